What follows belongs to an exercise in optimizing a design on an open flow for a short achievable clock period and few clock cycles; a production flow would make more cautious choices.
Function was checked by simulation only, so behaviour that the tests miss may differ from the original.
Runs are listed by start time; runs that overlapped did not see each other's results, and the first one shown may already differ from the original design.
Some runs may be left out. An edit can pass the tests and still lose a function that they never use.

==> flow/design.v <==
`timescale 1ns/100ps
`default_nettype none
package riscvPkg;
    typedef logic [3:0] AluOp;
    localparam AluOp opAdd  = 4'b0000;
    localparam AluOp opSub  = 4'b1000;
    localparam AluOp opSll  = 4'b0001;
    localparam AluOp opSlt  = 4'b0010;
    localparam AluOp opSltu = 4'b0011;
    localparam AluOp opXor  = 4'b0100;
    localparam AluOp opSrl  = 4'b0101;
    localparam AluOp opSra  = 4'b1101;
    localparam AluOp opOr   = 4'b0110;
    localparam AluOp opAnd  = 4'b0111;
    typedef enum logic [2:0] {
        insnFetch,
        insnDecode,
        regFetch,
        aluStep,
        dataFetch,
        regStore,
        insnDone
    } SeqState;
    typedef struct packed {
        logic [15-1:0] address;
        logic [32-1:0]       dataWrite;
        logic                   writeEnable;
        logic                   strobe;
    } MemReq;
    typedef struct packed {
        logic [32-1:0] dataRead;
        logic             ready;
    } MemRsp;
    typedef enum logic [1:0] {
        byteSize,
        halfSize,
        wordSize
    } TransferSize;
    typedef struct packed {
        logic                      isLoad;
        logic                      isStore;
        logic                      isLui;
        logic                      isAluOp;
        logic                      isLoadSigned;
        TransferSize               size;
        logic [4-1:0] rs1Idx;
        logic [4-1:0] rs2Idx;
        logic [4-1:0] rdIdx;
        logic [32-1:0]          immediate;
        AluOp                      aluOp;
    } DecodedInsn;
endpackage
`default_nettype wire
`timescale 1ns/100ps
`default_nettype none
import riscvPkg::*;
module insnDecoder (
    input  logic [32-1:0]      insnWord,
    output riscvPkg::DecodedInsn decoded
);
    typedef enum logic [4:0] {
        majLoad  = 5'b00000,
        majOpImm = 5'b00100,
        majStore = 5'b01000,
        majLui   = 5'b01101
    } MajorOpcode;
    logic [4:0] major;
    logic [2:0] funct3;
    logic       is32;
    assign major = insnWord[6:2];
    assign funct3 = insnWord[14:12];
    assign is32 = insnWord[1:0] == 2'b11;
    assign decoded.isLoad = is32 && major == majLoad;
    assign decoded.isStore = is32 && major == majStore;
    assign decoded.isLui = is32 && major == majLui;
    assign decoded.isAluOp = is32 && major == majOpImm;
    assign decoded.isLoadSigned = !funct3[2];
    assign decoded.rs1Idx = insnWord[15 +: 4];
    assign decoded.rs2Idx = insnWord[20 +: 4];
    assign decoded.rdIdx = insnWord[7 +: 4];
    assign decoded.aluOp = {funct3 == 3'b101 && insnWord[30], funct3};
    always_comb begin
        case (funct3[1:0])
            2'b00: decoded.size = byteSize;
            2'b01: decoded.size = halfSize;
            default: decoded.size = wordSize;
        endcase
    end
    always_comb begin
        case (major)
            majLoad, majOpImm:
                decoded.immediate = {{20{insnWord[31]}}, insnWord[31:20]};
            majStore:
                decoded.immediate = {{20{insnWord[31]}}, insnWord[31:25], insnWord[11:7]};
            majLui:
                decoded.immediate = {insnWord[31:12], 12'b0};
            default:
                decoded.immediate = '0;
        endcase
    end
endmodule
`default_nettype wire
`timescale 1ns/100ps
`default_nettype none
import riscvPkg::*;
module alu (
    input  riscvPkg::AluOp    op,
    input  logic [32-1:0] x,
    input  logic [32-1:0] y,
    output logic [32-1:0] result
);
    logic [4:0] shamt;
    assign shamt = y[4:0];
    always_comb begin
        case (op)
            opAdd: result = x + y;
            opSub: result = x - y;
            opAnd: result = x & y;
            opOr: result = x | y;
            opXor: result = x ^ y;
            opSll: result = x << shamt;
            opSrl: result = x >> shamt;
            opSra: result = $unsigned($signed(x) >>> shamt);
            opSlt: result = $signed(x) < $signed(y) ? {{(32-1){1'b0}}, 1'b1} : '0;
            default: result = x < y ? {{(32-1){1'b0}}, 1'b1} : '0;
        endcase
    end
endmodule
`default_nettype wire
`timescale 1ns/100ps
`default_nettype none
import riscvPkg::*;
module byteLanes (
    input  riscvPkg::DecodedInsn decoded,
    input  logic [1:0]           addrLow,
    input  logic [32-1:0]     rawWord,
    input  logic [32-1:0]     oldWord,
    output logic [32-1:0]     loadValue,
    output logic [32-1:0]     storeWord
);
    logic [7:0] laneByte;
    logic [15:0] laneHalf;
    logic byteSign;
    logic halfSign;
    assign laneByte = rawWord[{addrLow, 3'b000} +: 8];
    assign laneHalf = addrLow[1] ? rawWord[31:16] : rawWord[15:0];
    assign byteSign = decoded.isLoadSigned & laneByte[7];
    assign halfSign = decoded.isLoadSigned & laneHalf[15];
    always_comb begin
        case (decoded.size)
            byteSize: loadValue = {{24{byteSign}}, laneByte};
            halfSize: loadValue = {{16{halfSign}}, laneHalf};
            default: loadValue = rawWord;
        endcase
    end
    always_comb begin
        storeWord = oldWord;
        case (decoded.size)
            byteSize: storeWord[{addrLow, 3'b000} +: 8] = rawWord[7:0];
            halfSize: storeWord[{addrLow[1], 4'b0000} +: 16] = rawWord[15:0];
            default: storeWord = rawWord;
        endcase
    end
endmodule
`default_nettype wire
`timescale 1ns/100ps
`default_nettype none
import riscvPkg::*;
module coreSequencer (
    input  logic                 cpuSignals,
    input  logic                 rst,
    input  riscvPkg::MemRsp      memRsp,
    output riscvPkg::MemReq      memReq,
    output logic [32-1:0]     insnWord,
    input  riscvPkg::DecodedInsn decoded,
    output riscvPkg::AluOp       aluOp,
    output logic [32-1:0]     aluX,
    output logic [32-1:0]     aluY,
    input  logic [32-1:0]     aluResult,
    output logic [1:0]           addrLow,
    output logic [32-1:0]     rawWord,
    output logic [32-1:0]     oldWord,
    input  logic [32-1:0]     loadValue,
    input  logic [32-1:0]     storeWord
);
    riscvPkg::SeqState state;
    logic [15-1:0] pc;
    logic [15-1:0] dataAddr;
    logic fetchRs2;
    logic [15-1:0] writeAddr;
    logic [32-1:0] writeValue;
    function automatic logic [15-1:0] regAddr(input logic [4-1:0] idx);
        regAddr = {{(15-4){1'b0}}, idx};
    endfunction
    always_comb begin
        if (decoded.isStore) begin
            writeAddr = dataAddr;
        end else begin
            writeAddr = regAddr(decoded.rdIdx);
        end
        if (decoded.isLui) begin
            writeValue = decoded.immediate;
        end else if (decoded.isLoad) begin
            writeValue = loadValue;
        end else if (decoded.isStore) begin
            writeValue = storeWord;
        end else begin
            writeValue = aluResult;
        end
    end
    always_ff @(posedge cpuSignals) begin
        if (rst) begin
            state <= insnFetch;
            pc <= 'h1000 / 4;
            memReq.strobe <= 1'b0;
            memReq.writeEnable <= 1'b0;
            fetchRs2 <= 1'b0;
        end else begin
            case (state)
                insnFetch: begin
                    if (!memReq.strobe) begin
                        memReq.address <= pc;
                        memReq.writeEnable <= 1'b0;
                        memReq.strobe <= 1'b1;
                    end else if (memRsp.ready) begin
                        insnWord <= memRsp.dataRead;
                        memReq.strobe <= 1'b0;
                        state <= insnDecode;
                    end
                end
                insnDecode: begin
                    if (decoded.isLoad || decoded.isStore || decoded.isAluOp) begin
                        memReq.address <= regAddr(decoded.rs1Idx);
                        memReq.strobe <= 1'b1;
                        state <= regFetch;
                    end else if (decoded.isLui) begin
                        state <= regStore;
                    end else begin
                        state <= insnDone;
                    end
                end
                regFetch: begin
                    if (memRsp.ready) begin
                        memReq.strobe <= 1'b0;
                        if (fetchRs2) begin
                            rawWord <= memRsp.dataRead;
                            fetchRs2 <= 1'b0;
                            state <= regStore;
                        end else begin
                            aluX <= memRsp.dataRead;
                            aluY <= decoded.immediate;
                            aluOp <= decoded.isAluOp ? decoded.aluOp : opAdd;
                            state <= aluStep;
                        end
                    end
                end
                aluStep: begin
                    if (decoded.isAluOp) begin
                        state <= regStore;
                    end else begin
                        dataAddr <= aluResult[15+1:2];
                        addrLow <= aluResult[1:0];
                        memReq.address <= aluResult[15+1:2];
                        memReq.strobe <= 1'b1;
                        state <= dataFetch;
                    end
                end
                dataFetch: begin
                    if (memRsp.ready) begin
                        if (decoded.isStore) begin
                            oldWord <= memRsp.dataRead;
                            memReq.address <= regAddr(decoded.rs2Idx);
                            fetchRs2 <= 1'b1;
                            state <= regFetch;
                        end else begin
                            rawWord <= memRsp.dataRead;
                            memReq.strobe <= 1'b0;
                            state <= regStore;
                        end
                    end
                end
                regStore: begin
                    if (!memReq.strobe) begin
                        memReq.address <= writeAddr;
                        memReq.dataWrite <= writeValue;
                        memReq.writeEnable <= 1'b1;
                        memReq.strobe <= 1'b1;
                    end else if (memRsp.ready) begin
                        memReq.strobe <= 1'b0;
                        memReq.writeEnable <= 1'b0;
                        state <= insnDone;
                    end
                end
                insnDone: begin
                    pc <= pc + 1'b1;
                    state <= insnFetch;
                end
                default: begin
                    state <= insnFetch;
                end
            endcase
        end
    end
endmodule
`default_nettype wire
`timescale 1ns/100ps
`default_nettype none
import riscvPkg::*;
module riscvCore (
    input  logic            cpuSignals,
    input  logic            rst,
    input  riscvPkg::MemRsp memRsp,
    output riscvPkg::MemReq memReq
);
    logic [32-1:0] insnWord;
    riscvPkg::DecodedInsn decoded;
    riscvPkg::AluOp aluOp;
    logic [32-1:0] aluX;
    logic [32-1:0] aluY;
    logic [32-1:0] aluResult;
    logic [1:0] addrLow;
    logic [32-1:0] rawWord;
    logic [32-1:0] oldWord;
    logic [32-1:0] loadValue;
    logic [32-1:0] storeWord;
    coreSequencer seq0 (
        .cpuSignals(cpuSignals), .rst(rst), .memRsp(memRsp), .memReq(memReq),
        .insnWord(insnWord), .decoded(decoded), .aluOp(aluOp), .aluX(aluX),
        .aluY(aluY), .aluResult(aluResult), .addrLow(addrLow), .rawWord(rawWord),
        .oldWord(oldWord), .loadValue(loadValue), .storeWord(storeWord)
    );
    insnDecoder dec0 (.insnWord(insnWord), .decoded(decoded));
    alu alu0 (.op(aluOp), .x(aluX), .y(aluY), .result(aluResult));
    byteLanes lanes0 (
        .decoded(decoded), .addrLow(addrLow), .rawWord(rawWord), .oldWord(oldWord),
        .loadValue(loadValue), .storeWord(storeWord)
    );
endmodule
`default_nettype wire
`timescale 1ns/100ps
`default_nettype none
import riscvPkg::*;
module riscvTop (
    input  logic                   clk,
    input  logic                   rst,
    input  logic [32-1:0]       mem_rdata,
    input  logic                   mem_ready,
    output logic [15-1:0] mem_addr,
    output logic [32-1:0]       mem_wdata,
    output logic                   mem_we,
    output logic                   mem_strobe
);
    riscvPkg::MemReq memReq;
    riscvPkg::MemRsp memRsp;
    assign memRsp.dataRead = mem_rdata;
    assign memRsp.ready = mem_ready;
    riscvCore core0 (.cpuSignals(clk), .rst(rst), .memRsp(memRsp), .memReq(memReq));
    assign mem_addr = memReq.address;
    assign mem_wdata = memReq.dataWrite;
    assign mem_we = memReq.writeEnable;
    assign mem_strobe = memReq.strobe;
endmodule
`default_nettype wire
==> flow/run.sh <==
#!/bin/bash
# synth_recipe.tcl (not shown) runs the flow's synth.tcl, then flattens the netlist and writes it again
# the make line also repeats each setting of config.mk as NAME=value (left out here)
make -C /OpenROAD-flow-scripts/flow DESIGN_CONFIG=/design/flow/config.mk WORK_HOME=/design/flow/orfs CLKGATE_MAP_FILE= SYNTH_SCRIPT=/design/flow/synth_recipe.tcl finish
==> flow/config.mk <==
export PLATFORM = sky130hd
export DESIGN_NAME = riscvTop
export DESIGN_NICKNAME = riscvTop
export VERILOG_FILES = /design/flow/design.v
export SDC_FILE = /design/flow/constraint.sdc
export NUM_CORES = 4
export LEC_CHECK = 0
export CAP_MARGIN = 20
export CORE_MARGIN = 2
export CORE_UTILIZATION = 40
export SLEW_MARGIN = 20
==> flow/constraint.sdc <==
create_clock -name core_clock -period 6.0 [get_ports {clk}]
set_input_delay 1.2000 -clock core_clock [delete_from_list [all_inputs] [get_ports {clk}]]
set_output_delay 1.2000 -clock core_clock [all_outputs]
set_load 0.01 [all_outputs]
==> reports/qor.csv, run 1 <==
stage,metric,value,unit
synth,cell area after synthesis,0.02064,mm2
worst_setup_path,Critical path origin,core0.seq0.aluY[1]$_DFFE_PP_,
synth,Simple-Gate Fraction of Synth Area,15.36,%
clock_network,"Clk Latency, worst-skew pair",610,ps
synth,Synth warnings,4,
clock_network,Clock Sinks,249,
drt,Routed WL,93120,um
clock_network,Clock Path Buffers,3,
placed_design,GPL Wtd Cong,1.004,
hold_path,Worst Hold Class,register to register,
timing,# setup viols final,0,
finish,fraction of layout cells with a size suffix above 1,11.05,%
run_status,outcome,"complete, no violations",
synth,post-synthesis compound-gate area fraction,25.54,%
timing,final hold vios,0,
synth,sequential area share after synthesis,35.20,%
timing,Fin Clk Skew,26.46,ps
worst_setup_path,FF-to-FF Start,core0.seq0.aluY[1]$_DFFE_PP_,
die,Die W,231.2,um
synth,xor/xnor share of the synthesized area,0.9334,%
clock_network,clk root buf,clkbuf_16,
finish,final net count,2396,
global_route,GRT Util Overall,34.12,%
timing,Max Slew Vio Count,0,
timing,Final Critical Period,4926,ps
synth,syn_nets,2373,
die,row cnt,83,
clock_network,cts bufs inserted,30,
timing,Tcrit/Tclk final,82.10,%
worst_setup_path,Crit path required time,6270,ps
clock_network,PostCTS Resize Cnt,0,
finish,"most common cell after layout, fill and taps aside",edfxtp_1,
timing,f_max,0.2030,GHz
global_route,gr ovfl total,0,
worst_setup_path,crit path capture type,register,
clock_network,"Hold-fix buffers, CTS",0,
flow_run,Max-cap violations,0,
worst_setup_path,CP max FO,42,
finish,Antenna diodes,0,
global_route,first-pass GRT wire length,132800,um
synth,fraction of synthesized area in multiplexers,10.79,%
finish,most frequent cells in the layout,"228 x edfxtp_1, 211 x nor2_1, 196 x a21oi_1",
drt,DR pass1 iterations,6,
global_route,pin count of the biggest net entering global routing,73,
synth,cell taking the most area after synthesis,edfxtp_1,
placed_design,Post-DP HPWL,70010,um
die,core area,0.05120,mm2
drt,post-route antenna net violation count,0,
synth,prevailing post-synth register cell,edfxtp_1,
timing,RSZ-0062 raised after global routing,false,
global_route,vias in the first global route,18650,
die,Die Y,231.2,um
synth,ranking of synthesized cells by area,"edfxtp_1 33%, mux4_2 7.5%, ha_1 6.2%",
drt,via count,19950,
synth,top-area cell type share of the netlist area,33.17,%
clock_network,post-CTS setup buffers,0,
worst_setup_path,Worst EP arrival,5190,ps
die,die area,0.05344,mm2
timing,slew margin rel.,19.39,%
synth,asr flop ratio synth,0,%
placed_design,Port Buffers,83,
timing,Total Neg Setup Slack,0,ps
synth,count of cell types in the netlist,92,
drt,detailed-route wire length per cell,31.46,um
synth,largest family of logic cells by synthesized area,compound AO/OA/AOI/OAI gates,
synth,Syn Area/Cell,9.241,um2
timing,worst slew pin tran,1207,ps
synth,post-synthesis adder-cell area fraction,6.376,%
hold_path,worst hold start,core0.seq0.pc[7]$_SDFFE_PP0N_,
timing,final worst hold slack,501.6,ps
synth,#FFs+latches synth,249,
clock_network,"CTS clk-pin slew, worst paths",60,ps
drt,DRT iter0 DRCs,3167,
die,num ports,84,
worst_setup_path,startpoint types,register,
clock_network,TritonCTS clock tree,built,
clock_network,htree depth,1,
synth,cell count after synthesis,2234,
worst_setup_path,WS Path Type,register to register,
finish,Layout Area Growth over Synthesis,12.49,%
drt,via/cell ratio,6.741,
drt,Residual DRC,0,
synth,"EDFF count, synth",228,
global_route,initial antenna violation count,3,
die,starting density of the core,40.32,%
-- metal layers --
layer / share of wire [%] / track usage [%] / routed length [um]
met4: 6.1 / 17.50 / 5667
met3: 10 / 5.659 / 9313
met5: 0 / 0 / 0
met2: 44 / 52.61 / 40980
met1: 40 / 46.22 / 37160
-- registers in the layout (all words and copies together) (netlist names) --
name	count
core0.seq0.fetchRs2	1
core0.seq0.aluX	32
core0.seq0.oldWord	32
core0.seq0.dataAddr	15
core0.seq0.addrLow	2
core0.seq0.memReq	49
core0.seq0.pc	15
core0.seq0.state	3
core0.seq0.insnWord	32
core0.seq0.rawWord	32
core0.seq0.aluOp	4
core0.seq0.aluY	32
-- critical path, cell delays in order (launching register included) --
cell and delay (ps):
edfxtp_1 320, buf_4 380, buf_4 590, fa_1 340, a21oi_2 100, o211ai_1 290, nand4b_1 270, a21oi_1 310
a221oi_1 150, buf_4 210, o31ai_1 300, xnor2_1 150, a221oi_1 830, o21ai_0 350
-- synth_stat cells (all sizes together), types with 27 or more instances --
| cell | count |
|---|---|
| mux2i | 47 |
| a21oi | 197 |
| nor2 | 211 |
| o221ai | 27 |
| nor3 | 44 |
| o21ai | 156 |
| nor2b | 43 |
| clkbuf | 109 |
| a22oi | 42 |
| nand2 | 174 |
| a221oi | 27 |
| ha | 102 |
| a211oi | 51 |
| nand3 | 40 |
| edfxtp | 228 |
| a21o | 32 |
| inv | 115 |
| buf | 57 |
| mux4 | 69 |
-- cell type report --
| type | count | area, um2 |
|---|---|---|
| multi-input cells | 1695 | 12250 |
| repair buffers | 157 | 1413 |
| flip-flops and latches | 249 | 7267 |
| fillers | 4946 | 27980 |
| inverters | 124 | 465.4 |
| well taps | 680 | 850.8 |
| clock inverters | 16 | 180.2 |
| clock buffers | 39 | 794.5 |
-- kinds of logic (layout without fill, tap and decap cells) --
kind of cell             count (synthesis)  after routing
AO/OA/AOI/OAI                          770            770
multiplexers                           134            134
buffers and inverters                  290            336
XOR/XNOR                                22             22
flip-flops                             249            249
adder cells (fa/ha/maj)                104            104
AND/OR/NAND/NOR                        665            665
-- worst paths after layout --
| check | endpoint | slack [ps] | cells after the start |
|---|---|---|---|
| worst max-delay path | core0.seq0.memReq[26]$_DFFE_PP_ | 1070 | 13 |
| worst min register to register | core0.seq0.pc[7]$_SDFFE_PP0N_ | 500 | 2 |
| worst max register to register | core0.seq0.memReq[26]$_DFFE_PP_ | 1070 | 13 |
| worst min-delay path | core0.seq0.pc[7]$_SDFFE_PP0N_ | 500 | 2 |
-- stage by stage --
step	worst slack [ps]	area (um2)	instances	util (%)
global placement	1189	22210	2903	43.38
global route	978.5	23220	2960	45.36
CTS	1248	23200	2959	45.32
finish	1074	23220	2960	45.36
detailed placement	1271	22230	2904	43.42
floorplan	331.4	20650	2234	-
Testbench counts, summed over its fixed seeds: cycles 125,556.
Power of run 1 is not shown: the default activity estimate is doubtful for this run.
==> run 2, diff against run 1 <==
==> flow/design.v (replaced) <==
`timescale 1ns/100ps
`default_nettype none
package riscvPkg;
    localparam logic [1:0] kRegLoad = 2'd0;   
    localparam logic [1:0] kFetch   = 2'd1;   
    localparam logic [1:0] kData    = 2'd2;   
    localparam logic [1:0] kWrite   = 2'd3;   
    localparam logic [2:0] phInit  = 3'd0;
    localparam logic [2:0] phStart = 3'd1;
    localparam logic [2:0] phAfterD = 3'd2;
    localparam logic [2:0] phAfterF = 3'd3;
    localparam logic [2:0] phDone  = 3'd4;
endpackage
`default_nettype wire
`timescale 1ns/100ps
`default_nettype none
module insnDecoder (
    input  logic [31:0] insn,
    output logic        isLoad,
    output logic        isStore,
    output logic        isLui,
    output logic        isOpImm,
    output logic        writes,
    output logic [31:0] immI,
    output logic [31:0] immS
);
    logic is32;
    assign is32 = insn[1:0] == 2'b11;
    assign isLoad = is32 && insn[6:2] == 5'b00000;
    assign isOpImm = is32 && insn[6:2] == 5'b00100;
    assign isStore = is32 && insn[6:2] == 5'b01000;
    assign isLui = is32 && insn[6:2] == 5'b01101;
    assign writes = isLoad | isStore | isLui | isOpImm;
    assign immI = {{20{insn[31]}}, insn[31:20]};
    assign immS = {{20{insn[31]}}, insn[31:25], insn[11:7]};
endmodule
`default_nettype wire
`timescale 1ns/100ps
`default_nettype none
module alu (
    input  logic [2:0]  funct3,
    input  logic        arith,
    input  logic [31:0] x,
    input  logic [31:0] y,
    output logic [31:0] result
);
    logic [4:0] shamt;
    assign shamt = y[4:0];
    always_comb begin
        case (funct3)
            3'd0: result = x + y;
            3'd1: result = x << shamt;
            3'd2: result = {31'd0, $signed(x) < $signed(y)};
            3'd3: result = {31'd0, x < y};
            3'd4: result = x ^ y;
            3'd5: result = arith ? $unsigned($signed(x) >>> shamt) : x >> shamt;
            3'd6: result = x | y;
            default: result = x & y;
        endcase
    end
endmodule
`default_nettype wire
`timescale 1ns/100ps
`default_nettype none
module byteLanes (
    input  logic [2:0]  funct3,
    input  logic [1:0]  addrLow,
    input  logic [31:0] word,
    input  logic [31:0] rs2,
    output logic [31:0] loadValue,
    output logic [31:0] storeWord
);
    logic [7:0] laneByte;
    logic [15:0] laneHalf;
    assign laneByte = word[{addrLow, 3'b000} +: 8];
    assign laneHalf = addrLow[1] ? word[31:16] : word[15:0];
    always_comb begin
        case (funct3[1:0])
            2'b00: loadValue = {{24{~funct3[2] & laneByte[7]}}, laneByte};
            2'b01: loadValue = {{16{~funct3[2] & laneHalf[15]}}, laneHalf};
            default: loadValue = word;
        endcase
    end
    always_comb begin
        storeWord = word;
        case (funct3[1:0])
            2'b00: storeWord[{addrLow, 3'b000} +: 8] = rs2[7:0];
            2'b01: storeWord[{addrLow[1], 4'b0000} +: 16] = rs2[15:0];
            default: storeWord = rs2;
        endcase
    end
endmodule
`default_nettype wire
`timescale 1ns/100ps
`default_nettype none
import riscvPkg::*;
module coreSequencer (
    input  logic        clk,
    input  logic        rst,
    input  logic [31:0] memRdata,
    input  logic        memReady,
    output logic [14:0] memAddr,
    output logic [31:0] memWdata,
    output logic        memWe,
    output logic        memStrobe
);
    logic [1:0]  oKind;      
    logic        issQ;       
    logic [31:0] rdQ;        
    logic        rdvQ;       
    logic [1:0]  rdkQ;       
    logic [2:0]  ph;
    logic [4:0]  rCnt;       
    logic [3:0]  rDone;      
    logic [14:0] pcF;        
    logic [14:0] pcA;        
    logic [31:0] rf [0:15];
    logic        q1v, q2v;
    logic [31:0] q0i, q1i, q2i;
    logic [14:0] q1pc, q2pc;
    logic [1:0]  c1;         
    logic [31:0] opA1, opB1;
    logic [16:0] dS1;        
    logic [31:0] opA0, opB0;
    logic [16:0] dS0;
    logic        hasD0;
    logic        c0;         
    logic [31:0] aluR;
    logic [31:0] old0;
    logic [31:0] res0;
    logic        rv0;        
    logic        cm0;        
    logic ld0, st0, lui0, opi0, wr0;
    logic [31:0] immI0, immS0;
    insnDecoder dec0 (.insn(q0i), .isLoad(ld0), .isStore(st0), .isLui(lui0), .isOpImm(opi0),
                      .writes(wr0), .immI(immI0), .immS(immS0));
    logic ld1, st1, lui1, opi1, wr1;
    logic [31:0] immI1, immS1;
    insnDecoder dec1 (.insn(q1i), .isLoad(ld1), .isStore(st1), .isLui(lui1), .isOpImm(opi1),
                      .writes(wr1), .immI(immI1), .immS(immS1));
    logic [14:0] wA0;
    logic        wReg0;
    assign wA0 = st0 ? dS0[16:2] : {11'd0, q0i[10:7]};
    assign wReg0 = wr0 && wA0[14:4] == 11'd0;
    logic        nV;
    logic [1:0]  nK;
    logic [14:0] nA;
    always_comb begin
        nV = 1'b0;
        nK = kFetch;
        nA = pcF;
        case (ph)
            phInit: begin
                nV = 1'b1;
                nK = kRegLoad;
                nA = {11'd0, rCnt[3:0]};
            end
            phStart: begin
                nV = 1'b1;
                if (hasD0) begin
                    nK = kData;
                    nA = dS0[16:2];
                end
            end
            phAfterD: nV = 1'b1;
            phAfterF: begin
                nV = rv0;
                nK = kWrite;
                nA = wA0;
            end
            default: ;
        endcase
    end
    logic load;
    assign load = memReady | ~memStrobe;
    always_ff @(posedge clk) begin
        rdQ <= memRdata;
        if (rst) begin
            memStrobe <= 1'b0;
            memWe <= 1'b0;
            issQ <= 1'b0;
            rdvQ <= 1'b0;
        end else begin
            rdvQ <= memReady & memStrobe;
            rdkQ <= oKind;
            issQ <= load & nV;
            if (load) begin
                memStrobe <= nV;
                memAddr <= nA;
                memWe <= nK == kWrite;
                memWdata <= res0;
                oKind <= nK;
            end
        end
    end
    logic inV;
    logic wChk;
    logic patch1, patch2, patchIn;
    logic [31:0] q2iP, inP;
    logic shiftOk, lastIss, shift;
    assign inV = rdvQ && rdkQ == kFetch;
    assign wChk = issQ && oKind == kWrite;
    assign patch1 = wChk && q1v && q1pc == memAddr;
    assign patch2 = wChk && q2v && q2pc == memAddr;
    assign patchIn = wChk && inV && pcA == memAddr;
    assign q2iP = patch2 ? memWdata : q2i;
    assign inP = patchIn ? memWdata : rdQ;
    assign shiftOk = q1v && c1 == 2'd2 && !patch1 && (cm0 || !wr0);
    assign lastIss = issQ && (oKind == kWrite || (oKind == kFetch && !wr0));
    assign shift = (lastIss || ph == phDone) && shiftOk;
    logic final0;
    assign final0 = !wr0 || rv0;
    always_ff @(posedge clk) begin
        if (rst) begin
            ph <= phInit;
            rCnt <= 5'd0;
            rDone <= 4'd0;
            pcF <= 15'h400;
            pcA <= 15'h400;
            q0i <= 32'd0;
            q1i <= 32'd0;
            q1v <= 1'b1;
            q2v <= 1'b0;
            c1 <= 2'd2;
            hasD0 <= 1'b0;
            rv0 <= 1'b0;
            cm0 <= 1'b0;
            c0 <= 1'b0;
        end else begin
            if (issQ) begin
                case (oKind)
                    kRegLoad: begin
                        rCnt <= rCnt + 5'd1;
                        if (rCnt[3:0] == 4'd15) ph <= phStart;
                    end
                    kData: ph <= phAfterD;
                    kFetch: begin
                        pcF <= pcF + 15'd1;
                        if (wr0) ph <= phAfterF;
                        else ph <= shiftOk ? phStart : phDone;
                    end
                    default: ph <= shiftOk ? phStart : phDone;
                endcase
            end else if (ph == phDone && shiftOk) begin
                ph <= phStart;
            end
            if (inV) pcA <= pcA + 15'd1;
            if (rdvQ && rdkQ == kRegLoad) begin
                rf[rDone] <= rdQ;
                rDone <= rDone + 4'd1;
            end
            if (shift) begin
                q0i <= q1i;
                opA0 <= opA1;
                opB0 <= opB1;
                dS0 <= dS1;
                hasD0 <= dS1[16:6] != 11'd0 && (ld1 || (st1 && !q1i[13]));
                rv0 <= 1'b0;
                cm0 <= 1'b0;
                c0 <= 1'b0;
                if (q2v) begin
                    q1i <= q2iP;
                    q1pc <= q2pc;
                    q1v <= 1'b1;
                    q2i <= inP;
                    q2pc <= pcA;
                    q2v <= inV;
                end else begin
                    q1i <= inP;
                    q1pc <= pcA;
                    q1v <= inV;
                    q2v <= 1'b0;
                end
                c1 <= 2'd0;
            end else begin
                c0 <= 1'b1;
                if (patch1) q1i <= memWdata;
                if (patch2) q2i <= memWdata;
                if (inV) begin
                    if (!q1v) begin
                        q1i <= inP;
                        q1pc <= pcA;
                        q1v <= 1'b1;
                    end else begin
                        q2i <= inP;
                        q2pc <= pcA;
                        q2v <= 1'b1;
                    end
                end
                if (patch1 || (inV && !q1v) || !final0) c1 <= 2'd0;
                else if (c1 != 2'd2) c1 <= c1 + 2'd1;
                if (!rv0) begin
                    if (hasD0) begin
                        if (rdvQ && rdkQ == kData) begin
                            res0 <= ld0 ? ldRd : stRd;
                            rv0 <= 1'b1;
                        end
                    end else if (c0) begin
                        res0 <= lui0 ? {q0i[31:12], 12'd0} : opi0 ? aluR : ld0 ? ldOld : stOld;
                        rv0 <= wr0;
                    end
                end else if (!cm0) begin
                    cm0 <= 1'b1;
                    if (wReg0) rf[wA0[3:0]] <= res0;
                end
            end
        end
    end
    logic [31:0] aluOut;
    alu alu0 (.funct3(q0i[14:12]), .arith(q0i[30]), .x(opA0), .y(immI0), .result(aluOut));
    logic [31:0] ldRd, stRd, ldOld, stOld;
    byteLanes lanesD (.funct3(q0i[14:12]), .addrLow(dS0[1:0]), .word(rdQ), .rs2(opB0),
                      .loadValue(ldRd), .storeWord(stRd));
    byteLanes lanesR (.funct3(q0i[14:12]), .addrLow(dS0[1:0]), .word(old0), .rs2(opB0),
                      .loadValue(ldOld), .storeWord(stOld));
    logic fwdA, fwdB;
    assign fwdA = rv0 && wReg0 && wA0[3:0] == q1i[18:15];
    assign fwdB = rv0 && wReg0 && wA0[3:0] == q1i[23:20];
    always_ff @(posedge clk) begin
        aluR <= aluOut;
        old0 <= rf[dS0[5:2]];
        opA1 <= fwdA ? res0 : rf[q1i[18:15]];
        opB1 <= fwdB ? res0 : rf[q1i[23:20]];
        dS1 <= opA1[16:0] + (st1 ? immS1[16:0] : immI1[16:0]);
    end
endmodule
`default_nettype wire
`timescale 1ns/100ps
`default_nettype none
module riscvCore (
    input  logic        clk,
    input  logic        rst,
    input  logic [31:0] memRdata,
    input  logic        memReady,
    output logic [14:0] memAddr,
    output logic [31:0] memWdata,
    output logic        memWe,
    output logic        memStrobe
);
    coreSequencer seq0 (
        .clk(clk), .rst(rst), .memRdata(memRdata), .memReady(memReady),
        .memAddr(memAddr), .memWdata(memWdata), .memWe(memWe), .memStrobe(memStrobe)
    );
endmodule
`default_nettype wire
`timescale 1ns/100ps
`default_nettype none
module riscvTop (
    input  logic        clk,
    input  logic        rst,
    input  logic [31:0] mem_rdata,
    input  logic        mem_ready,
    output logic [14:0] mem_addr,
    output logic [31:0] mem_wdata,
    output logic        mem_we,
    output logic        mem_strobe
);
    riscvCore core0 (
        .clk(clk), .rst(rst), .memRdata(mem_rdata), .memReady(mem_ready),
        .memAddr(mem_addr), .memWdata(mem_wdata), .memWe(mem_we), .memStrobe(mem_strobe)
    );
endmodule
`default_nettype wire
==> run 2 against run 1 <==
Against the previous run: still clean on timing, DRC and antenna; worst setup slack better by 760 ps; die area grew to 3.1 times the previous value; utilization decreased by 0.71 points; via count increased by 130%; register-to-register slack gained 760 ps; critical path depth shrank 2; sequential share of layout area is 8.4 points higher; wire length rose to 2.5 times the previous value; hold slack worse by 99 ps; clock skew up 31 ps; first-iteration DRC count grew 100%; critical path type unchanged; critical endpoint is now core0.seq0.aluR[30]$_DFF_P_; highest routed layer is now met5.
==> reports/qor.csv, run 2 <==
stage,metric,value,unit
timing,# setup viols final,0,
timing,Tcrit/Tclk final,69.45,%
drt,DRT met1 WL,92660,um
clock_network,Clock Path Buffers,3,
timing,Fin Clk Skew,57.26,ps
drt,post-route antenna net violation count,0,
synth,"EDFF count, synth",738,
worst_setup_path,startpoint types,register,
drt,Max Used Layer,met5,
synth,top post-synthesis cells by count,"738 x edfxtp_1, 582 x mux2_2, 551 x mux4_2, 331 x clkbuf_1, 308 x nor2_1",
clock_network,cts bufs inserted,115,
run_status,outcome,"complete, no violations",
die,Die Y,403.9,um
drt,Routed WL,234800,um
finish,Util after Layout,44.64,%
finish,Final Cell Area,0.07079,mm2
clock_network,"CTS clk-pin slew, worst paths",60,ps
synth,count of cell types in the netlist,86,
synth,asr flop ratio synth,0,%
synth,syn_nets,5150,
synth,cell count after synthesis,4989,
worst_setup_path,"critical path, cell by cell",ha_1 -> inv_1 -> fa_1 -> nor2b_1 -> o31ai_1 -> a21oi_1 -> o2111ai_1 -> a211oi_1 -> o21ai_0 -> o211a_1 -> o22ai_1,
die,row cnt,146,
drt,DR pass1 iterations,9,
timing,RSZ-0062 raised after global routing,false,
die,num ports,84,
timing,Max Slew Vio Count,0,
die,Die W,403.9,um
placed_design,Port Buffers,83,
global_route,initial antenna violation count,12,
synth,top-count cell post-synth,edfxtp_1,
worst_setup_path,CP peak stage delay,880,ps
clock_network,"Clk Latency, worst-skew pair",770,ps
die,core area,0.1586,mm2
timing,worst slew pin tran,1211,ps
synth,cell area after synthesis,0.06395,mm2
timing,slew margin rel.,19.18,%
drt,Residual DRC,0,
finish,"most common cell after layout, fill and taps aside",edfxtp_1,
drt,WL met2,106500,um
finish,fraction of layout cells with a size suffix above 1,31.29,%
flow_run,Max-cap violations,0,
finish,Layout Area Growth over Synthesis,10.69,%
synth,prevailing post-synth register cell,edfxtp_1,
global_route,pin count of the biggest net entering global routing,114,
synth,cell taking the most area after synthesis,edfxtp_1,
timing,final hold vios,0,
hold_path,Worst Hold Class,register to register,
finish,FILL cells,14250,
worst_setup_path,Crit path required time,6660,ps
finish,most frequent cells in the layout,"738 x edfxtp_1, 582 x mux2_2, 551 x mux4_2",
drt,detailed-route wire length per cell,33.50,um
placed_design,Post-DP HPWL,151900,um
synth,sequential area share after synthesis,43.82,%
placed_design,GPL Wtd Cong,0.9627,
synth,top-area cell type share of the netlist area,34.65,%
global_route,GRT Util Overall,28.36,%
clock_network,PostCTS Resize Cnt,0,
clock_network,TritonCTS clock tree,built,
clock_network,post-CTS setup buffers,0,
clock_network,htree depth,3,
drt,via/cell ratio,6.665,
worst_setup_path,crit path max-delay cell type,dfxtp_4,
die,starting density of the core,40.33,%
placed_design,Inst Count DP,6781,
finish,final net count,4990,
worst_setup_path,crit path capture type,register,
worst_setup_path,Worst EP arrival,4830,ps
global_route,gr ovfl total,0,
synth,#FFs+latches synth,1031,
drt,DRT iter0 DRCs,6381,
clock_network,clk root buf,clkbuf_16,
finish,final instance count without filler cells,7007,
timing,Total Neg Setup Slack,0,ps
timing,f_max,0.2400,GHz
finish,Largest register FFs,512,
placed_design,Post-DP Area,0.06665,mm2
synth,ranking of synthesized cells by area,"edfxtp_1 35%, mux4_2 19%, mux2_2 10%",
global_route,first-pass GRT wire length,335200,um
finish,Reg with most FFs,core0.seq0.rf,
drt,met3 WL,23980,um
worst_setup_path,CP max FO,44,
timing,Final Critical Period,4167,ps
clock_network,Clock Sinks,1031,
synth,Synth warnings,3,
clock_network,"Hold-fix buffers, CTS",0,
worst_setup_path,WS Path Type,register to register,
synth,Syn Area/Cell,12.82,um2
drt,via count,46700,
die,die area,0.1631,mm2
global_route,vias in the first global route,44930,
-- run 2: changes by cell type in the layout (fill, tap and decap cells not counted), moves of 99 or more --
cell      change
mux2_2      +564
edfxtp_1    +510
nand2_1     +121
dfxtp_1     +254
mux4_2      +482
mux2i_1      +99
-- run 2: worst paths after layout --
kind                                   start                          end  slack (ps)  depth (start not counted)
max          core0.seq0.q0i[20]$_SDFFE_PP0P_  core0.seq0.aluR[30]$_DFF_P_        1830                         11
min reg2reg        core0.seq0.dS1[3]$_DFF_P_  core0.seq0.dS0[3]$_DFFE_PP_         400                          0
min                core0.seq0.dS1[3]$_DFF_P_  core0.seq0.dS0[3]$_DFFE_PP_         400                          0
max reg2reg  core0.seq0.q0i[20]$_SDFFE_PP0P_  core0.seq0.aluR[30]$_DFF_P_        1830                         11
-- run 2: metal layers --
metal  vias up  global-route usage [%]
met2      2859                   43.93
li1      19350                       -
met4         8                   11.84
met5         -                       0
met1     23900                   38.70
met3       592                   5.975
-- run 2: logic make-up (layout without fill, tap and decap cells) --
logic type | count (synthesis) | in the layout | share of synthesized area (%)
flops | 1031 | 1031 | 43.82
mux | 1299 | 1299 | 32.31
xor+xnor | 110 | 110 | 1.506
compound gates | 908 | 908 | 9.467
buf+inv | 608 | 550 | 3.895
other cells | 0 | 4 | 0
fa+ha+maj | 126 | 126 | 2.489
simple gates | 907 | 907 | 6.503
-- run 2: through the flow --
stage | hold slack (ps) | worst slack (ps)
6_report | 402.9 | 1833
2_1_floorplan | 385.5 | 305.3
4_1_cts | 402.9 | 1966
5_1_grt | 406.4 | 1641
3_3_place_gp | 388.8 | 2073
3_5_place_dp | 388.7 | 1994
-- run 2: layout make-up --
class                      instances  area, um2  share of cell area, %
multi-input combinational       3350      33630                  47.51
inverter                         113      424.2                 0.5992
clock inverter                    57      803.3                  1.135
sequential                      1031      28070                  39.66
clock buffer                     162       3248                  4.589
antenna                            4      10.01                0.01414
tap                             2072       2592                  3.662
timing repair buffer             218       2003                  2.830
-- run 2: worst max-delay path: cells and delay by family (launching register included) --
kind	cells	cell delay (ps)
compound gates	7	2230
fa+ha+maj	2	730
flops	1	880
buf+inv	1	80
simple gates	1	180
Testbench counts for the RTL of run 2, summed over its fixed seeds: cycles 58,452.
Power of run 2 is not shown: the default activity estimate is doubtful for this run.
==> run 3, diff against run 2 <==
--- a/flow/design.v
+++ b/flow/design.v
@@ -43,18 +43,42 @@
     input  logic [31:0] x,
     input  logic [31:0] y,
+    output logic [31:0] sum,
+    output logic [31:0] logic_,
+    output logic [31:0] shl,
+    output logic [31:0] shr,
+    output logic        lts,
+    output logic        ltu
+);
+    logic [4:0] coarse;
+    assign coarse = {y[4:2], 2'b00};
+    assign sum = x + y;
+    assign lts = $signed(x) < $signed(y);
+    assign ltu = x < y;
+    assign logic_ = funct3[1] ? (funct3[0] ? x & y : x | y) : x ^ y;
+    assign shl = x << coarse;
+    assign shr = $unsigned($signed({arith & x[31], x}) >>> coarse);
+endmodule
+module aluFinish (
+    input  logic [2:0]  funct3,
+    input  logic        arith,
+    input  logic [1:0]  shamt,
+    input  logic [31:0] sum,
+    input  logic [31:0] logic_,
+    input  logic [31:0] shl,
+    input  logic [31:0] shr,
+    input  logic        lts,
+    input  logic        ltu,
     output logic [31:0] result
 );
-    logic [4:0] shamt;
-    assign shamt = y[4:0];
+    logic [32:0] shrFill;
+    assign shrFill = {arith & shr[31], shr};
     always_comb begin
         case (funct3)
-            3'd0: result = x + y;
-            3'd1: result = x << shamt;
-            3'd2: result = {31'd0, $signed(x) < $signed(y)};
-            3'd3: result = {31'd0, x < y};
-            3'd4: result = x ^ y;
-            3'd5: result = arith ? $unsigned($signed(x) >>> shamt) : x >> shamt;
-            3'd6: result = x | y;
-            default: result = x & y;
+            3'd0: result = sum;
+            3'd1: result = shl << shamt;
+            3'd2: result = {31'd0, lts};
+            3'd3: result = {31'd0, ltu};
+            3'd5: result = 32'($signed(shrFill) >>> shamt);
+            default: result = logic_;
         endcase
     end
@@ -113,34 +137,38 @@
     logic [4:0]  rCnt;       
     logic [3:0]  rDone;      
-    logic [14:0] pcF;        
-    logic [14:0] pcA;        
+    logic [14:0] pc1;        
+    logic [14:0] pc2;        
+    logic        m1, m2;     
     logic [31:0] rf [0:15];
+    logic [15:0] rfWe;       
+    logic [31:0] rfWd;
     logic        q1v, q2v;
     logic [31:0] q0i, q1i, q2i;
-    logic [14:0] q1pc, q2pc;
     logic [1:0]  c1;         
-    logic [31:0] opA1, opB1;
-    logic [16:0] dS1;        
-    logic [31:0] opA0, opB0;
-    logic [16:0] dS0;
+    logic [31:0] opA1, opB1, imm1;
+    logic [31:0] sum1, log1, shl1, shr1;
+    logic        lts1, ltu1;
+    logic        ld0, st0, lui0, opi0, wr0, needOld0;
+    logic [31:0] opB0;
+    logic [31:0] sum0, log0, shl0, shr0;
+    logic        lts0, ltu0;
     logic        hasD0;
     logic        c0;         
-    logic [31:0] aluR;
     logic [31:0] old0;
     logic [31:0] res0;
     logic        rv0;        
     logic        cm0;        
-    logic ld0, st0, lui0, opi0, wr0;
-    logic [31:0] immI0, immS0;
-    insnDecoder dec0 (.insn(q0i), .isLoad(ld0), .isStore(st0), .isLui(lui0), .isOpImm(opi0),
-                      .writes(wr0), .immI(immI0), .immS(immS0));
+    logic [14:0] wA0;        
+    logic        wReg0;      
+    logic [15:0] wOh0;       
     logic ld1, st1, lui1, opi1, wr1;
     logic [31:0] immI1, immS1;
     insnDecoder dec1 (.insn(q1i), .isLoad(ld1), .isStore(st1), .isLui(lui1), .isOpImm(opi1),
                       .writes(wr1), .immI(immI1), .immS(immS1));
-    logic [14:0] wA0;
-    logic        wReg0;
-    assign wA0 = st0 ? dS0[16:2] : {11'd0, q0i[10:7]};
-    assign wReg0 = wr0 && wA0[14:4] == 11'd0;
+    logic [16:0] dS1;
+    logic [14:0] wA1;
+    assign dS1 = sum1[16:0];
+    assign wA1 = st1 ? dS1[16:2] : {11'd0, q1i[10:7]};
+    logic [16:0] dS0;
     logic        nV;
     logic [1:0]  nK;
@@ -149,5 +177,5 @@
         nV = 1'b0;
         nK = kFetch;
-        nA = pcF;
+        nA = pc2;
         case (ph)
             phInit: begin
@@ -179,6 +207,10 @@
             memStrobe <= 1'b0;
             memWe <= 1'b0;
+            memAddr <= 15'd0;
+            memWdata <= 32'd0;
+            oKind <= kFetch;
             issQ <= 1'b0;
             rdvQ <= 1'b0;
+            rdkQ <= kFetch;
         end else begin
             rdvQ <= memReady & memStrobe;
@@ -200,15 +232,29 @@
     logic shiftOk, lastIss, shift;
     assign inV = rdvQ && rdkQ == kFetch;
+    logic [31:0] src1;
+    logic stS, ldS, luiS, opiS, wrS;
+    logic [31:0] immIS, immSS;
+    logic in1;
+    assign in1 = inV && (!q1v || (shift && !q2v));
+    assign src1 = in1 ? rdQ : q1i;
+    insnDecoder decS (.insn(src1), .isLoad(ldS), .isStore(stS), .isLui(luiS), .isOpImm(opiS),
+                      .writes(wrS), .immI(immIS), .immS(immSS));
     assign wChk = issQ && oKind == kWrite;
-    assign patch1 = wChk && q1v && q1pc == memAddr;
-    assign patch2 = wChk && q2v && q2pc == memAddr;
-    assign patchIn = wChk && inV && pcA == memAddr;
-    assign q2iP = patch2 ? memWdata : q2i;
-    assign inP = patchIn ? memWdata : rdQ;
+    assign patch1 = wChk && m1;
+    assign patch2 = wChk && q2v && m2;
+    assign patchIn = wChk && inV && m2;
+    assign q2iP = patch2 ? res0 : q2i;
+    assign inP = patchIn ? res0 : rdQ;
     assign shiftOk = q1v && c1 == 2'd2 && !patch1 && (cm0 || !wr0);
     assign lastIss = issQ && (oKind == kWrite || (oKind == kFetch && !wr0));
     assign shift = (lastIss || ph == phDone) && shiftOk;
-    logic final0;
-    assign final0 = !wr0 || rv0;
+    logic dNow, final0;
+    logic [31:0] resN;
+    assign dNow = hasD0 && rdvQ && rdkQ == kData;
+    logic oNow;
+    assign oNow = !hasD0 && needOld0 && c0;
+    assign final0 = !wReg0 || rv0 || dNow || oNow;
+    assign resN = rv0 ? res0 : hasD0 ? ldRd : ld0 ? ldOld : stOld;
+    logic [31:0] aluB, ldRd, stRd, ldOld, stOld;
     always_ff @(posedge clk) begin
         if (rst) begin
@@ -216,15 +262,21 @@
             rCnt <= 5'd0;
             rDone <= 4'd0;
-            pcF <= 15'h400;
-            pcA <= 15'h400;
-            q0i <= 32'd0;
-            q1i <= 32'd0;
+            pc1 <= 15'h3ff;
+            pc2 <= 15'h400;
             q1v <= 1'b1;
+            q1i <= 32'd0;
             q2v <= 1'b0;
             c1 <= 2'd2;
+            ld0 <= 1'b0;
+            st0 <= 1'b0;
+            lui0 <= 1'b0;
+            opi0 <= 1'b0;
+            wr0 <= 1'b0;
             hasD0 <= 1'b0;
+            wReg0 <= 1'b0;
             rv0 <= 1'b0;
             cm0 <= 1'b0;
             c0 <= 1'b0;
+            rfWe <= 16'd0;
         end else begin
             if (issQ) begin
@@ -236,5 +288,4 @@
                     kData: ph <= phAfterD;
                     kFetch: begin
-                        pcF <= pcF + 15'd1;
                         if (wr0) ph <= phAfterF;
                         else ph <= shiftOk ? phStart : phDone;
@@ -245,15 +296,34 @@
                 ph <= phStart;
             end
-            if (inV) pcA <= pcA + 15'd1;
+            rfWe <= 16'd0;
             if (rdvQ && rdkQ == kRegLoad) begin
-                rf[rDone] <= rdQ;
+                rfWe <= 16'd1 << rDone;
+                rfWd <= rdQ;
                 rDone <= rDone + 4'd1;
+            end else if (rv0 && !cm0) begin
+                rfWe <= wReg0 ? wOh0 : 16'd0;
+                rfWd <= res0;
             end
             if (shift) begin
                 q0i <= q1i;
-                opA0 <= opA1;
+                ld0 <= ld1;
+                st0 <= st1;
+                lui0 <= lui1;
+                opi0 <= opi1;
+                wr0 <= wr1;
+                needOld0 <= ld1 || (st1 && !q1i[13]);
                 opB0 <= opB1;
-                dS0 <= dS1;
+                sum0 <= sum1;
+                log0 <= log1;
+                shl0 <= shl1;
+                shr0 <= shr1;
+                lts0 <= lts1;
+                ltu0 <= ltu1;
                 hasD0 <= dS1[16:6] != 11'd0 && (ld1 || (st1 && !q1i[13]));
+                wA0 <= wA1;
+                wReg0 <= wr1 && wA1[14:4] == 11'd0;
+                wOh0 <= 16'd1 << wA1[3:0];
+                pc1 <= pc1 + 15'd1;
+                pc2 <= pc2 + 15'd1;
                 rv0 <= 1'b0;
                 cm0 <= 1'b0;
@@ -261,32 +331,28 @@
                 if (q2v) begin
                     q1i <= q2iP;
-                    q1pc <= q2pc;
                     q1v <= 1'b1;
                     q2i <= inP;
-                    q2pc <= pcA;
                     q2v <= inV;
                 end else begin
                     q1i <= inP;
-                    q1pc <= pcA;
                     q1v <= inV;
                     q2v <= 1'b0;
                 end
-                c1 <= 2'd0;
+                c1 <= (in1 && !patchIn && !(wr1 && wA1[14:4] == 11'd0)) ? 2'd1 : 2'd0;
             end else begin
                 c0 <= 1'b1;
-                if (patch1) q1i <= memWdata;
-                if (patch2) q2i <= memWdata;
+                if (patch1) q1i <= res0;
+                if (patch2) q2i <= res0;
                 if (inV) begin
                     if (!q1v) begin
                         q1i <= inP;
-                        q1pc <= pcA;
                         q1v <= 1'b1;
                     end else begin
                         q2i <= inP;
-                        q2pc <= pcA;
                         q2v <= 1'b1;
                     end
                 end
-                if (patch1 || (inV && !q1v) || !final0) c1 <= 2'd0;
+                if (patch1 || (inV && !q1v && patchIn) || !final0) c1 <= 2'd0;
+                else if (inV && !q1v) c1 <= 2'd1;
                 else if (c1 != 2'd2) c1 <= c1 + 2'd1;
                 if (!rv0) begin
@@ -296,31 +362,46 @@
                             rv0 <= 1'b1;
                         end
-                    end else if (c0) begin
-                        res0 <= lui0 ? {q0i[31:12], 12'd0} : opi0 ? aluR : ld0 ? ldOld : stOld;
+                    end else if (c0 || !needOld0) begin
+                        res0 <= lui0 ? {q0i[31:12], 12'd0} : opi0 ? aluB : ld0 ? ldOld : stOld;
                         rv0 <= wr0;
                     end
                 end else if (!cm0) begin
                     cm0 <= 1'b1;
-                    if (wReg0) rf[wA0[3:0]] <= res0;
                 end
             end
         end
     end
-    logic [31:0] aluOut;
-    alu alu0 (.funct3(q0i[14:12]), .arith(q0i[30]), .x(opA0), .y(immI0), .result(aluOut));
-    logic [31:0] ldRd, stRd, ldOld, stOld;
+    always_ff @(posedge clk) begin
+        for (int i = 0; i < 16; i++) begin
+            if (rfWe[i]) rf[i] <= rfWd;
+        end
+    end
+    logic [31:0] sumOut, logOut, shlOut, shrOut;
+    logic        ltsOut, ltuOut;
+    alu alu0 (.funct3(q1i[14:12]), .arith(q1i[30]), .x(opA1), .y(imm1),
+              .sum(sumOut), .logic_(logOut), .shl(shlOut), .shr(shrOut), .lts(ltsOut), .ltu(ltuOut));
+    aluFinish alu1 (.funct3(q0i[14:12]), .arith(q0i[30]), .shamt(q0i[21:20]), .sum(sum0),
+                    .logic_(log0), .shl(shl0), .shr(shr0), .lts(lts0), .ltu(ltu0), .result(aluB));
     byteLanes lanesD (.funct3(q0i[14:12]), .addrLow(dS0[1:0]), .word(rdQ), .rs2(opB0),
                       .loadValue(ldRd), .storeWord(stRd));
     byteLanes lanesR (.funct3(q0i[14:12]), .addrLow(dS0[1:0]), .word(old0), .rs2(opB0),
                       .loadValue(ldOld), .storeWord(stOld));
+    assign dS0 = sum0[16:0];
     logic fwdA, fwdB;
-    assign fwdA = rv0 && wReg0 && wA0[3:0] == q1i[18:15];
-    assign fwdB = rv0 && wReg0 && wA0[3:0] == q1i[23:20];
+    assign fwdA = (rv0 || dNow || oNow) && wReg0 && wA0[3:0] == src1[18:15];
+    assign fwdB = (rv0 || dNow || oNow) && wReg0 && wA0[3:0] == src1[23:20];
     always_ff @(posedge clk) begin
-        aluR <= aluOut;
         old0 <= rf[dS0[5:2]];
-        opA1 <= fwdA ? res0 : rf[q1i[18:15]];
-        opB1 <= fwdB ? res0 : rf[q1i[23:20]];
-        dS1 <= opA1[16:0] + (st1 ? immS1[16:0] : immI1[16:0]);
+        opA1 <= fwdA ? resN : rf[src1[18:15]];
+        opB1 <= fwdB ? resN : rf[src1[23:20]];
+        imm1 <= stS ? immSS : immIS;
+        sum1 <= sumOut;
+        log1 <= logOut;
+        shl1 <= shlOut;
+        shr1 <= shrOut;
+        lts1 <= ltsOut;
+        ltu1 <= ltuOut;
+        m1 <= wA0 == pc1;
+        m2 <= wA0 == pc2;
     end
 endmodule
--- a/flow/config.mk
+++ b/flow/config.mk
@@ -6,6 +6,9 @@
 export NUM_CORES = 4
 export LEC_CHECK = 0
+export ABC_CLOCK_PERIOD_IN_PS = 2000
 export CAP_MARGIN = 20
 export CORE_MARGIN = 2
 export CORE_UTILIZATION = 40
+export SETUP_SLACK_MARGIN = 3.5
 export SLEW_MARGIN = 20
+export TNS_END_PERCENT = 100
==> run 3 against run 2 <==
Against the previous run: die area down 2.0%; synthesized cell count is 17% higher; critical endpoint is now core0.seq0.opB1[3]$_DFF_P_; still clean; wire length is 42% higher; non-clock buffer count up 511; highest routed layer unchanged; register-to-register slack gained 760 ps; utilization grew 7.4 points; final area rose by 15%; via count up 31%; synthesized area fell by 2.0%; final cell count increased by 21%; hold slack worse by 8.5 ps.
==> reports/qor.csv, run 3 <==
stage,metric,value,unit
run_status,outcome,"complete, no violations",
global_route,first-pass GRT wire length,444700,um
drt,detailed-route wire length per cell,39.35,um
clock_network,Clock Sinks,1251,
global_route,vias in the first global route,55580,
synth,top post-synthesis cells by count,"822 x edfxtp_1, 571 x nand2_1, 551 x a22oi_1, 429 x dfxtp_1, 369 x clkbuf_1",
worst_setup_path,Crit path required time,6720,ps
die,row cnt,145,
finish,fraction of layout cells with a size suffix above 1,27.65,%
global_route,gr ovfl total,0,
die,core area,0.1558,mm2
timing,# setup viols final,0,
clock_network,Clock Path Buffers,3,
timing,slew margin rel.,22.91,%
timing,final hold vios,0,
clock_network,"Clk Latency, worst-skew pair",840,ps
placed_design,Post-DP HPWL,195700,um
clock_network,htree depth,4,
synth,Syn Area/Cell,10.70,um2
finish,Largest register FFs,512,
global_route,pin count of the biggest net entering global routing,79,
synth,count of cell types in the netlist,91,
finish,"most common cell after layout, fill and taps aside",edfxtp_1,
clock_network,cts bufs inserted,140,
drt,via count,61290,
synth,sequential area share after synthesis,53.11,%
flow_run,Max-cap violations,0,
synth,top-count cell post-synth,edfxtp_1,
synth,syn_nets,5999,
placed_design,Inst Count DP,7710,
drt,via/cell ratio,7.241,
worst_setup_path,Worst EP arrival,4130,ps
synth,cell count after synthesis,5853,
timing,f_max,0.2931,GHz
global_route,GRT Util Overall,39.77,%
clock_network,clk root buf,clkbuf_16,
placed_design,Port Buffers,83,
synth,cell taking the most area after synthesis,edfxtp_1,
timing,Fin Clk Skew,60.28,ps
drt,Residual DRC,0,
die,Die Y,399.7,um
hold_path,Worst Hold Class,register to register,
synth,cell area after synthesis,0.06264,mm2
timing,Total Neg Setup Slack,0,ps
die,die area,0.1598,mm2
synth,Synth warnings,4,
die,num ports,84,
die,starting density of the core,40.20,%
die,Die W,399.7,um
clock_network,"CTS clk-pin slew, worst paths",60,ps
finish,Layout Area Growth over Synthesis,29.41,%
placed_design,GPL Wtd Cong,1.060,
finish,final instance count without filler cells,8465,
synth,top-area cell type share of the netlist area,39.40,%
drt,DR pass1 iterations,15,
timing,RSZ-0062 raised after global routing,true,
synth,asr flop ratio synth,0,%
clock_network,TritonCTS clock tree,built,
synth,"EDFF count, synth",822,
finish,Reg with most FFs,core0.seq0.rf,
synth,ranking of synthesized cells by area,"edfxtp_1 39%, dfxtp_1 14%, a22oi_1 6.6%",
worst_setup_path,crit path capture type,register,
drt,DRT iter0 DRCs,12720,
worst_setup_path,WS Path Type,register to register,
timing,Max Slew Vio Count,0,
timing,Tcrit/Tclk final,56.86,%
worst_setup_path,CP max FO,5,
drt,post-route antenna net violation count,0,
timing,worst slew pin tran,1156,ps
timing,Final Critical Period,3412,ps
finish,most frequent cells in the layout,"822 x edfxtp_1, 548 x nand2_1, 417 x a22oi_1",
synth,#FFs+latches synth,1251,
synth,prevailing post-synth register cell,edfxtp_1,
worst_setup_path,startpoint types,register,
drt,Routed WL,333100,um
finish,final net count,6406,
global_route,initial antenna violation count,28,
run 3: area by class of cell:
cell class                      count  area (um2)
Timing Repair Buffer              729        8657
Clock buffer                      193        3896
Multi-Input combinational cell   4042       31160
Tap cell                         2058        2575
Inverter                           96       396.6
Clock inverter                     65       825.8
Sequential cell                  1251       33480
Antenna cell                       31       77.57
Fill cell                       13160       74780
run 3: final timing paths:
kind	start	end	slack, ps	cells past startpoint
setup / recovery	core0.seq0.ph[1]$_SDFFE_PP0P_	core0.seq0.opB1[3]$_DFF_P_	2590	14
hold / removal	core0.seq0.shl1[21]$_DFF_P_	core0.seq0.shl0[21]$_DFFE_PP_	390	0
setup reg to reg	core0.seq0.ph[1]$_SDFFE_PP0P_	core0.seq0.opB1[3]$_DFF_P_	2590	14
hold reg to reg	core0.seq0.shl1[21]$_DFF_P_	core0.seq0.shl0[21]$_DFFE_PP_	390	0
run 3: kinds of logic (layout without fill, tap and decap cells):
| kind of cell | count (synthesis) | in the layout | synth area share (%) |
|---|---|---|---|
| simple gates | 1455 | 1466 | 10.68 |
| buf+inv | 571 | 1083 | 3.591 |
| other cells | 0 | 31 | 0 |
| compound gates | 1984 | 1984 | 22.08 |
| mux | 387 | 387 | 6.991 |
| fa+ha+maj | 112 | 112 | 2.245 |
| xor+xnor | 93 | 93 | 1.300 |
| flops | 1251 | 1251 | 53.11 |
run 3: metrics by stage:
stage                     setup slack (ps)  utilization (%)  instance area, um2  hold slack [ps]
final                                 2588            52.02               81070            394.4
after detailed placement              1548            42.75               66620            388.7
after global placement                1592            42.74               66610            386.4
after global routing                  2583            52.00               81030            399.2
after floorplan                      765.4                -               63680            385.5
after CTS                             2802            50.25               78320            395.4
run 3: what timing repair did:
action / in CTS / in global routing
gates resized for setup: 1064 / 329
pin swaps: 271 / 206
gates cloned: 46 / 13
hold buffers: 0 / 0
setup buffers: 295 / 111
setup endpoints to repair: 660 / 463
run 3: metal layers:
metal | GRT usage, % | up-vias | part of all wire, %
li1 | - | 23620 | -
met2 | 52.42 | 6331 | 37
met3 | 21.76 | 2155 | 18
met4 | 31.30 | 32 | 11
met5 | 3.814 | - | 0.31
met1 | 47.08 | 29160 | 33
run 3: critical path, stage by stage (launching register included):
cell and delay [ps]:
dfxtp_4 340, or3b_4 420, o21a_4 180, buf_6 130, buf_6 110, o311ai_4 250, o211ai_1 180, buf_4 200
a211oi_4 690, buf_6 260, buf_6 160, a222oi_1 70, nand3_1 120, nor3_2 60, o22ai_1 140
Testbench counts for the RTL of run 3, summed over its fixed seeds: cycles 56,637.
Power of run 3 is not shown: the default activity estimate is doubtful for this run.
==> run 4, diff against run 3 <==
--- a/flow/design.v
+++ b/flow/design.v
@@ -43,42 +43,33 @@
     input  logic [31:0] x,
     input  logic [31:0] y,
-    output logic [31:0] sum,
-    output logic [31:0] logic_,
-    output logic [31:0] shl,
-    output logic [31:0] shr,
-    output logic        lts,
-    output logic        ltu
+    output logic [16:0] sumLo,
+    output logic        carryLo,
+    output logic [14:0] sumHi0,
+    output logic [14:0] sumHi1,
+    output logic [31:0] other,
+    output logic        ltLo,
+    output logic        eqHi,
+    output logic        ltHiU,
+    output logic        ltHiS
 );
-    logic [4:0] coarse;
-    assign coarse = {y[4:2], 2'b00};
-    assign sum = x + y;
-    assign lts = $signed(x) < $signed(y);
-    assign ltu = x < y;
-    assign logic_ = funct3[1] ? (funct3[0] ? x & y : x | y) : x ^ y;
-    assign shl = x << coarse;
-    assign shr = $unsigned($signed({arith & x[31], x}) >>> coarse);
-endmodule
-module aluFinish (
-    input  logic [2:0]  funct3,
-    input  logic        arith,
-    input  logic [1:0]  shamt,
-    input  logic [31:0] sum,
-    input  logic [31:0] logic_,
-    input  logic [31:0] shl,
-    input  logic [31:0] shr,
-    input  logic        lts,
-    input  logic        ltu,
-    output logic [31:0] result
-);
-    logic [32:0] shrFill;
-    assign shrFill = {arith & shr[31], shr};
+    logic [4:0] shamt;
+    logic s, hiOnes;
+    assign shamt = y[4:0];
+    assign s = y[31];
+    assign {carryLo, sumLo} = {1'b0, x[16:0]} + {1'b0, y[16:0]};
+    assign sumHi0 = s ? x[31:17] - 15'd1 : x[31:17];
+    assign sumHi1 = s ? x[31:17] : x[31:17] + 15'd1;
+    assign hiOnes = x[31:16] == 16'hffff;
+    assign ltLo = x[15:0] < y[15:0];
+    assign eqHi = s ? hiOnes : x[31:16] == 16'd0;
+    assign ltHiU = s & ~hiOnes;
+    assign ltHiS = x[31] & ~(s & hiOnes);
     always_comb begin
         case (funct3)
-            3'd0: result = sum;
-            3'd1: result = shl << shamt;
-            3'd2: result = {31'd0, lts};
-            3'd3: result = {31'd0, ltu};
-            3'd5: result = 32'($signed(shrFill) >>> shamt);
-            default: result = logic_;
+            3'd1: other = x << shamt;
+            3'd5: other = $unsigned($signed({arith & x[31], x}) >>> shamt);
+            3'd6: other = x | y;
+            3'd7: other = x & y;
+            default: other = x ^ y;
         endcase
     end
@@ -88,29 +79,26 @@
 `default_nettype none
 module byteLanes (
-    input  logic [2:0]  funct3,
-    input  logic [1:0]  addrLow,
+    input  logic [3:0]  lb,
+    input  logic        isB,
+    input  logic        isH,
+    input  logic        isW,
+    input  logic        hHi,
+    input  logic        uns,
+    input  logic [3:0]  rep,
     input  logic [31:0] word,
-    input  logic [31:0] rs2,
+    input  logic [31:0] rs2x,
     output logic [31:0] loadValue,
     output logic [31:0] storeWord
 );
-    logic [7:0] laneByte;
-    logic [15:0] laneHalf;
-    assign laneByte = word[{addrLow, 3'b000} +: 8];
-    assign laneHalf = addrLow[1] ? word[31:16] : word[15:0];
-    always_comb begin
-        case (funct3[1:0])
-            2'b00: loadValue = {{24{~funct3[2] & laneByte[7]}}, laneByte};
-            2'b01: loadValue = {{16{~funct3[2] & laneHalf[15]}}, laneHalf};
-            default: loadValue = word;
-        endcase
-    end
-    always_comb begin
-        storeWord = word;
-        case (funct3[1:0])
-            2'b00: storeWord[{addrLow, 3'b000} +: 8] = rs2[7:0];
-            2'b01: storeWord[{addrLow[1], 4'b0000} +: 16] = rs2[15:0];
-            default: storeWord = rs2;
-        endcase
+    logic signB, signH, ext;
+    assign signB = (lb[0] & word[7]) | (lb[1] & word[15]) | (lb[2] & word[23]) | (lb[3] & word[31]);
+    assign signH = hHi ? word[31] : word[15];
+    assign ext = ~uns & ((isB & signB) | (isH & signH));
+    assign loadValue[7:0] = ({8{lb[0]}} & word[7:0]) | ({8{lb[1]}} & word[15:8])
+                          | ({8{lb[2]}} & word[23:16]) | ({8{lb[3]}} & word[31:24]);
+    assign loadValue[15:8] = isW ? word[15:8] : isH ? (hHi ? word[31:24] : word[15:8]) : {8{ext}};
+    assign loadValue[31:16] = isW ? word[31:16] : {16{ext}};
+    for (genvar k = 0; k < 4; k++) begin : g_lane
+        assign storeWord[8*k +: 8] = rep[k] ? rs2x[8*k +: 8] : word[8*k +: 8];
     end
 endmodule
@@ -147,10 +135,19 @@
     logic [1:0]  c1;         
     logic [31:0] opA1, opB1, imm1;
-    logic [31:0] sum1, log1, shl1, shr1;
-    logic        lts1, ltu1;
+    logic [16:0] sumLo1;
+    logic        cLo1;
+    logic [14:0] sumHi01, sumHi11;
+    logic [31:0] oth1;
+    logic        ltLo1, eqHi1, ltHiU1, ltHiS1;
     logic        ld0, st0, lui0, opi0, wr0, needOld0;
-    logic [31:0] opB0;
-    logic [31:0] sum0, log0, shl0, shr0;
-    logic        lts0, ltu0;
+    logic [3:0]  lb0, rep0;
+    logic        isB0, isH0, isW0, hHi0, uns0;
+    logic [31:0] rs2x0;
+    logic [16:0] sumLo0;
+    logic        cLo0;
+    logic [14:0] sumHi00, sumHi10;
+    logic [31:0] oth0;
+    logic        ltLo0, eqHi0, ltHiU0, ltHiS0;
+    logic        sSum0, sOth0, sLts0, sLtu0, sLui0, sLdO0, sStO0;
     logic        hasD0;
     logic        c0;         
@@ -168,5 +165,5 @@
     logic [16:0] dS1;
     logic [14:0] wA1;
-    assign dS1 = sum1[16:0];
+    assign dS1 = sumLo1;
     assign wA1 = st1 ? dS1[16:2] : {11'd0, q1i[10:7]};
     logic [16:0] dS0;
@@ -235,6 +232,7 @@
     logic stS, ldS, luiS, opiS, wrS;
     logic [31:0] immIS, immSS;
-    logic in1;
-    assign in1 = inV && (!q1v || (shift && !q2v));
+    logic in1, spec;
+    assign spec = inV && q1v && !q2v && (lastIss || ph == phDone);
+    assign in1 = (inV && !q1v) || spec;
     assign src1 = in1 ? rdQ : q1i;
     insnDecoder decS (.insn(src1), .isLoad(ldS), .isStore(stS), .isLui(luiS), .isOpImm(opiS),
@@ -249,8 +247,7 @@
     assign lastIss = issQ && (oKind == kWrite || (oKind == kFetch && !wr0));
     assign shift = (lastIss || ph == phDone) && shiftOk;
-    logic dNow, final0;
+    logic dNow, oNow, final0;
     logic [31:0] resN;
     assign dNow = hasD0 && rdvQ && rdkQ == kData;
-    logic oNow;
     assign oNow = !hasD0 && needOld0 && c0;
     assign final0 = !wReg0 || rv0 || dNow || oNow;
@@ -313,11 +310,28 @@
                 wr0 <= wr1;
                 needOld0 <= ld1 || (st1 && !q1i[13]);
-                opB0 <= opB1;
-                sum0 <= sum1;
-                log0 <= log1;
-                shl0 <= shl1;
-                shr0 <= shr1;
-                lts0 <= lts1;
-                ltu0 <= ltu1;
+                lb0 <= q1i[13] ? 4'b0001 : q1i[12] ? (dS1[1] ? 4'b0100 : 4'b0001) : 4'b0001 << dS1[1:0];
+                isB0 <= q1i[13:12] == 2'b00;
+                isH0 <= q1i[13:12] == 2'b01;
+                isW0 <= q1i[13];
+                hHi0 <= dS1[1];
+                uns0 <= q1i[14];
+                rep0 <= q1i[13] ? 4'b1111 : q1i[12] ? (dS1[1] ? 4'b1100 : 4'b0011) : 4'b0001 << dS1[1:0];
+                rs2x0 <= q1i[13] ? opB1 : q1i[12] ? {2{opB1[15:0]}} : {4{opB1[7:0]}};
+                sumLo0 <= sumLo1;
+                cLo0 <= cLo1;
+                sumHi00 <= sumHi01;
+                sumHi10 <= sumHi11;
+                oth0 <= oth1;
+                ltLo0 <= ltLo1;
+                eqHi0 <= eqHi1;
+                ltHiU0 <= ltHiU1;
+                ltHiS0 <= ltHiS1;
+                sSum0 <= opi1 && q1i[14:12] == 3'd0;
+                sLts0 <= opi1 && q1i[14:12] == 3'd2;
+                sLtu0 <= opi1 && q1i[14:12] == 3'd3;
+                sOth0 <= opi1 && (q1i[14:12] == 3'd1 || q1i[14] == 1'b1);
+                sLui0 <= lui1;
+                sLdO0 <= ld1;
+                sStO0 <= st1;
                 hasD0 <= dS1[16:6] != 11'd0 && (ld1 || (st1 && !q1i[13]));
                 wA0 <= wA1;
@@ -353,5 +367,5 @@
                     end
                 end
-                if (patch1 || (inV && !q1v && patchIn) || !final0) c1 <= 2'd0;
+                if (patch1 || (inV && !q1v && patchIn) || spec || !final0) c1 <= 2'd0;
                 else if (inV && !q1v) c1 <= 2'd1;
                 else if (c1 != 2'd2) c1 <= c1 + 2'd1;
@@ -363,5 +377,5 @@
                         end
                     end else if (c0 || !needOld0) begin
-                        res0 <= lui0 ? {q0i[31:12], 12'd0} : opi0 ? aluB : ld0 ? ldOld : stOld;
+                        res0 <= aluB;
                         rv0 <= wr0;
                     end
@@ -377,15 +391,25 @@
         end
     end
-    logic [31:0] sumOut, logOut, shlOut, shrOut;
-    logic        ltsOut, ltuOut;
+    logic [16:0] sumLoOut;
+    logic        cLoOut, ltLoOut, eqHiOut, ltHiUOut, ltHiSOut;
+    logic [14:0] sumHi0Out, sumHi1Out;
+    logic [31:0] othOut;
     alu alu0 (.funct3(q1i[14:12]), .arith(q1i[30]), .x(opA1), .y(imm1),
-              .sum(sumOut), .logic_(logOut), .shl(shlOut), .shr(shrOut), .lts(ltsOut), .ltu(ltuOut));
-    aluFinish alu1 (.funct3(q0i[14:12]), .arith(q0i[30]), .shamt(q0i[21:20]), .sum(sum0),
-                    .logic_(log0), .shl(shl0), .shr(shr0), .lts(lts0), .ltu(ltu0), .result(aluB));
-    byteLanes lanesD (.funct3(q0i[14:12]), .addrLow(dS0[1:0]), .word(rdQ), .rs2(opB0),
-                      .loadValue(ldRd), .storeWord(stRd));
-    byteLanes lanesR (.funct3(q0i[14:12]), .addrLow(dS0[1:0]), .word(old0), .rs2(opB0),
-                      .loadValue(ldOld), .storeWord(stOld));
-    assign dS0 = sum0[16:0];
+              .sumLo(sumLoOut), .carryLo(cLoOut), .sumHi0(sumHi0Out), .sumHi1(sumHi1Out),
+              .other(othOut),
+              .ltLo(ltLoOut), .eqHi(eqHiOut), .ltHiU(ltHiUOut), .ltHiS(ltHiSOut));
+    logic ltU0, ltS0;
+    assign ltU0 = ltHiU0 || (eqHi0 && ltLo0);
+    assign ltS0 = ltHiS0 || (eqHi0 && ltLo0);
+    assign aluB = ({32{sSum0}} & {cLo0 ? sumHi10 : sumHi00, sumLo0})
+                | ({32{sOth0}} & oth0)
+                | {31'd0, (sLts0 && ltS0) || (sLtu0 && ltU0)}
+                | ({32{sLui0}} & {q0i[31:12], 12'd0})
+                | ({32{sLdO0}} & ldOld) | ({32{sStO0}} & stOld);
+    byteLanes lanesD (.lb(lb0), .isB(isB0), .isH(isH0), .isW(isW0), .hHi(hHi0), .uns(uns0),
+                      .rep(rep0), .word(rdQ), .rs2x(rs2x0), .loadValue(ldRd), .storeWord(stRd));
+    byteLanes lanesR (.lb(lb0), .isB(isB0), .isH(isH0), .isW(isW0), .hHi(hHi0), .uns(uns0),
+                      .rep(rep0), .word(old0), .rs2x(rs2x0), .loadValue(ldOld), .storeWord(stOld));
+    assign dS0 = sumLo0;
     logic fwdA, fwdB;
     assign fwdA = (rv0 || dNow || oNow) && wReg0 && wA0[3:0] == src1[18:15];
@@ -396,10 +420,13 @@
         opB1 <= fwdB ? resN : rf[src1[23:20]];
         imm1 <= stS ? immSS : immIS;
-        sum1 <= sumOut;
-        log1 <= logOut;
-        shl1 <= shlOut;
-        shr1 <= shrOut;
-        lts1 <= ltsOut;
-        ltu1 <= ltuOut;
+        sumLo1 <= sumLoOut;
+        cLo1 <= cLoOut;
+        sumHi01 <= sumHi0Out;
+        sumHi11 <= sumHi1Out;
+        oth1 <= othOut;
+        ltLo1 <= ltLoOut;
+        eqHi1 <= eqHiOut;
+        ltHiU1 <= ltHiUOut;
+        ltHiS1 <= ltHiSOut;
         m1 <= wA0 == pc1;
         m2 <= wA0 == pc2;
--- a/flow/config.mk
+++ b/flow/config.mk
@@ -9,6 +9,9 @@
 export CAP_MARGIN = 20
 export CORE_MARGIN = 2
-export CORE_UTILIZATION = 40
-export SETUP_SLACK_MARGIN = 3.5
+export CORE_UTILIZATION = 35
+export CTS_CLUSTER_DIAMETER = 60
+export CTS_CLUSTER_SIZE = 30
+export PLACE_DENSITY = 0.5
+export SETUP_SLACK_MARGIN = 3.55
 export SLEW_MARGIN = 20
 export TNS_END_PERCENT = 100
==> run 4 against run 3 <==
Against the previous run: still clean; critical path depth is 1 higher; via count is 4.2% lower; synthesized cell count is 0.94% lower; register-to-register slack better by 240 ps; critical path type unchanged.
==> reports/qor.csv, run 4 <==
stage,metric,value,unit
synth,top post-synthesis cells by count,"792 x edfxtp_1, 477 x inv_1, 437 x nand2_1, 431 x nor2_1",
synth,Synth warnings,3,
drt,DRT iter0 DRCs,10270,
synth,count of cell types in the netlist,100,
synth,cell area after synthesis,0.06102,mm2
clock_network,clk root buf,clkbuf_16,
finish,FILL cells,15740,
drt,post-route antenna net violation count,0,
worst_setup_path,"delay-heaviest family, CP",buffers and inverters,
synth,syn_nets,5927,
global_route,GRT Util Overall,36.42,%
synth,sequential area share after synthesis,51.47,%
finish,Largest register FFs,512,
placed_design,Inst Count DP,7910,
synth,prevailing post-synth register cell,edfxtp_1,
drt,detailed-route wire length per cell,38.84,um
global_route,pin count of the biggest net entering global routing,72,
finish,fraction of layout cells with a size suffix above 1,29.04,%
synth,asr flop ratio synth,0,%
synth,#FFs+latches synth,1173,
timing,Max Slew Vio Count,0,
flow_run,Max-cap violations,0,
die,num ports,84,
synth,top-area cell type share of the netlist area,38.97,%
timing,Tcrit/Tclk final,52.93,%
placed_design,Port Buffers,83,
clock_network,"Clk Latency, worst-skew pair",790,ps
drt,Residual DRC,0,
worst_setup_path,CP max FO,8,
drt,DRT met1 WL,121600,um
clock_network,htree depth,3,
finish,final instance count without filler cells,8706,
synth,top-count cell post-synth,edfxtp_1,
worst_setup_path,r2r endpoint,core0.seq0.opB1[21]$_DFF_P_,
timing,Final Critical Period,3176,ps
drt,Routed WL,338100,um
finish,final net count,6406,
hold_path,hold path depth,0,
die,die area,0.1777,mm2
worst_setup_path,WS Path Type,register to register,
drt,DR pass1 iterations,12,
finish,Reg area,0.03165,mm2
placed_design,Post-DP HPWL,200800,um
die,Die Y,421.5,um
timing,worst slew pin tran,1093,ps
synth,cell taking the most area after synthesis,edfxtp_1,
finish,Reg with most FFs,core0.seq0.rf,
clock_network,Clock Path Buffers,3,
die,core area,0.1736,mm2
worst_setup_path,Crit path required time,6650,ps
hold_path,worst hold start,core0.seq0.oth1[23]$_DFF_P_,
run_status,outcome,"complete, no violations",
worst_setup_path,crit path capture type,register,
finish,"most common cell after layout, fill and taps aside",edfxtp_1,
finish,Multi-input gate area,0.02959,mm2
worst_setup_path,"critical path, cell by cell",nand4b_4 -> nor2_4 -> buf_8 -> buf_6 -> buf_6 -> a21oi_4 -> buf_12 -> buf_6 -> o22ai_4 -> buf_12 -> buf_12 -> o22ai_1 -> nor4_1 -> o2bb2ai_1 -> mux2i_1,
die,Die W,421.5,um
clock_network,TritonCTS clock tree,built,
global_route,gr ovfl total,0,
worst_setup_path,startpoint types,register,
drt,met3 WL,48610,um
synth,Syn Area/Cell,10.52,um2
timing,final hold vios,0,
global_route,vias in the first global route,54590,
timing,f_max,0.3149,GHz
global_route,first-pass GRT wire length,455400,um
worst_setup_path,FF-to-FF Start,core0.seq0.rdkQ[1]$_SDFF_PP0_,
hold_path,WHS Endpoint,core0.seq0.oth0[23]$_DFFE_PP_,
die,starting density of the core,35.14,%
synth,ranking of synthesized cells by area,"edfxtp_1 39%, dfxtp_1 12%, a22oi_1 4.7%",
timing,slew margin rel.,26.36,%
synth,cell count after synthesis,5798,
placed_design,GPL Wtd Cong,0.9897,
synth,"EDFF count, synth",792,
clock_network,cts bufs inserted,109,
timing,# setup viols final,0,
hold_path,Worst Hold Class,register to register,
clock_network,Clock Sinks,1173,
worst_setup_path,worst r2r path cells,15,
worst_setup_path,WP buf/inv,7,
clock_network,"CTS clk-pin slew, worst paths",80,ps
drt,via/cell ratio,6.744,
worst_setup_path,Worst EP arrival,3830,ps
timing,Total Neg Setup Slack,0,ps
drt,via count,58720,
global_route,initial antenna violation count,16,
worst_setup_path,crit path max-delay cell type,dfxtp_4,
finish,most frequent cells in the layout,"792 x edfxtp_1, 469 x inv_1, 430 x nand2_1",
worst_setup_path,CP peak stage delay,370,ps
timing,Fin Clk Skew,33.13,ps
drt,Max Used Layer,met5,
drt,WL met2,137400,um
timing,RSZ-0062 raised after global routing,true,
worst_setup_path,reg2reg setup slack,2820,ps
die,row cnt,153,
finish,Layout Area Growth over Synthesis,31.62,%
-- run 4: cell count changes in the layout (fill, tap and decap cells not counted), sizes merged, moves of 101 or more --
cell | previous run | this run
nand2 | 574 | 438
nor2 | 337 | 438
buf | 672 | 774
o22ai | 60 | 213
inv | 99 | 520
a221oi | 84 | 225
a22oi | 551 | 381
mux2i | 280 | 108
-- run 4: area by class of cell --
class / count / share of cell area, %
timing repair inverter: 3 / 0.03116
tap: 2325 / 3.622
sequential: 1173 / 39.41
clock inverter: 84 / 1.684
inverter: 482 / 2.324
clock buffer: 123 / 3.593
timing repair buffer: 830 / 12.47
antenna: 8 / 0.02493
multi-input combinational: 3678 / 36.85
-- run 4: metal layers --
layer	GRT usage, %	vias up
met1	44.47	28760
li1	-	23200
met3	15.45	1585
met5	0.9677	-
met2	51.95	5137
met4	24.47	27
-- run 4: per-stage QoR --
| step | hold slack (ps) | util [%] | setup slack, ps | cell area, um2 |
|---|---|---|---|---|
| 2_1_floorplan | 385.5 | - | 1255 | 62060 |
| 3_3_place_gp | 387.3 | 37.49 | 1326 | 65090 |
| 3_5_place_dp | 388.7 | 37.49 | 1332 | 65090 |
| 4_1_cts | 403.8 | 44.87 | 3014 | 77900 |
| 5_1_grt | 405.0 | 46.25 | 2828 | 80300 |
| 6_report | 399.6 | 46.26 | 2824 | 80310 |
-- run 4: what timing repair did --
item | in CTS | in global routing
resized for setup | 1038 | 279
endpoints found under the setup margin | 628 | 396
cloned | 59 | 6
setup buffers | 407 | 109
pin swaps | 208 | 153
hold buffers | 0 | 0
-- run 4: cell families (layout without fill, tap and decap cells) --
group,after synthesis,count (layout),synth area share [%]
fa+ha+maj,95,95,1.956
compound gates,1887,1896,22.24
buf+inv,963,1522,6.363
flops,1173,1173,51.47
simple gates,1262,1269,9.479
xor+xnor,103,103,1.478
mux,315,315,7.006
other cells,0,8,0
-- run 4: worst max path at each step --
stage,start,end,slack (ps),depth (start not counted)
2_1_floorplan,rst,core0.seq0.cLo0$_DFFE_PP_,1250,4
3_3_place_gp,core0.seq0.rdkQ[1]$_SDFF_PP0_,core0.seq0.opB1[10]$_DFF_P_,1330,9
3_5_place_dp,core0.seq0.rdkQ[1]$_SDFF_PP0_,core0.seq0.opB1[3]$_DFF_P_,1330,9
4_1_cts,core0.seq0.rdkQ[1]$_SDFF_PP0_,core0.seq0.opB1[9]$_DFF_P_,3010,12
5_1_grt,core0.seq0.rdkQ[1]$_SDFF_PP0_,core0.seq0.opB1[13]$_DFF_P_,2830,15
6_report,core0.seq0.rdkQ[1]$_SDFF_PP0_,core0.seq0.opB1[21]$_DFF_P_,2820,15
-- run 4: worst reg2reg max path, delay by kind of cell, from the launching register on --
family / cells / cell delay (ps)
AO/OA/AOI/OAI: 4 / 650
flip-flops: 1 / 370
buffers and inverters: 7 / 990
AND/OR/NAND/NOR: 3 / 920
multiplexers: 1 / 120
Testbench counts for the RTL of run 4, summed over its fixed seeds: cycles 56,637.
Power of run 4 is not shown: the default activity estimate is doubtful for this run.
==> run 5, diff against run 4 <==
--- a/flow/design.v
+++ b/flow/design.v
@@ -120,6 +120,6 @@
     logic        issQ;       
     logic [31:0] rdQ;        
-    logic        rdvQ;       
-    logic [1:0]  rdkQ;       
+    logic        fQ, dQ, rQ;  
+    logic        lastQ;      
     logic [2:0]  ph;
     logic [4:0]  rCnt;       
@@ -208,9 +208,13 @@
             oKind <= kFetch;
             issQ <= 1'b0;
-            rdvQ <= 1'b0;
-            rdkQ <= kFetch;
+            fQ <= 1'b0;
+            dQ <= 1'b0;
+            rQ <= 1'b0;
+            lastQ <= 1'b0;
         end else begin
-            rdvQ <= memReady & memStrobe;
-            rdkQ <= oKind;
+            fQ <= memReady & memStrobe & (oKind == kFetch);
+            dQ <= memReady & memStrobe & (oKind == kData);
+            rQ <= memReady & memStrobe & (oKind == kRegLoad);
+            lastQ <= load & nV & (nK == kWrite || (nK == kFetch && ph != phInit && !wr0));
             issQ <= load & nV;
             if (load) begin
@@ -228,11 +232,10 @@
     logic [31:0] q2iP, inP;
     logic shiftOk, lastIss, shift;
-    assign inV = rdvQ && rdkQ == kFetch;
+    assign inV = fQ;
     logic [31:0] src1;
     logic stS, ldS, luiS, opiS, wrS;
     logic [31:0] immIS, immSS;
-    logic in1, spec;
-    assign spec = inV && q1v && !q2v && (lastIss || ph == phDone);
-    assign in1 = (inV && !q1v) || spec;
+    logic in1;
+    assign in1 = inV && !q1v;
     assign src1 = in1 ? rdQ : q1i;
     insnDecoder decS (.insn(src1), .isLoad(ldS), .isStore(stS), .isLui(luiS), .isOpImm(opiS),
@@ -245,9 +248,9 @@
     assign inP = patchIn ? res0 : rdQ;
     assign shiftOk = q1v && c1 == 2'd2 && !patch1 && (cm0 || !wr0);
-    assign lastIss = issQ && (oKind == kWrite || (oKind == kFetch && !wr0));
+    assign lastIss = lastQ;
     assign shift = (lastIss || ph == phDone) && shiftOk;
     logic dNow, oNow, final0;
     logic [31:0] resN;
-    assign dNow = hasD0 && rdvQ && rdkQ == kData;
+    assign dNow = hasD0 && dQ;
     assign oNow = !hasD0 && needOld0 && c0;
     assign final0 = !wReg0 || rv0 || dNow || oNow;
@@ -294,5 +297,5 @@
             end
             rfWe <= 16'd0;
-            if (rdvQ && rdkQ == kRegLoad) begin
+            if (rQ) begin
                 rfWe <= 16'd1 << rDone;
                 rfWd <= rdQ;
@@ -367,10 +370,10 @@
                     end
                 end
-                if (patch1 || (inV && !q1v && patchIn) || spec || !final0) c1 <= 2'd0;
+                if (patch1 || (inV && !q1v && patchIn) || !final0) c1 <= 2'd0;
                 else if (inV && !q1v) c1 <= 2'd1;
                 else if (c1 != 2'd2) c1 <= c1 + 2'd1;
                 if (!rv0) begin
                     if (hasD0) begin
-                        if (rdvQ && rdkQ == kData) begin
+                        if (dQ) begin
                             res0 <= ld0 ? ldRd : stRd;
                             rv0 <= 1'b1;
==> run 5 against run 4 <==
Against the previous run: first-iteration DRC count grew 20%; sequential share of layout area grew 1.2 points; register-to-register slack gained 390 ps; utilization shrank 0.19 points; die area shrank 2.1%; global-route usage grew 3.1 points; highest routed layer unchanged; clock skew grew 19 ps; sequential cell count grew 1; non-clock buffer count grew 5; clock-buffer cell count shrank 2; worst setup slack gained 390 ps.
==> reports/qor.csv, run 5 <==
stage,metric,value,unit
run_status,outcome,"complete, no violations",
finish,Reg with most FFs,core0.seq0.rf,
synth,ranking of synthesized cells by area,"edfxtp_1 40%, dfxtp_1 13%, a22oi_1 4.6%",
timing,Final Critical Period,2790,ps
clock_network,htree depth,3,
die,starting density of the core,35.24,%
synth,cell count after synthesis,5637,
worst_setup_path,critical path depth in cells,13,
clock_network,cts bufs inserted,115,
worst_setup_path,r2r endpoint,core0.seq0.opA1[30]$_DFF_P_,
placed_design,Post-DP HPWL,223600,um
worst_setup_path,CP max FO,6,
drt,DR pass1 iterations,14,
timing,Max Slew Vio Count,0,
global_route,vias in the first global route,54380,
synth,count of cell types in the netlist,96,
drt,via count,60060,
global_route,first-pass GRT wire length,475300,um
synth,cell taking the most area after synthesis,edfxtp_1,
timing,worst slew pin tran,1444,ps
finish,Final Cell Area,0.07807,mm2
synth,"EDFF count, synth",792,
die,Die W,417.1,um
synth,top-area cell type share of the netlist area,39.83,%
worst_setup_path,worst r2r path cells,13,
worst_setup_path,crit path capture type,register,
synth,asr flop ratio synth,0,%
die,core area,0.1695,mm2
global_route,initial antenna violation count,32,
timing,RSZ-0062 raised after global routing,true,
flow_run,Max-cap violations,0,
finish,Layout Area Growth over Synthesis,30.74,%
drt,via/cell ratio,7.120,
worst_setup_path,startpoint types,register,
clock_network,"Hold-fix buffers, CTS",0,
placed_design,Port Buffers,83,
synth,#FFs+latches synth,1174,
worst_setup_path,FF-to-FF Start,core0.seq0.fQ$_SDFF_PP0_,
drt,DRT iter0 DRCs,12310,
placed_design,GPL Wtd Cong,1.045,
die,Die Y,417.1,um
clock_network,TritonCTS clock tree,built,
timing,final worst hold slack,394.0,ps
timing,# setup viols final,0,
finish,final net count,6232,
finish,fraction of layout cells with a size suffix above 1,28.39,%
synth,prevailing post-synth register cell,edfxtp_1,
synth,Synth warnings,3,
worst_setup_path,CP peak stage delay,410,ps
drt,Residual DRC,0,
worst_setup_path,reg2reg setup slack,3210,ps
global_route,GRT Util Overall,39.52,%
worst_setup_path,Worst EP arrival,3460,ps
drt,post-route antenna net violation count,0,
worst_setup_path,Critical path origin,core0.seq0.fQ$_SDFF_PP0_,
worst_setup_path,"critical path, cell by cell",buf_12 -> nor2b_4 -> buf_12 -> buf_8 -> o31ai_4 -> buf_12 -> buf_4 -> buf_12 -> buf_4 -> a222oi_1 -> nor2_1 -> nor4_2 -> a221oi_1,
synth,Syn Area/Cell,10.59,um2
clock_network,clk root buf,clkbuf_16,
worst_setup_path,WS Path Type,register to register,
drt,detailed-route wire length per cell,42.89,um
worst_setup_path,Crit path required time,6670,ps
timing,Total Neg Setup Slack,0,ps
global_route,pin count of the biggest net entering global routing,72,
worst_setup_path,crit path max-delay cell type,dfxtp_4,
clock_network,"Clk Latency, worst-skew pair",830,ps
clock_network,Clock Sinks,1174,
synth,top post-synthesis cells by count,"792 x edfxtp_1, 493 x nand2_1, 475 x nor2_1, 382 x dfxtp_1, 377 x clkbuf_1",
synth,syn_nets,5766,
synth,cell area after synthesis,0.05972,mm2
drt,Routed WL,361800,um
worst_setup_path,"delay-heaviest family, CP",buffers and inverters,
placed_design,Post-DP Area,0.06362,mm2
clock_network,Clock Path Buffers,3,
die,row cnt,151,
synth,top-count cell post-synth,edfxtp_1,
timing,slew margin rel.,2.744,%
timing,f_max,0.3584,GHz
clock_network,"CTS clk-pin slew, worst paths",90,ps
timing,Tcrit/Tclk final,46.50,%
synth,sequential area share after synthesis,52.63,%
die,die area,0.1739,mm2
worst_setup_path,WP buf/inv,7,
worst_setup_path,most frequent CP cell,buf_12,
worst_setup_path,Worst Setup EP,core0.seq0.opA1[30]$_DFF_P_,
timing,final hold vios,0,
finish,Largest register FFs,512,
finish,most frequent cells in the layout,"792 x edfxtp_1, 482 x nand2_1, 454 x buf_4",
finish,"most common cell after layout, fill and taps aside",edfxtp_1,
hold_path,Worst Hold Class,register to register,
timing,Fin Clk Skew,52.15,ps
global_route,gr ovfl total,0,
die,num ports,84,
run 5: cell types whose count changed after synthesis, moves of 37 or more:
cell and change:
inv_1 -367, a222oi_1 +165, a221oi_1 -76, o221ai_1 -66, nand2_1 +56, clkbuf_1 +54
nand3_1 +53, nor3_1 +52, o22ai_1 -48, a211oi_1 +46, nor2_1 +44, a221o_1 +42
o21ai_0 +37
run 5: kinds of logic (layout without fill, tap and decap cells):
kind of cell	Yosys count	count (layout)	synth area share (%)
compound gates	1932	1940	23.16
xor+xnor	100	100	1.467
fa+ha+maj	94	94	1.982
buf+inv	615	1170	4.021
flops	1174	1174	52.63
mux	285	287	6.009
other cells	0	12	0
simple gates	1437	1441	10.73
run 5: layout make-up:
| class | count | area [um2] |
|---|---|---|
| sequential | 1174 | 31670 |
| timing repair inverter | 1 | 7.507 |
| clock buffer | 121 | 3005 |
| fill | 15540 | 91400 |
| multi-input combinational | 3862 | 28890 |
| clock inverter | 99 | 1622 |
| antenna | 12 | 30.03 |
| tap | 2218 | 2775 |
| inverter | 114 | 459.2 |
| timing repair buffer | 835 | 9624 |
run 5: worst min-delay path by stage:
stage	slack, ps	depth (start not counted)	startpoint	endpoint
floorplan	390	0	core0.seq0.cLo1$_DFF_P_	core0.seq0.cLo0$_DFFE_PP_
global placement	390	0	core0.seq0.sumHi01[7]$_DFF_P_	core0.seq0.sumHi00[7]$_DFFE_PP_
detailed placement	390	0	core0.seq0.ltLo1$_DFF_P_	core0.seq0.ltLo0$_DFFE_PP_
CTS	410	0	core0.seq0.oth1[4]$_DFF_P_	core0.seq0.oth0[4]$_DFFE_PP_
global route	400	0	core0.seq0.oth1[4]$_DFF_P_	core0.seq0.oth0[4]$_DFFE_PP_
finish	390	0	core0.seq0.oth1[4]$_DFF_P_	core0.seq0.oth0[4]$_DFFE_PP_
run 5: what timing repair did:
item                                    4_1_cts  5_1_grt
pin swaps                                   257      179
resized for setup                          1019      268
setup buffers                               361      120
gates cloned                                 48       12
endpoints found under the setup margin      536      370
run 5: per-layer routing:
metal	global-route usage [%]	part of all wire, %	routed length [um]	vias to the layer above
li1	-	-	-	23160
met1	49.62	36	130900	29610
met2	54.45	39	141900	5647
met3	17.11	16	56240	1615
met4	26.73	8.9	32350	26
met5	0.2501	0.11	401	-
run 5: stage by stage:
stage               utilization (%)  cells  worst slack [ps]
global placement              37.53   7661              1890
floorplan                         -   5637              1430
CTS                           44.58   8291              3297
finish                        46.07   8436              3210
detailed placement            37.54   7662              1729
global route                  46.05   8426              3172
Testbench counts for the RTL of run 5, summed over its fixed seeds: cycles 56,851.
Power of run 5 is not shown: the default activity estimate is doubtful for this run.
==> run 6, diff against run 5 <==
--- a/flow/design.v
+++ b/flow/design.v
@@ -47,5 +47,7 @@
     output logic [14:0] sumHi0,
     output logic [14:0] sumHi1,
-    output logic [31:0] other,
+    output logic [31:0] logic_,
+    output logic [31:0] shl,
+    output logic [31:0] shr,
     output logic        ltLo,
     output logic        eqHi,
@@ -57,20 +59,53 @@
     assign shamt = y[4:0];
     assign s = y[31];
-    assign {carryLo, sumLo} = {1'b0, x[16:0]} + {1'b0, y[16:0]};
+    prefixAdd #(.W(17)) addLo (.a(x[16:0]), .b(y[16:0]), .cin(1'b0), .s(sumLo), .cout(carryLo));
     assign sumHi0 = s ? x[31:17] - 15'd1 : x[31:17];
     assign sumHi1 = s ? x[31:17] : x[31:17] + 15'd1;
     assign hiOnes = x[31:16] == 16'hffff;
-    assign ltLo = x[15:0] < y[15:0];
+    logic [15:0] diffLo;
+    logic noBorrow;
+    prefixAdd #(.W(16)) cmpLo (.a(x[15:0]), .b(~y[15:0]), .cin(1'b1), .s(diffLo), .cout(noBorrow));
+    assign ltLo = ~noBorrow;
     assign eqHi = s ? hiOnes : x[31:16] == 16'd0;
     assign ltHiU = s & ~hiOnes;
     assign ltHiS = x[31] & ~(s & hiOnes);
+    assign logic_ = funct3[1] ? (funct3[0] ? x & y : x | y) : x ^ y;
+    assign shl = x << shamt;
+    assign shr = $unsigned($signed({arith & x[31], x}) >>> shamt);
+endmodule
+`default_nettype wire
+`default_nettype none
+module prefixAdd #(
+    parameter int W = 16
+) (
+    input  logic [W-1:0] a,
+    input  logic [W-1:0] b,
+    input  logic         cin,
+    output logic [W-1:0] s,
+    output logic         cout
+);
+    localparam int L = W > 16 ? 5 : W > 8 ? 4 : W > 4 ? 3 : W > 2 ? 2 : 1;
+    logic [W-1:0] g [0:L];
+    logic [W-1:0] p [0:L];
+    logic [W:0]   c;
     always_comb begin
-        case (funct3)
-            3'd1: other = x << shamt;
-            3'd5: other = $unsigned($signed({arith & x[31], x}) >>> shamt);
-            3'd6: other = x | y;
-            3'd7: other = x & y;
-            default: other = x ^ y;
-        endcase
+        g[0] = a & b;
+        p[0] = a ^ b;
+        g[0][0] = (a[0] & b[0]) | ((a[0] ^ b[0]) & cin);
+        for (int k = 1; k <= L; k++) begin
+            for (int i = 0; i < W; i++) begin
+                if (i >= (1 << (k - 1))) begin
+                    g[k][i] = g[k-1][i] | (p[k-1][i] & g[k-1][i - (1 << (k - 1))]);
+                    p[k][i] = p[k-1][i] & p[k-1][i - (1 << (k - 1))];
+                end else begin
+                    g[k][i] = g[k-1][i];
+                    p[k][i] = p[k-1][i];
+                end
+            end
+        end
+        c[0] = cin;
+        for (int i = 0; i < W; i++) c[i+1] = g[L][i];
+        s = (a ^ b) ^ c[W-1:0];
+        cout = c[W];
     end
 endmodule
@@ -138,5 +173,5 @@
     logic        cLo1;
     logic [14:0] sumHi01, sumHi11;
-    logic [31:0] oth1;
+    logic [31:0] log1, shl1, shr1;
     logic        ltLo1, eqHi1, ltHiU1, ltHiS1;
     logic        ld0, st0, lui0, opi0, wr0, needOld0;
@@ -147,10 +182,11 @@
     logic        cLo0;
     logic [14:0] sumHi00, sumHi10;
-    logic [31:0] oth0;
+    logic [31:0] log0, shl0, shr0;
     logic        ltLo0, eqHi0, ltHiU0, ltHiS0;
-    logic        sSum0, sOth0, sLts0, sLtu0, sLui0, sLdO0, sStO0;
+    logic        sSum0, sShl0, sShr0, sLog0, sLts0, sLtu0, sLui0, sLdO0, sStO0;
     logic        hasD0;
     logic        c0;         
     logic [31:0] old0;
+    logic [15:0] oldSel0;    
     logic [31:0] res0;
     logic        rv0;        
@@ -237,5 +273,5 @@
     logic [31:0] immIS, immSS;
     logic in1;
-    assign in1 = inV && !q1v;
+    assign in1 = 1'b0;
     assign src1 = in1 ? rdQ : q1i;
     insnDecoder decS (.insn(src1), .isLoad(ldS), .isStore(stS), .isLui(luiS), .isOpImm(opiS),
@@ -318,4 +354,5 @@
                 isW0 <= q1i[13];
                 hHi0 <= dS1[1];
+                oldSel0 <= 16'd1 << dS1[5:2];
                 uns0 <= q1i[14];
                 rep0 <= q1i[13] ? 4'b1111 : q1i[12] ? (dS1[1] ? 4'b1100 : 4'b0011) : 4'b0001 << dS1[1:0];
@@ -325,5 +362,7 @@
                 sumHi00 <= sumHi01;
                 sumHi10 <= sumHi11;
-                oth0 <= oth1;
+                log0 <= log1;
+                shl0 <= shl1;
+                shr0 <= shr1;
                 ltLo0 <= ltLo1;
                 eqHi0 <= eqHi1;
@@ -333,5 +372,7 @@
                 sLts0 <= opi1 && q1i[14:12] == 3'd2;
                 sLtu0 <= opi1 && q1i[14:12] == 3'd3;
-                sOth0 <= opi1 && (q1i[14:12] == 3'd1 || q1i[14] == 1'b1);
+                sShl0 <= opi1 && q1i[14:12] == 3'd1;
+                sShr0 <= opi1 && q1i[14:12] == 3'd5;
+                sLog0 <= opi1 && (q1i[14:12] == 3'd4 || q1i[14:13] == 2'b11);
                 sLui0 <= lui1;
                 sLdO0 <= ld1;
@@ -370,6 +411,5 @@
                     end
                 end
-                if (patch1 || (inV && !q1v && patchIn) || !final0) c1 <= 2'd0;
-                else if (inV && !q1v) c1 <= 2'd1;
+                if (patch1 || (inV && !q1v) || !final0) c1 <= 2'd0;
                 else if (c1 != 2'd2) c1 <= c1 + 2'd1;
                 if (!rv0) begin
@@ -397,8 +437,8 @@
     logic        cLoOut, ltLoOut, eqHiOut, ltHiUOut, ltHiSOut;
     logic [14:0] sumHi0Out, sumHi1Out;
-    logic [31:0] othOut;
+    logic [31:0] logOut, shlOut, shrOut;
     alu alu0 (.funct3(q1i[14:12]), .arith(q1i[30]), .x(opA1), .y(imm1),
               .sumLo(sumLoOut), .carryLo(cLoOut), .sumHi0(sumHi0Out), .sumHi1(sumHi1Out),
-              .other(othOut),
+              .logic_(logOut), .shl(shlOut), .shr(shrOut),
               .ltLo(ltLoOut), .eqHi(eqHiOut), .ltHiU(ltHiUOut), .ltHiS(ltHiSOut));
     logic ltU0, ltS0;
@@ -406,5 +446,5 @@
     assign ltS0 = ltHiS0 || (eqHi0 && ltLo0);
     assign aluB = ({32{sSum0}} & {cLo0 ? sumHi10 : sumHi00, sumLo0})
-                | ({32{sOth0}} & oth0)
+                | ({32{sShl0}} & shl0) | ({32{sShr0}} & shr0) | ({32{sLog0}} & log0)
                 | {31'd0, (sLts0 && ltS0) || (sLtu0 && ltU0)}
                 | ({32{sLui0}} & {q0i[31:12], 12'd0})
@@ -419,5 +459,8 @@
     assign fwdB = (rv0 || dNow || oNow) && wReg0 && wA0[3:0] == src1[23:20];
     always_ff @(posedge clk) begin
-        old0 <= rf[dS0[5:2]];
+        old0 <= 32'd0;
+        for (int i = 0; i < 16; i++) begin
+            if (oldSel0[i]) old0 <= rf[i];
+        end
         opA1 <= fwdA ? resN : rf[src1[18:15]];
         opB1 <= fwdB ? resN : rf[src1[23:20]];
@@ -427,5 +470,7 @@
         sumHi01 <= sumHi0Out;
         sumHi11 <= sumHi1Out;
-        oth1 <= othOut;
+        log1 <= logOut;
+        shl1 <= shlOut;
+        shr1 <= shrOut;
         ltLo1 <= ltLoOut;
         eqHi1 <= eqHiOut;
==> run 6 against run 5 <==
Against the previous run: still clean on timing, DRC and antenna; final cell count is 5.4% higher; hold slack worse by 2.2 ps; sequential share of layout area is 4.5 points higher; wire length is 2.6% lower; clock skew is 27 ps higher; synthesized area is 12% higher; via count is 2.0% lower; critical endpoint is now core0.seq0.opA1[2]$_DFF_P_.
==> reports/qor.csv, run 6 <==
stage,metric,value,unit
run_status,outcome,"complete, no violations",
placed_design,Port Buffers,83,
global_route,vias in the first global route,53980,
clock_network,cts bufs inserted,118,
timing,Max Slew Vio Count,0,
flow_run,Max-cap violations,0,
global_route,pin count of the biggest net entering global routing,81,
timing,Total Neg Setup Slack,0,ps
finish,"most common cell after layout, fill and taps aside",edfxtp_1,
global_route,gr ovfl total,0,
die,core area,0.1898,mm2
die,num ports,84,
worst_setup_path,FF-to-FF Start,core0.seq0.q1i[17]$_SDFF_PP0_,
finish,final net count,6394,
placed_design,Post-DP HPWL,225100,um
die,starting density of the core,35.15,%
clock_network,Clock Sinks,1320,
timing,final hold vios,0,
timing,final worst hold slack,391.9,ps
clock_network,"Clk Latency, worst-skew pair",840,ps
finish,Layout Area Growth over Synthesis,17.85,%
synth,Synth warnings,8,
clock_network,TritonCTS clock tree,built,
clock_network,clk root buf,clkbuf_16,
worst_setup_path,CP max FO,9,
timing,slew margin rel.,21.56,%
finish,Largest register FFs,512,
synth,top post-synthesis cells by count,"874 x edfxtp_1, 578 x nand2_1, 452 x a21oi_1, 446 x dfxtp_1, 423 x nor2_1",
drt,DR pass1 iterations,10,
placed_design,Inst Count DP,8433,
timing,Final Critical Period,2672,ps
global_route,first-pass GRT wire length,466300,um
hold_path,worst hold start,core0.seq0.sumHi11[13]$_DFF_P_,
finish,FILL cells,18120,
drt,detailed-route wire length per cell,39.63,um
finish,Reg area,0.03541,mm2
global_route,GRT Util Overall,34.78,%
synth,top-count cell post-synth,edfxtp_1,
synth,"EDFF count, synth",874,
die,row cnt,160,
worst_setup_path,crit path capture type,register,
die,Die Y,440.6,um
finish,Reg with most FFs,core0.seq0.rf,
die,Die W,440.6,um
finish,fraction of layout cells with a size suffix above 1,19.97,%
worst_setup_path,Crit path required time,6670,ps
drt,post-route antenna net violation count,0,
synth,prevailing post-synth register cell,edfxtp_1,
synth,cell taking the most area after synthesis,edfxtp_1,
timing,# setup viols final,0,
synth,cell count after synthesis,6189,
synth,asr flop ratio synth,0,%
hold_path,Worst Hold Class,register to register,
timing,Fin Clk Skew,78.84,ps
drt,Residual DRC,0,
timing,f_max,0.3743,GHz
worst_setup_path,startpoint types,register,
finish,Multi-input gate area,0.02929,mm2
clock_network,Clock Path Buffers,3,
drt,DRT iter0 DRCs,9745,
synth,cell area after synthesis,0.06670,mm2
die,die area,0.1941,mm2
global_route,initial antenna violation count,30,
worst_setup_path,Worst EP arrival,3340,ps
synth,Syn Area/Cell,10.78,um2
synth,ranking of synthesized cells by area,"edfxtp_1 39%, dfxtp_1 13%, mux2i_1 3.5%",
finish,most frequent cells in the layout,"874 x edfxtp_1, 553 x nand2_1, 451 x a21oi_1",
finish,final instance count without filler cells,8889,
drt,Routed WL,352300,um
timing,RSZ-0062 raised after global routing,true,
clock_network,"CTS clk-pin slew, worst paths",80,ps
placed_design,GPL Wtd Cong,1.015,
synth,count of cell types in the netlist,91,
synth,#FFs+latches synth,1320,
synth,sequential area share after synthesis,52.73,%
synth,top-area cell type share of the netlist area,39.35,%
drt,via/cell ratio,6.620,
worst_setup_path,WS Path Type,register to register,
synth,syn_nets,6317,
drt,via count,58850,
timing,worst slew pin tran,1177,ps
timing,Tcrit/Tclk final,44.53,%
clock_network,htree depth,3,
worst_setup_path,Critical path origin,core0.seq0.q1i[17]$_SDFF_PP0_,
## run 6: path summary, 6_finish.rpt
path,to,slack [ps],cells after the start
worst max-delay path,core0.seq0.opA1[2]$_DFF_P_,3330,9
worst min-delay path,core0.seq0.sumHi10[13]$_DFFE_PP_,390,0
worst max register to register,core0.seq0.opA1[2]$_DFF_P_,3330,9
worst min register to register,core0.seq0.sumHi10[13]$_DFFE_PP_,390,0
## run 6: layer usage
metal / share of wire (%) / track usage, % / wire, um
met1: 38 / 43.79 / 132600
met2: 43 / 52.22 / 149700
met3: 12 / 10.57 / 41810
met4: 8.0 / 21.24 / 28040
met5: 0.029 / 0 / 103
## run 6: cell type report
class                   count  share of cell area, %
well taps                2511                  3.997
multi-input cells        4075                  37.26
inverters                 271                  1.323
clock inverters           100                  1.732
clock buffers             124                  3.866
diodes                      8                0.02547
repair inverters            1               0.006367
repair buffers            479                  6.744
flip-flops and latches   1320                  45.05
## run 6: through the flow
| stage | utilization [%] | worst slack, ps | instance area, um2 |
|---|---|---|---|
| finish | 41.42 | 3328 | 78610 |
| global route | 41.41 | 3423 | 78590 |
| CTS | 40.54 | 3366 | 76930 |
| detailed placement | 36.96 | 2393 | 70140 |
| global placement | 36.94 | 2391 | 70110 |
| floorplan | - | -320.6 | 66920 |
## run 6: critical path, stage by stage (launching register included)
cell and delay (ps):
dfxtp_4 570, buf_6 240, nor2b_1 60, buf_4 220, and2_4 250, buf_6 190, a22oi_2 210, o221ai_2 140
a211oi_2 410, o22ai_2 200
## run 6: cells by family after synthesis
family / count (synthesis) / synth area share, %
multiplexers: 482 / 8.919
adder cells (fa/ha/maj): 93 / 1.756
buffers and inverters: 800 / 5.126
flip-flops: 1320 / 52.73
AO/OA/AOI/OAI: 1907 / 19.96
AND/OR/NAND/NOR: 1486 / 10.18
XOR/XNOR: 101 / 1.326
## run 6: repair_timing
action,4_1_cts,5_1_grt
endpoints found under the setup margin,662,458
pin swaps,23,46
setup buffers,114,84
endpoints found under the hold margin,0,0
hold buffers,0,0
gates resized for setup,525,161
cloned,12,14
Testbench counts for the RTL of run 6, summed over its fixed seeds: cycles 56,915.
Power of run 6 is not shown: the default activity estimate is doubtful for this run.
==> run 7, diff against run 6 <==
--- a/flow/design.v
+++ b/flow/design.v
@@ -455,4 +455,25 @@
                       .rep(rep0), .word(old0), .rs2x(rs2x0), .loadValue(ldOld), .storeWord(stOld));
     assign dS0 = sumLo0;
+    logic [31:0] q1iN, rfA, rfB;
+    logic [15:0] ohA, ohB;
+    always_comb begin
+        q1iN = q1i;
+        if (rst) begin
+            q1iN = 32'd0;
+        end else if (shift) begin
+            q1iN = q2v ? q2iP : inP;
+        end else begin
+            if (patch1) q1iN = res0;
+            if (inV && !q1v) q1iN = inP;
+        end
+    end
+    always_comb begin
+        rfA = 32'd0;
+        rfB = 32'd0;
+        for (int i = 0; i < 16; i++) begin
+            if (ohA[i]) rfA = rfA | rf[i];
+            if (ohB[i]) rfB = rfB | rf[i];
+        end
+    end
     logic fwdA, fwdB;
     assign fwdA = (rv0 || dNow || oNow) && wReg0 && wA0[3:0] == src1[18:15];
@@ -463,6 +484,8 @@
             if (oldSel0[i]) old0 <= rf[i];
         end
-        opA1 <= fwdA ? resN : rf[src1[18:15]];
-        opB1 <= fwdB ? resN : rf[src1[23:20]];
+        opA1 <= fwdA ? resN : rfA;
+        opB1 <= fwdB ? resN : rfB;
+        ohA <= 16'd1 << q1iN[18:15];
+        ohB <= 16'd1 << q1iN[23:20];
         imm1 <= stS ? immSS : immIS;
         sumLo1 <= sumLoOut;
==> run 7 against run 6 <==
Against the previous run: register-to-register slack better by 140 ps; final cell count decreased by 8.4%; global-route usage decreased by 3.6 points; utilization fell by 0.49 points; largest cell class unchanged; critical path depth fell by 6; synthesized area down 4.8%; synthesized cell count decreased by 8.1%.
==> reports/qor.csv, run 7 <==
stage,metric,value,unit
synth,top-area cell type share of the netlist area,41.31,%
worst_setup_path,Worst EP arrival,3190,ps
timing,worst slew pin tran,1195,ps
synth,prevailing post-synth register cell,edfxtp_1,
timing,Tcrit/Tclk final,42.18,%
drt,post-route antenna net violation count,0,
synth,top post-synthesis cells by count,"874 x edfxtp_1, 478 x dfxtp_1, 442 x nor2_1, 438 x nand2_1, 426 x a22oi_1",
synth,"EDFF count, synth",874,
synth,top-count cell post-synth,edfxtp_1,
finish,final instance count without filler cells,8141,
worst_setup_path,startpoint types,register,
synth,sequential area share after synthesis,56.37,%
synth,cell count after synthesis,5689,
timing,RSZ-0062 raised after global routing,true,
worst_setup_path,Crit path required time,6660,ps
placed_design,Inst Count DP,7801,
worst_setup_path,WS Path Type,register to register,
drt,Routed WL,300700,um
global_route,vias in the first global route,51070,
finish,fraction of layout cells with a size suffix above 1,17.82,%
timing,slew margin rel.,20.33,%
worst_setup_path,reg2reg setup slack,3470,ps
drt,Residual DRC,0,
hold_path,WHS Endpoint,core0.seq0.log0[17]$_DFFE_PP_,
clock_network,"CTS clk-pin slew, worst paths",80,ps
die,die area,0.1849,mm2
clock_network,htree depth,3,
clock_network,clk root buf,clkbuf_16,
clock_network,Clock Path Buffers,3,
hold_path,worst hold start,core0.seq0.log1[17]$_DFF_P_,
clock_network,Clock Sinks,1352,
hold_path,Worst Hold Class,register to register,
placed_design,GPL Wtd Cong,0.9557,
synth,Syn Area/Cell,11.17,um2
finish,Reg with most FFs,core0.seq0.rf,
timing,Final Critical Period,2531,ps
drt,via count,54140,
clock_network,"Hold-fix buffers, CTS",0,
drt,DRT iter0 DRCs,9502,
synth,cell area after synthesis,0.06353,mm2
die,core area,0.1805,mm2
timing,final worst hold slack,363.0,ps
worst_setup_path,FF-to-FF Start,core0.seq0.oldSel0[11]$_SDFFCE_PN0P_,
timing,Total Neg Setup Slack,0,ps
die,starting density of the core,35.19,%
drt,via/cell ratio,6.650,
timing,f_max,0.3951,GHz
timing,Fin Clk Skew,103.7,ps
die,row cnt,156,
timing,# setup viols final,0,
finish,"most common cell after layout, fill and taps aside",edfxtp_1,
synth,asr flop ratio synth,0,%
worst_setup_path,crit path capture type,register,
global_route,gr ovfl total,0,
finish,Largest register FFs,512,
global_route,pin count of the biggest net entering global routing,85,
worst_setup_path,CP max FO,37,
flow_run,Max-cap violations,0,
placed_design,Port Buffers,83,
synth,cell taking the most area after synthesis,edfxtp_1,
drt,DR pass1 iterations,11,
placed_design,Post-DP HPWL,182600,um
placed_design,Post-DP Area,0.06689,mm2
synth,ranking of synthesized cells by area,"edfxtp_1 41%, dfxtp_1 15%, a22oi_1 5.0%",
synth,#FFs+latches synth,1352,
die,num ports,84,
timing,final hold vios,0,
finish,most frequent cells in the layout,"874 x edfxtp_1, 428 x nand2_1, 425 x a22oi_1",
die,Die W,430.1,um
finish,Final Cell Area,0.07390,mm2
global_route,GRT Util Overall,31.23,%
timing,Max Slew Vio Count,0,
clock_network,"Clk Latency, worst-skew pair",840,ps
global_route,initial antenna violation count,18,
run_status,outcome,"complete, no violations",
clock_network,TritonCTS clock tree,built,
clock_network,cts bufs inserted,118,
synth,syn_nets,5817,
global_route,first-pass GRT wire length,408300,um
hold_path,hold path depth,0,
synth,count of cell types in the netlist,76,
worst_setup_path,r2r endpoint,core0.seq0.old0[3]$_DFF_P_,
finish,Layout Area Growth over Synthesis,16.31,%
die,Die Y,430.1,um
drt,detailed-route wire length per cell,36.94,um
worst_setup_path,worst r2r path cells,3,
finish,final net count,5791,
synth,Synth warnings,8,
[run 7: how the worst max path moves through the flow]
stage                                               from                       endpoint  slack (ps)  cells past startpoint
floorplan                                            rst      core0.seq0.cLo0$_DFFE_PP_          20                      4
global placement                                     rst   core0.seq0.ohB[4]$_SDFF_PP0_        2230                      7
detailed placement                                   rst   core0.seq0.ohB[8]$_SDFF_PN0_        2150                      7
CTS                   core0.seq0.memAddr[1]$_SDFFE_PP0N_                    mem_addr[1]        3420                      1
global route               core0.seq0.ph[2]$_SDFFE_PP0P_  core0.seq0.ohB[10]$_SDFF_PN0_        3400                      9
finish              core0.seq0.oldSel0[11]$_SDFFCE_PN0P_     core0.seq0.old0[3]$_DFF_P_        3470                      3
[run 7: critical path, cell delays in order, from the launching register on]
cell	delay (ps)
edfxtp_1	420
buf_12	240
or3_2	940
o31ai_1	730
[run 7: layout make-up]
class	instances	area, um2
clock inverters	103	1380
diodes	3	7.507
inverters	142	553.0
fillers	17000	106700
flip-flops and latches	1352	36130
repair buffers	319	3403
clock buffers	122	2968
multi-input cells	3729	26490
repair inverters	1	5.005
well taps	2370	2965
[run 7: logic make-up after synthesis]
logic type	Yosys count	share of synthesized area, %
flip-flops	1352	56.37
adder cells (fa/ha/maj)	93	1.843
AO/OA/AOI/OAI	1831	20.63
multiplexers	309	6.292
XOR/XNOR	103	1.420
AND/OR/NAND/NOR	1391	9.790
buffers and inverters	610	3.655
[run 7: timing repair]
action                                  CTS  global route
endpoints found under the setup margin  723           398
pin swaps                                14            33
cloned                                    6             7
resized for setup                       489           141
setup buffers                            52            47
[run 7: through the flow]
stage,utilization [%],setup WS [ps]
2_1_floorplan,-,23.54
3_3_place_gp,37.05,2233
3_5_place_dp,37.05,2154
4_1_cts,40.33,3417
5_1_grt,40.93,3398
6_report,40.93,3469
[run 7: metal layers]
| layer | share of wire, % | global-route usage (%) | vias to the layer above |
|---|---|---|---|
| li1 | - | - | 22050 |
| met4 | 7.1 | 18.10 | 14 |
| met5 | 0.035 | 0 | - |
| met3 | 13 | 9.969 | 1194 |
| met1 | 37 | 39.98 | 26490 |
| met2 | 42 | 46.27 | 4390 |
Testbench counts for the RTL of run 7, summed over its fixed seeds: cycles 56,915.
Power of run 7 is not shown: the default activity estimate is doubtful for this run.

==> port drivers added, routing unchanged <==
The flow's constraints put no driver on any port. The routed layouts listed below were extracted and timed again, unchanged, in two steps.
Step 1, drivers: a clkbuf_16 drives clk and a buf_2 each remaining input, both assumed.
Step 2 moves the port delays by t, midway between the first and last clock arrival at a register: inputs arrive t later, outputs are due t later. That takes back most of the time a late clock gives input paths.
a / b / c = no drivers / after step 1 / after step 2; a / b = the first two.
| run | shift t [ns] | setup WS [ns] | worst hold slack (ns) | worst setup path after step 2 | pins driven straight from the clock port |
|---|---|---|---|---|---|
| run 1 | 0.665 | 1.074 / 1.074 / 1.074 | 0.502 / 0.502 / 0.502 | register to register | 1 |
| run 2 | 0.818 | 1.833 / 1.833 / 1.833 | 0.403 / 0.403 / 0.403 | register to register | 1 |
| run 3 | 0.888 | 2.588 / 2.588 / 2.588 | 0.394 / 0.394 / 0.394 | register to register | 1 |
| run 4 | 0.858 | 2.824 / 2.824 / 2.824 | 0.400 / 0.400 / 0.400 | register to register | 1 |
| run 5 | 0.885 | 3.210 / 3.210 / 2.978 | 0.394 / 0.394 / 0.394 | input to register | 1 |
| run 6 | 0.894 | 3.328 / 3.328 / 2.867 | 0.392 / 0.392 / 0.392 | input to register | 1 |
| run 7 | 0.871 | 3.469 / 3.395 / 2.846 | 0.363 / 0.363 / 0.363 | input to register | 1 |
After both steps every run listed still meets setup and hold. For run 7, which loses most, drivers alone change the setup slack by -0.074 ns; drivers and shift together by -0.623 ns.
